Background: an optimization exercise with open tools, aiming at small area. Do not read the settings as production practice.
Where RTL was checked, it was by simulation tests only, not by an equivalence proof against the original.
Order is by start time. A run may have started before the one above it ended, and the first run may already hold edits.
The series may have gaps, and a smaller design here may also do less where the tests do not look.
Function not checked in run 2: the RTL went through the layout flow alone.
Power is estimated from default activity; no workload was simulated. The clock port is modelled as an ideal driver; clocking choices that lean on that would not hold on a real chip.

<file path="flow/config.mk">
export PLATFORM = sky130hd
export DESIGN_NAME = regfile_scoreboard
export DESIGN_NICKNAME = regfile_scoreboard
export VERILOG_FILES = /design/flow/design.v
export SDC_FILE = /design/flow/constraint.sdc
export NUM_CORES = 4
export LEC_CHECK = 0
export CAP_MARGIN = 20
export CORE_MARGIN = 2
export CORE_UTILIZATION = 30
export PLACE_DENSITY = 0.45
export SLEW_MARGIN = 20
</file>
<file path="flow/constraint.sdc">
create_clock -name core_clock -period 10.0 [get_ports {clock}]
set_input_delay 2.0000 -clock core_clock [delete_from_list [all_inputs] [get_ports {clock}]]
set_output_delay 2.0000 -clock core_clock [all_outputs]
set_load 0.01 [all_outputs]
</file>
<file path="flow/design.v">
package regfile_pkg;
    localparam int DEF_XLEN     = 32;
    localparam int DEF_NUM_REGS = 32;
    localparam int DEF_AW       = $clog2(DEF_NUM_REGS);
    localparam int MAX_READ   = 4;
    localparam int ADDR_MAX_W = 16;
    typedef logic [$clog2(MAX_READ)-1:0] rport_idx_t;
    function automatic logic addr_is_zero(
        input logic [ADDR_MAX_W-1:0] addr
    );
        addr_is_zero = (addr == '0);
    endfunction
endpackage
module regfile_read_port
#(
    parameter int XLEN     = regfile_pkg::DEF_XLEN,
    parameter int AW       = regfile_pkg::DEF_AW,
    parameter int FORWARD  = 1,
    parameter int ZERO_REG = 1
) (
    input  logic [AW-1:0]   rd_addr,
    input  logic [XLEN-1:0] rd_stored,
    input  logic            rd_busy,
    input  logic            fwd_en,
    input  logic [AW-1:0]   wb_addr,
    input  logic [XLEN-1:0] wb_data,
    output logic [XLEN-1:0] rd_data,
    output logic            rd_ready
);
    logic is_zero;
    logic fwd_hit;
    assign is_zero = (ZERO_REG != 0)
                   && regfile_pkg::addr_is_zero(regfile_pkg::ADDR_MAX_W'(rd_addr));
    assign fwd_hit = (FORWARD != 0) && fwd_en
                   && (wb_addr == rd_addr) && !is_zero;
    always_comb begin
        rd_data  = rd_stored;
        rd_ready = ~rd_busy;
        unique case (1'b1)
            is_zero: begin
                rd_data  = '0;
                rd_ready = 1'b1;
            end
            fwd_hit: begin
                rd_data  = wb_data;
                rd_ready = 1'b1;
            end
            default: ;
        endcase
    end
endmodule
module regfile_scoreboard
#(
    parameter int XLEN     = regfile_pkg::DEF_XLEN,
    parameter int NUM_REGS = regfile_pkg::DEF_NUM_REGS,
    parameter int NUM_READ = 2,
    parameter int FORWARD  = 1,
    parameter int ZERO_REG = 1,
    localparam int AW      = $clog2(NUM_REGS)
) (
    input  logic                     clock,
    input  logic                     reset,
    input  logic [NUM_READ*AW-1:0]   rs_addr,
    output logic [NUM_READ*XLEN-1:0] rs_data,
    output logic [NUM_READ-1:0]      rs_ready,
    input  logic                     wb_en,
    input  logic [AW-1:0]            wb_addr,
    input  logic [XLEN-1:0]          wb_data,
    input  logic                     issue_en,
    input  logic [AW-1:0]            issue_addr,
    input  logic                     flush,
    output logic [NUM_REGS-1:0]      busy_vec
);
    localparam logic ZR = 1'(ZERO_REG != 0);
    logic [XLEN-1:0]     regs [NUM_REGS];
    logic [NUM_REGS-1:0] busy;
    logic [NUM_REGS-1:0] wb_mask;
    logic [NUM_REGS-1:0] iss_mask;
    logic                wb_blk;
    logic                iss_ok;
    logic                fwd_en;
    assign wb_blk = ZR && regfile_pkg::addr_is_zero(regfile_pkg::ADDR_MAX_W'(wb_addr));
    assign iss_ok = issue_en
                  && !(ZR && regfile_pkg::addr_is_zero(regfile_pkg::ADDR_MAX_W'(issue_addr)));
    assign fwd_en = wb_en & ~reset;
    always_comb begin
        wb_mask  = '0;
        iss_mask = '0;
        if (wb_en)
            wb_mask[wb_addr] = 1'b1;
        if (iss_ok)
            iss_mask[issue_addr] = 1'b1;
    end
    always_ff @(posedge clock or posedge reset) begin
        if (reset) begin
            for (int r = 0; r < NUM_REGS; r++)
                regs[r] <= '0;
        end else if (wb_en && !wb_blk) begin
            regs[wb_addr] <= wb_data;
        end
    end
    always_ff @(posedge clock or posedge reset) begin
        if (reset)
            busy <= '0;
        else if (flush)
            busy <= '0;
        else
            busy <= (busy & ~wb_mask) | iss_mask;
    end
    assign busy_vec = busy;
    for (genvar p = 0; p < NUM_READ; p++) begin : g_rd
        logic [AW-1:0] a;
        assign a = rs_addr[p*AW +: AW];
        regfile_read_port #(
            .XLEN     (XLEN),
            .AW       (AW),
            .FORWARD  (FORWARD),
            .ZERO_REG (ZERO_REG)
        ) u_port (
            .rd_addr   (a),
            .rd_stored (regs[a]),
            .rd_busy   (busy[a]),
            .fwd_en    (fwd_en),
            .wb_addr   (wb_addr),
            .wb_data   (wb_data),
            .rd_data   (rs_data[p*XLEN +: XLEN]),
            .rd_ready  (rs_ready[p])
        );
    end
endmodule
</file>
<file path="flow/run.sh">
#!/bin/bash
# synth_recipe.tcl (not shown) runs the flow's synth.tcl, then flattens the netlist and writes it again
# the make line also repeats each setting of config.mk as NAME=value (left out here)
make -C /OpenROAD-flow-scripts/flow DESIGN_CONFIG=/design/flow/config.mk WORK_HOME=/design/flow/orfs CLKGATE_MAP_FILE= SYNTH_SCRIPT=/design/flow/synth_recipe.tcl finish
</file>
==> reports/metrics.yaml, run 1 <==
outcome:
  status: "no timing/DRC/antenna violations"
power_and_ir_drop:
  p_clk_frac: 0.381
  power.share.switching: 0.3088
  ir_drop_mv: 0.1323
  net-switching-power_mw: 3.849
  p_leak_nw: 28.01
  intPower_mw: 8.618
  comb_power_share: 0.153
  powerDensity_nw_per_um2: 197.3
  power_frac_seq: 0.466
die:
  row_count: 155
  start_util: 0.3023
  die_y_um: 428.5
  ios: 155
  die_width_um: 428.5
  core-area_um2: 178800
  die-area_um2: 183600
timing:
  fin_ws_ns: 1.489
  drv_slew: 0
  tightest_slew_ns: 1.275
  finalHoldViolCount: 0
  setup_viol: 0
  post-route-period-util: 0.8511
  finalCriticalPeriod_ns: 8.511
  fmax_mhz: 117.5
  tns_ns: 0
  fin_skew_ns: 0
  grt_setup_unrepaired: "false"
  slew_headroom: 0.1479
final_layout:
  drive_above_1_share: 0.3279
  area_delta_synth_final_pct: 16.88
  design_area_um2: 63170
  fin_nets: 4897
worst_setup_path:
  cp.required_ns: 8.00
  crit_path_start_kind: "input port"
  cp.arrival_ns: 6.51
  worst-path-max-fanout: 18
  rrSetupSlack_ns: 9.07
  crit_type: "in2out"
  cp_num_buf_inv: 4
  crit_path_frequent_cell: "buf_4"
  worstReg2RegStart: "regs[17][3]"
  critPathSlowestCell: "nor2_4"
  critPathCaptureType: "primary output"
  critical-path-top-delay-family: "buffers and inverters"
  crit_chain: "buf_2 > buf_4 > nand3b_1 > nor2_4 > buf_4 > a22oi_1 > nand4_1 > nor4_1 > o21ai_0 > clkdlybuf4s50_1"
  rr_worst_depth: 1
  r2r_end: "regs[17][3]"
  critPathMaxStageDelay_ns: 1.08
logic_synthesis:
  ys_seq_area_frac: 0.4741
  synth_flop_cell: "dfrtp_1"
  mappedNetlistNets: 4886
  netlist_instances: 4819
  synth_warnings: 4
  synth_edf_count: 0
  async_reset_ff_frac: 1.000
  syn_avg_cell_area_um2: 11.22
  synth_cell_type_count: 76
  netlist_area_um2: 54050
  ys_ff_latch: 1024
clock_tree:
  cts_root_buf: "clkbuf_16"
  cts_resized: 0
  cts_hold_buf: 0
  cts_tree: "built"
  clkSinkCount: 1024
  postCtsSetupRepairBufs: 0
  cts_buffers: 118
  htreeDepth: 3
  clk_latency_ns: 0.77
  clock_path_buffers: 3
  clkTransAtPathRegs_ns: 0.06
global_route:
  grt_use_total: 0.3379
  grt-ovfl-total: 0
  first_global_vias: 47452
  antenna_found_initial: 39
  grt_max_degree: 160
  grt_pass1_wl_mm: 428.7
worst_hold_path:
  min_path_cells: 1
  min-delay-path-class: "reg2reg"
  hold_start: "regs[8][7]"
  whs_endpoint: "regs[8][7]"
drt:
  firstDrtPassIters: 10
  avgRoutedWirePerCell_um: 43.96
  postRouteAntennaNets: 0
  drc: 0
  num_vias: 50343
  dr.first_iter.drc_count: 9372
  drt_wl_total_mm: 321.5
  viasPerCell: 6.883
run:
  cap_violations: 0
placement:
  placed_area_um2: 58830
  io_buffers: 154
  gp_congestion: 0.9728
  dpl.hpwl_mm: 195.3
  pre_cts_slack_ns: 1.786
## flip-flops by register name, indices dropped and copies added (netlist names)
name,flops
busy,32
regs,992
## metal layers
layer | global-route usage | part of all wire | wire [um] | vias to the layer above
met3 | 0.1116 | 0.12 | 39520 | 1387
met4 | 0.2136 | 0.076 | 24590 | 25
li1 | - | - | - | 18512
met2 | 0.4854 | 0.41 | 132900 | 4457
met5 | 0.002602 | 0.00057 | 183 | -
met1 | 0.4350 | 0.39 | 124300 | 25962
## power by group through the flow
stage | Combinational [mW] | Clock [mW] | Sequential, mW
final | 1.91 | 4.75 | 5.81
after global routing | 2.00 | 4.94 | 5.84
after CTS | 1.87 | 4.79 | 5.74
after detailed placement | 1.86 | 0 | 5.81
after global placement | 1.83 | 0 | 5.82
after floorplan | 1.21 | 0 | 5.42
## Yosys cell counts (all sizes together), types with 12 or more instances
master,count,area [um^2]
dfrtp,1024,25620
mux2,1002,11280
a22oi,563,4227
and3,362,2265
clkbuf,260,977.2
buf,230,1120
nand2,222,838.3
o21ai,169,845.8
nand3,147,735.7
a2111oi,117,1039
nand4,99,619.3
a21oi,93,465.5
nor2,88,377.9
nor4,62,387.9
nand3b,32,247.7
a221oi,28,245.2
nor3,26,130.1
nand2b,21,131.4
mux4,20,450.4
a22o,17,148.9
mux2i,17,170.2
a32oi,14,122.6
and2,14,87.58
inv,14,52.55
nor3b,12,95.09
## metrics by stage
step / hold WS [ns] / utilization / instances / power, mW
after global placement: 0.4912 / 0.3285 / 7056 / 7.643
after floorplan: 0.4794 / - / 4819 / 6.628
after CTS: 0.5100 / 0.3524 / 7276 / 12.39
after detailed placement: 0.4961 / 0.3290 / 7061 / 7.671
after global routing: 0.5133 / 0.3529 / 7284 / 12.78
final: 0.5094 / 0.3533 / 7314 / 12.47
## final cells by class
class,instances,area (um^2)
Sequential cell,1024,25620
Timing Repair Buffer,381,3341
Clock buffer,162,3432
Tap cell,2355,2947
Antenna cell,34,85.08
Clock inverter,53,758.2
Multi-Input combinational cell,3291,26930
Inverter,14,56.30
Fill cell,17762,115600
## cell families (layout without fill, tap and decap cells)
group	after synthesis	after routing	synth area share
AOI/OAI and AO/OA	1077	1077	0.1422
xor gates and xnor gates	18	18	0.002917
adders and majority gates	10	10	0.002315
buffers and inverters	504	610	0.03977
DFF	1024	1024	0.4741
muxes	1039	1039	0.2202
other	0	34	0
and+or+nand+nor	1147	1147	0.1185
## how the worst max path moves through the flow
| stage | from | end | cells past startpoint |
|---|---|---|---|
| detailed placement | wb_addr[2] | rs_data[6] | 9 |
| global route | rs_addr[4] | rs_data[15] | 10 |
| finish | rs_addr[2] | rs_data[1] | 10 |
| floorplan | reset | rs_data[26] | 6 |
| global placement | rs_addr[8] | rs_data[63] | 11 |
| CTS | wb_addr[2] | rs_data[6] | 9 |
## cell usage in the layout (no fill, tap or decap), types with 34 or more instances in the layout
cell                n
and3_1            359
a2111oi_0         113
nor4_1             59
buf_4             218
clkbuf_16         121
a21oi_1            92
clkdlybuf4s50_1   131
nor2_4             52
o21ai_0           102
nand3_1           146
mux2_2           1001
dfrtp_1          1024
o21ai_1            66
diode_2            34
a22oi_1           561
nand4_1            99
nand2_1           195
==> run 2, diff against run 1 <==
==> flow/design.v (replaced) <==
package regfile_pkg;
    localparam int DEF_XLEN     = 32;
    localparam int DEF_NUM_REGS = 32;
    localparam int DEF_AW       = $clog2(DEF_NUM_REGS);
endpackage
module regfile_read_port
#(
    parameter int XLEN     = regfile_pkg::DEF_XLEN,
    parameter int NUM_REGS = regfile_pkg::DEF_NUM_REGS
) (
    input  logic [NUM_REGS-1:1]          sel,
    input  logic [(NUM_REGS-1)*XLEN-1:0] stored,    
    input  logic                         fwd_hit,
    input  logic [XLEN-1:0]              wb_data,
    output logic [XLEN-1:0]              rd_data
);
    always_comb begin
        rd_data = {XLEN{fwd_hit}} & wb_data;
        for (int r = 1; r < NUM_REGS; r++)
            rd_data = rd_data | ({XLEN{sel[r]}} & stored[(r-1)*XLEN +: XLEN]);
    end
endmodule
module regfile_scoreboard
#(
    parameter int XLEN     = regfile_pkg::DEF_XLEN,
    parameter int NUM_REGS = regfile_pkg::DEF_NUM_REGS,
    localparam int NUM_READ = 2,
    localparam int AW       = $clog2(NUM_REGS)
) (
    input  logic                     clock,
    input  logic                     reset,
    input  logic [NUM_READ*AW-1:0]   rs_addr,
    output logic [NUM_READ*XLEN-1:0] rs_data,
    output logic [NUM_READ-1:0]      rs_ready,
    input  logic                     wb_en,
    input  logic [AW-1:0]            wb_addr,
    input  logic [XLEN-1:0]          wb_data,
    input  logic                     issue_en,
    input  logic [AW-1:0]            issue_addr,
    input  logic                     flush,
    output logic [NUM_REGS-1:0]      busy_vec
);
    logic [(NUM_REGS-1)*XLEN-1:0] regs;    
    logic [NUM_REGS-1:1]          valid;
    logic [NUM_REGS-1:1]          busy;
    logic [NUM_REGS-1:1]          wdec;
    logic [NUM_REGS-1:1]          idec;
    always_comb begin
        for (int r = 1; r < NUM_REGS; r++) begin
            wdec[r] = wb_en && (wb_addr == AW'(r));
            idec[r] = issue_en && (issue_addr == AW'(r));
        end
    end
    always_ff @(posedge clock) begin
        for (int r = 1; r < NUM_REGS; r++)
            if (wdec[r])
                regs[(r-1)*XLEN +: XLEN] <= wb_data;
    end
    always_ff @(posedge clock or posedge reset) begin
        if (reset)
            valid <= '0;
        else
            valid <= valid | wdec;
    end
    always_ff @(posedge clock or posedge reset) begin
        if (reset)
            busy <= '0;
        else if (flush)
            busy <= '0;
        else
            busy <= (busy & ~wdec) | idec;
    end
    assign busy_vec = {busy, 1'b0};
    for (genvar p = 0; p < NUM_READ; p++) begin : g_rd
        logic [AW-1:0]       a;
        logic                fwd_hit;
        logic [NUM_REGS-1:1] sel;
        logic                bsy;
        assign a = rs_addr[p*AW +: AW];
        assign fwd_hit = wb_en && !reset && (wb_addr == a) && (a != '0);
        always_comb begin
            bsy = 1'b0;
            for (int r = 1; r < NUM_REGS; r++) begin
                sel[r] = (a == AW'(r)) && valid[r] && !fwd_hit;
                bsy    = bsy | ((a == AW'(r)) && busy[r]);
            end
        end
        assign rs_ready[p] = fwd_hit || !bsy;
        regfile_read_port #(
            .XLEN     (XLEN),
            .NUM_REGS (NUM_REGS)
        ) u_port (
            .sel     (sel),
            .stored  (regs),
            .fwd_hit (fwd_hit),
            .wb_data (wb_data),
            .rd_data (rs_data[p*XLEN +: XLEN])
        );
    end
endmodule
==> run 2 against run 1 <==
Effect of this change:
- count of clock-buffer cells in the layout down 8
- non-clock buffer count down 34
- sequential cell count up 30
- core utilization up 0.051 points
- sequential share of layout area up 15 points
- critical path depth unchanged
- critical endpoint is now rs_data[58]
- largest power group unchanged
- highest routed layer unchanged
==> reports/metrics.yaml, run 2 <==
clock_tree:
  clkTransAtPathRegs_ns: 0.07  # about the same
  cts_tree: "built"
  clkSinkCount: 1054  # +2.9%
  postCtsSetupRepairBufs: 0  # unchanged
  cts_hold_buf: 0  # unchanged
  clock_path_buffers: 3  # unchanged
  htreeDepth: 3  # unchanged
  clk_latency_ns: 0.72  # -0.05 ns
  cts_buffers: 115  # -2.5%
  cts_resized: 0  # unchanged
  cts_root_buf: "clkbuf_16"
timing:
  fmax_mhz: 111.0  # -5.5%
  finalHoldViolCount: 0  # unchanged
  tns_ns: 0  # unchanged
  drv_slew: 0  # unchanged
  finalCriticalPeriod_ns: 9.011  # +0.4998 ns
  slew_headroom: 0.2192  # +0.07135
  grt_setup_unrepaired: "false"
  setup_viol: 0  # unchanged
  fin_skew_ns: 0  # unchanged
  post-route-period-util: 0.9011  # +0.04998
  tightest_slew_ns: 1.165  # -0.1102 ns
outcome:
  status: "no timing/DRC/antenna violations"
worst_setup_path:
  worst-path-max-fanout: 28  # +10
  rr_worst_depth: 2  # +1
  cp.arrival_ns: 7.01  # +0.50 ns
  crit_chain: "clkdlybuf4s50_1 > buf_4 > nand4bb_4 > buf_4 > o22ai_1 > a2111oi_0 > a21oi_1 > a2111oi_2 > nand4_1 > clkdlybuf4s50_1"
  critPathCaptureType: "primary output"
  crit_cells: 10  # unchanged
  crit_type: "in2out"
  cp.required_ns: 8.00  # about the same
  worstReg2RegStart: "valid[13]"
  critical-path-top-delay-family: "buffers and inverters"
  rrSetupSlack_ns: 8.27  # -0.80 ns
  crit_path_start_kind: "input port"
  critPathSlowestCell: "clkdlybuf4s50_1"
  cp_num_buf_inv: 4  # unchanged
  critPathMaxStageDelay_ns: 0.87  # -0.21 ns
  r2r_end: "valid[13]"
die:
  row_count: 146  # -5.8%
  die_y_um: 403.3  # -5.9%
  start_util: 0.3020  # -0.0003267
  ios: 155  # unchanged
  core-area_um2: 158400  # -11%
  die-area_um2: 162600  # -11%
  die_width_um: 403.3  # -5.9%
final_layout:
  largest_reg_flops: 992  # unchanged
  post-route-util: 0.3538  # +0.0005110
  final_cell_mix: "992 x edfxtp_1, 363 x nand2_1, 336 x a22oi_1"
  instances_no_fill: 6053  # -17%
  regMostFlops: "regs"
  drive_above_1_share: 0.1189  # -0.2090
  layout_commonest_cell: "edfxtp_1"
  area_delta_synth_final_pct: 17.17
  top_regs: "regs (992), busy (31), valid (31)"
  fin_nets: 3938  # -20%
  fill_cells: 15302  # -14%
drt:
  postRouteAntennaNets: 0  # unchanged
  drt_wl_total_mm: 226.0  # -30%
  num_vias: 38244  # -24%
  drc: 0  # unchanged
  dr.first_iter.drc_count: 5469  # -42%
  avgRoutedWirePerCell_um: 37.34  # -15%
  firstDrtPassIters: 8  # -2
  viasPerCell: 6.318  # -8.2%
logic_synthesis:
  synth-simple-area-share: 0.1123  # -0.006131
  synth_compound_area_frac: 0.1918  # +0.04960
  synth.most_common_cell: "edfxtp_1"
  synthTopCellsByArea: "edfxtp_1 62%, a22oi_1 5.3%, dfrtp_1 3.2%, nand2_1 2.8%, clkbuf_1 1.9%"
  mappedNetlistNets: 3828  # -22%
  synth_top_area_frac: 0.6229  # +0.1488
  synth_edf_count: 992  # +992
  async_reset_ff_frac: 0.05882  # -0.9412
  synth_flop_cell: "edfxtp_1"
  synthMuxAreaShare: 0.005128  # -0.2151
  syn_avg_cell_area_um2: 12.68  # +13%
  synth_comb_area_leader: "compound AO/OA/AOI/OAI gates"
  netlist_instances: 3771  # -22%
  synth_warnings: 2  # -2
  synthAdderAreaFrac: 0  # -0.002315
  synth_cell_type_count: 83  # +9.2%
  synth_top_cell_by_area: "edfxtp_1"
  netlist_area_um2: 47820  # -12%
  ys_seq_area_frac: 0.6553  # +0.1812
  synth_xor_xnor_area_share: 0.001465  # -0.001452
  yosys-top-cells-count: "992 x edfxtp_1, 363 x nand2_1, 336 x a22oi_1"
  ys_ff_latch: 1054  # +2.9%
global_route:
  grtUsageMet2: 0.4377  # -0.04768
  grt_pass1_wl_mm: 308.1  # -28%
  gr-usage-met3: 0.04138  # -0.07020
  grt_max_degree: 62  # -61%
  antenna_found_initial: 9  # -77%
  top_usage_layer: "met2"
  grt_util_met1: 0.3486  # -0.08641
  first_global_vias: 37289  # -21%
  grt_use_total: 0.2699  # -0.06803
  grt-ovfl-total: 0  # unchanged
worst_hold_path:
  whs_endpoint: "valid[19]"
  min-delay-path-class: "reg2reg"
  hold_start: "valid[19]"
  min_path_cells: 1  # unchanged
power_and_ir_drop:
  ir_drop_mv: 0.1428  # +8.0%
  powerDensity_nw_per_um2: 186.9  # -5.3%
  p_leak_nw: 17.29  # -38%
  total_power_mw: 10.47  # -16%
placement:
  io_buffers: 153  # -0.65%
  placed_cells: 5836  # -17%
  dpl.hpwl_mm: 153.1  # -22%
  gp_congestion: 0.9810  # +0.84%
run:
  cap_violations: 0  # unchanged
## run 2: worst max path at each step
stage                           from          end  slack, ns
after CTS                 rs_addr[6]  rs_data[58]       1.06
after global placement    rs_addr[5]  rs_data[33]       0.15
final                     rs_addr[6]  rs_data[58]       0.99
after floorplan                reset  rs_data[37]       3.26
after detailed placement  rs_addr[6]  rs_data[58]       1.05
after global routing      rs_addr[6]  rs_data[58]       0.94
## run 2: final cells by class
class / count / area, um^2 / area share
repair buffers: 347 / 3008 / 0.05368
diodes: 3 / 7.507 / 0.0001340
clock buffers: 154 / 3148 / 0.05618
clock inverters: 60 / 554.3 / 0.009891
flip-flops and latches: 1054 / 31350 / 0.5594
multi-input cells: 2332 / 15260 / 0.2724
well taps: 2072 / 2592 / 0.04626
inverters: 31 / 117.6 / 0.002099
## run 2: cell families after synthesis
family | Yosys count
simple gates | 1044
compound gates | 1259
other cells | 1
mux | 20
xor+xnor | 8
buf+inv | 385
flops | 1054
## run 2: power by group
group	total, mW	leakage, nW	switching, mW	internal (mW)
logic	1.19	5.78	0.857	0.331
clock network	4.29	1.80	1.86	2.43
registers	5.00	9.72	0.0883	4.91
total	10.5	17.3	2.80	7.67
## run 2: stage by stage
stage,setup slack (ns),cell area (um^2),hold slack [ns]
2_1_floorplan,3.259,47820,0.4402
3_3_place_gp,0.1545,52300,0.4618
3_5_place_dp,1.050,52320,0.4715
4_1_cts,1.056,56020,0.4873
5_1_grt,0.9388,56030,0.4966
6_report,0.9889,56040,0.4906
## run 2: per-layer routing
| metal | vias to the layer above | share of wire |
|---|---|---|
| met4 | 2 | 0.060 |
| li1 | 15657 | - |
| met2 | 2382 | 0.47 |
| met1 | 19740 | 0.39 |
| met5 | - | 0.000066 |
| met3 | 463 | 0.080 |
==> run 3, diff against run 2 <==
--- a/flow/design.v
+++ b/flow/design.v
@@ -3,6 +3,50 @@
     localparam int DEF_NUM_REGS = 32;
     localparam int DEF_AW       = $clog2(DEF_NUM_REGS);
 endpackage
+module regfile_aoi3 (
+    input  logic [2:0] s,
+    input  logic [2:0] d,
+    output logic       y
+);
+    assign y = ~|(s & d);
+endmodule
+module regfile_aoi2 (
+    input  logic [1:0] s,
+    input  logic [1:0] d,
+    output logic       y
+);
+    assign y = ~|(s & d);
+endmodule
+module regfile_join #(
+    parameter int N = 11
+) (
+    input  logic [N-1:0] y,
+    output logic         o
+);
+    assign o = ~&y;
+endmodule
+module regfile_read_bit #(
+    parameter int N = 32
+) (
+    input  logic [N-1:0] sel,
+    input  logic [N-1:0] d,
+    output logic         o
+);
+    localparam int G3 = N / 3;
+    localparam int R  = N % 3;
+    localparam int NG = G3 + (R != 0 ? 1 : 0);
+    logic [NG-1:0] y;
+    for (genvar g = 0; g < G3; g++) begin : g_aoi3
+        regfile_aoi3 u_aoi (.s(sel[3*g +: 3]), .d(d[3*g +: 3]), .y(y[g]));
+    end
+    if (R == 2) begin : g_aoi2
+        regfile_aoi2 u_aoi (.s(sel[3*G3 +: 2]), .d(d[3*G3 +: 2]), .y(y[G3]));
+    end
+    if (R == 1) begin : g_nand
+        assign y[G3] = ~(sel[3*G3] & d[3*G3]);
+    end
+    regfile_join #(.N(NG)) u_join (.y(y), .o(o));
+endmodule
 module regfile_read_port
 #(
     parameter int XLEN     = regfile_pkg::DEF_XLEN,
@@ -14,10 +58,17 @@
     input  logic [XLEN-1:0]              wb_data,
     output logic [XLEN-1:0]              rd_data
 );
-    always_comb begin
-        rd_data = {XLEN{fwd_hit}} & wb_data;
-        for (int r = 1; r < NUM_REGS; r++)
-            rd_data = rd_data | ({XLEN{sel[r]}} & stored[(r-1)*XLEN +: XLEN]);
+    for (genvar b = 0; b < XLEN; b++) begin : g_bit
+        logic [NUM_REGS-1:0] d;
+        assign d[0] = wb_data[b];
+        for (genvar r = 1; r < NUM_REGS; r++) begin : g_reg
+            assign d[r] = stored[(r-1)*XLEN + b];
+        end
+        regfile_read_bit #(.N(NUM_REGS)) u_bit (
+            .sel ({sel, fwd_hit}),
+            .d   (d),
+            .o   (rd_data[b])
+        );
     end
 endmodule
 module regfile_scoreboard
--- a/flow/config.mk
+++ b/flow/config.mk
@@ -8,5 +8,7 @@
 export CAP_MARGIN = 20
 export CORE_MARGIN = 2
 export CORE_UTILIZATION = 30
+export CTS_BUF_LIST = sky130_fd_sc_hd__clkbuf_4 sky130_fd_sc_hd__clkbuf_8
 export PLACE_DENSITY = 0.45
 export SLEW_MARGIN = 20
+export SYNTH_HIERARCHICAL = 1
==> run 3 against run 2 <==
Effect of this change:
- fmax is 0.34% higher
- core utilization is 0.62 points higher
- sequential cell count stayed put
- sequential share of layout area is 5.6 points higher
- critical endpoint is now rs_data[38]
- highest routed layer unchanged
==> reports/metrics.yaml, run 3 <==
worst_setup_path:
  critPathCaptureType: "primary output"
  critPathSlowestCell: "clkdlybuf4s50_1"
  crit_path_start_kind: "input port"
  crit_path_frequent_cell: "clkdlybuf4s50_1"
  critPathMaxStageDelay_ns: 1.02  # +0.15 ns
  cp.arrival_ns: 6.98  # -0.03 ns
  critical-path-top-delay-family: "buffers and inverters"
  worst-path-max-fanout: 19  # -32%
  cp.required_ns: 8.00  # about the same
  crit_chain: "clkdlybuf4s50_1 > xnor2_1 > nand3_1 > o31a_1 > and2_1 > and3_2 > buf_4 > a222oi_1 > nand4_1 > or3_1 > clkdlybuf4s50_1"
  crit_type: "in2out"
  cp_num_buf_inv: 3  # -1
global_route:
  antenna_found_initial: 15  # +6
  grt-ovfl-total: 0  # unchanged
  grt_max_degree: 63  # +1.6%
  first_global_vias: 32242  # -14%
  grt_use_total: 0.2514  # -0.01851
  grt_pass1_wl_mm: 256.6  # -17%
logic_synthesis:
  synth_warnings: 7  # +5
  synth_flop_cell: "edfxtp_1"
  synth_cell_type_count: 57  # -31%
  synthTopCellsByArea: "edfxtp_1 70%, a222oi_1 15%, dfrtp_1 3.6%, nand4_1 1.9%, a22oi_2 1.9%"
  synth_top_cell_by_area: "edfxtp_1"
  synth_edf_count: 992  # unchanged
  ys_ff_latch: 1054  # unchanged
  synth_top_area_frac: 0.6973  # +0.07444
  netlist_area_um2: 42720  # -11%
  syn_avg_cell_area_um2: 17.29  # +36%
  synth.most_common_cell: "edfxtp_1"
  netlist_instances: 2471  # -34%
  mappedNetlistNets: 2528  # -34%
  yosys-top-cells-count: "992 x edfxtp_1, 640 x a222oi_1, 132 x nand4_1"
  async_reset_ff_frac: 0.05882  # unchanged
  ys_seq_area_frac: 0.7336  # +0.07831
die:
  die-area_um2: 145400  # -11%
  core-area_um2: 141400  # -11%
  row_count: 138  # -5.5%
  die_y_um: 381.4  # -5.4%
  ios: 155  # unchanged
  start_util: 0.3021  # about the same
  die_width_um: 381.4  # -5.4%
placement:
  io_buffers: 153  # unchanged
  gp_congestion: 0.8810  # -10%
  dpl.hpwl_mm: 110.8  # -28%
  placed_cells: 4584  # -21%
  pre_cts_slack_ns: 1.181  # +0.1309 ns
clock_tree:
  cts_root_buf: "clkbuf_8"
  cts_hold_buf: 0  # unchanged
  cts_buffers: 176  # +53%
  clk_latency_ns: 0.88  # +0.16 ns
  cts_resized: 0  # unchanged
  cts_tree: "built"
  htreeDepth: 4  # +1
  clock_path_buffers: 3  # unchanged
  clkTransAtPathRegs_ns: 0.06  # about the same
  clkSinkCount: 1054  # unchanged
  postCtsSetupRepairBufs: 0  # unchanged
drt:
  drt_wl_total_mm: 190.7  # -16%
  avgRoutedWirePerCell_um: 38.85  # +4.0%
  viasPerCell: 6.764  # +7.1%
  postRouteAntennaNets: 0  # unchanged
  drc: 0  # unchanged
  firstDrtPassIters: 12  # +4
  num_vias: 33210  # -13%
  dr.first_iter.drc_count: 8854  # +62%
timing:
  finalCriticalPeriod_ns: 8.980  # -0.03072 ns
  fin_skew_ns: 0  # unchanged
  tns_ns: 0  # unchanged
  post-route-period-util: 0.8980  # -0.003072
  drv_slew: 0  # unchanged
  setup_viol: 0  # unchanged
  fmax_mhz: 111.4  # +0.34%
  tightest_slew_ns: 1.211  # +0.04610 ns
  slew_headroom: 0.1926  # -0.02662
  finalHoldViolCount: 0  # unchanged
  fin_ws_ns: 1.020  # +0.03072 ns
  grt_setup_unrepaired: "false"
power_and_ir_drop:
  power_frac_seq: 0.523  # +0.046
  p_leak_nw: 16.09  # -6.9%
  powerDensity_nw_per_um2: 186.4  # -0.24%
  total_power_mw: 9.491  # -9.4%
  p_clk_frac: 0.407  # -0.003
  ir_drop_mv: 0.1099  # -23%
  comb_power_share: 0.070  # -0.043
  net-switching-power_mw: 2.283  # -19%
  power.share.switching: 0.2406  # -0.02696
  intPower_mw: 7.207  # -6.0%
run:
  cap_violations: 0  # unchanged
final_layout:
  top_regs: "regs (992), busy (31), valid (31)"
  multi_input_area_um2: 11340  # -26%
  fill_cells: 13306  # -13%
  drive_above_1_share: 0.1884  # +0.06949
  regMostFlops: "regs"
  layout_commonest_cell: "edfxtp_1"
  instances_no_fill: 4910  # -19%
  final_cell_mix: "992 x edfxtp_1, 640 x a222oi_1, 183 x clkbuf_8"
  fin_nets: 2931  # -26%
  largest_reg_flops: 992  # unchanged
  regArea_um2: 31340  # about the same
  post-route-util: 0.3600  # +0.006164
  area_delta_synth_final_pct: 19.16
outcome:
  status: "no timing/DRC/antenna violations"
worst_hold_path:
  min-delay-path-class: "reg2reg"
==> run 3: cell count changes in the layout (fill, tap and decap cells not counted), moves of 108 or more <==
cell	change
a222oi_1	+586
a22oi_1	-317
nand2_1	-314
clkbuf_8	+177
o22ai_1	-148
clkbuf_16	-118
a21oi_1	-115
a31oi_1	-108
==> run 3: path summary, 6_finish.rpt <==
path	start	end	slack [ns]	cells past startpoint
setup / recovery	rs_addr[7]	rs_data[38]	1.02	11
max in group asynchronous	reset	valid[10]	7.71	3
hold reg to reg	valid[17]	valid[17]	0.47	1
hold / removal	valid[17]	valid[17]	0.47	1
setup reg to reg	busy[29]	busy[29]	9.09	2
min in group asynchronous	reset	busy[28]	1.71	3
==> run 3: kinds of logic (layout without fill, tap and decap cells) <==
group	after synthesis	count (layout)	synth area share
DFF	1054	1054	0.7336
AOI/OAI and AO/OA	794	794	0.1836
and+or+nand+nor	549	549	0.07246
buffers and inverters	56	600	0.006033
muxes	9	9	0.002226
xor gates and xnor gates	8	8	0.001992
other	1	6	0.00008778
==> run 3: routing by layer <==
layer,up-vias,track usage,part of all wire
met5,-,0,0.00018
met4,6,0.1063,0.042
met3,486,0.07191,0.13
met2,2948,0.3809,0.44
met1,17049,0.3365,0.38
li1,12721,-,-
==> run 3: cell type report <==
type                       instances  area share
sequential                      1054      0.6157
multi-input combinational       1361      0.2229
clock buffer                     240     0.05788
tap                             1890     0.04645
timing repair buffer             255     0.04454
clock inverter                    79     0.01040
inverter                          26    0.001966
antenna                            5   0.0002458
==> run 3: through the flow <==
step | cell area (um^2) | hold slack, ns
CTS | 50890 | 0.4756
detailed placement | 47420 | 0.4607
floorplan | 42720 | 0.4403
global placement | 47390 | 0.4645
finish | 50910 | 0.4731
global route | 50900 | 0.5090
==> run 3: power by group through the flow <==
stage	Clock [mW]	Sequential [mW]	Combinational, mW
3_5_place_dp	0	5.05	0.652
3_3_place_gp	0	5.05	0.646
5_1_grt	4.11	4.97	0.685
4_1_cts	3.92	4.96	0.654
2_1_floorplan	0	5.03	0.253
6_report	3.87	4.96	0.660
==> run 3: worst register-to-register path, delay by kind of cell (launching register included) <==
| kind | cells | cell delay, ns |
|---|---|---|
| DFF | 1 | 0.54 |
| AOI/OAI and AO/OA | 2 | 0.30 |
==> run 3: modules after synthesis (local to each module, per instance), excerpt <==
module,flip-flops and latches,area [um^2],copies in the design
regfile_aoi2,0,12.51,64
regfile_scoreboard,1054,33990,1
regfile_aoi3,0,10.01,640
==> run 4, diff against run 3 <==
--- a/flow/config.mk
+++ b/flow/config.mk
@@ -8,7 +8,6 @@
 export CAP_MARGIN = 20
 export CORE_MARGIN = 2
 export CORE_UTILIZATION = 30
-export CTS_BUF_LIST = sky130_fd_sc_hd__clkbuf_4 sky130_fd_sc_hd__clkbuf_8
 export PLACE_DENSITY = 0.45
 export SLEW_MARGIN = 20
 export SYNTH_HIERARCHICAL = 1
==> run 4 against run 3 <==
Effect of this change:
- critical path depth unchanged
- core utilization rose by 0.061 points
- clock power up 7.2%
- non-clock buffer count down 1
- fmax increased by 0.10%
- sequential cell count did not move
- via count shrank 1.3%
- area after synthesis did not move
- combinational power hardly changed
==> reports/metrics.yaml, run 4 <==
timing:
  setup_viol: 0  # unchanged
  tightest_slew_ns: 1.265  # +0.05437 ns
  finalCriticalPeriod_ns: 8.971  # -0.009210 ns
  post-route-period-util: 0.8971  # -0.0009210
  drv_slew: 0  # unchanged
  fin_skew_ns: 0  # unchanged
  grt_setup_unrepaired: "false"
  tns_ns: 0  # unchanged
  slew_headroom: 0.1564  # -0.03625
  finalHoldViolCount: 0  # unchanged
  fmax_mhz: 111.5  # +0.10%
final_layout:
  drive_above_1_share: 0.1573  # -0.03110
  fill_cells: 13225  # -0.61%
  post-route-util: 0.3606  # +0.0006110
  top_regs: "regs (992), busy (31), valid (31)"
  final_cell_mix: "992 x edfxtp_1, 640 x a222oi_1, 142 x clkdlybuf4s50_1"
  design_area_um2: 50990  # +0.17%
  instances_no_fill: 4790  # -2.4%
  largest_reg_flops: 992  # unchanged
  regMostFlops: "regs"
  fin_nets: 2864  # -2.3%
  layout_commonest_cell: "edfxtp_1"
  area_delta_synth_final_pct: 19.37
die:
  start_util: 0.3021  # unchanged
  row_count: 138  # unchanged
  die-area_um2: 145400  # unchanged
  ios: 155  # unchanged
  core-area_um2: 141400  # unchanged
  die_y_um: 381.4  # unchanged
  die_width_um: 381.4  # unchanged
clock_tree:
  cts_hold_buf: 0  # unchanged
  cts_resized: 0  # unchanged
  postCtsSetupRepairBufs: 0  # unchanged
  cts_root_buf: "clkbuf_16"
  clkSinkCount: 1054  # unchanged
  clkTransAtPathRegs_ns: 0.06  # about the same
  clock_path_buffers: 3  # unchanged
  cts_tree: "built"
  htreeDepth: 3  # -1
  cts_buffers: 110  # -38%
  clk_latency_ns: 0.71  # -0.17 ns
worst_hold_path:
  min_path_cells: 1  # unchanged
  min-delay-path-class: "reg2reg"
global_route:
  grt-ovfl-total: 0  # unchanged
  first_global_vias: 31584  # -2.0%
  grt_use_total: 0.2483  # -0.003099
  antenna_found_initial: 12  # -3
  grt_max_degree: 63  # unchanged
  grt_pass1_wl_mm: 254.0  # -1.0%
logic_synthesis:
  syn_avg_cell_area_um2: 17.29  # unchanged
  netlist_instances: 2471  # unchanged
  synth_top_area_frac: 0.6973  # unchanged
  ys_seq_area_frac: 0.7336  # unchanged
  synth_flop_cell: "edfxtp_1"
  synth_top_cell_by_area: "edfxtp_1"
  async_reset_ff_frac: 0.05882  # unchanged
  mappedNetlistNets: 2528  # unchanged
  yosys-top-cells-count: "992 x edfxtp_1, 640 x a222oi_1, 132 x nand4_1"
  synthTopCellsByArea: "edfxtp_1 70%, a222oi_1 15%, dfrtp_1 3.6%, nand4_1 1.9%, a22oi_2 1.9%"
  synth_cell_type_count: 57  # unchanged
  synth_warnings: 7  # unchanged
  synth_edf_count: 992  # unchanged
  netlist_area_um2: 42720  # unchanged
  synth.most_common_cell: "edfxtp_1"
  ys_ff_latch: 1054  # unchanged
drt:
  postRouteAntennaNets: 0  # unchanged
  drc: 0  # unchanged
  avgRoutedWirePerCell_um: 39.43  # +1.5%
  drt_wl_total_mm: 188.9  # -0.97%
  dr.first_iter.drc_count: 9046  # +2.2%
  num_vias: 32768  # -1.3%
  firstDrtPassIters: 13  # +1
  viasPerCell: 6.841  # +1.1%
placement:
  io_buffers: 153  # unchanged
  placed_area_um2: 47420  # unchanged
  dpl.hpwl_mm: 110.8  # unchanged
  placed_cells: 4584  # unchanged
  gp_congestion: 0.8810  # unchanged
worst_setup_path:
  worst-path-max-fanout: 19  # unchanged
  cp.required_ns: 8.00  # about the same
  critPathSlowestCell: "clkdlybuf4s50_1"
  crit_type: "in2out"
  cp.arrival_ns: 6.97  # about the same
  critPathMaxStageDelay_ns: 1.00  # -0.02 ns
  crit_chain: "clkdlybuf4s50_1 > xnor2_1 > nand3_1 > o41a_1 > and2_1 > and3_2 > buf_4 > a222oi_1 > nand3_1 > or3_1 > clkdlybuf4s50_1"
  crit_path_start_kind: "input port"
  rr_worst_depth: 2  # unchanged
  critPathCaptureType: "primary output"
run:
  cap_violations: 0  # unchanged
power_and_ir_drop:
  powerDensity_nw_per_um2: 191.7  # +2.8%
  p_leak_nw: 16.01  # -0.52%
  total_power_mw: 9.774  # +3.0%
  ir_drop_mv: 0.1296  # +18%
outcome:
  status: "no timing/DRC/antenna violations"
==> run 4: metrics by stage <==
step / setup WS [ns] / hold slack, ns
detailed placement: 1.181 / 0.4607
global route: 1.048 / 0.5092
global placement: 1.037 / 0.4645
finish: 1.029 / 0.4791
CTS: 1.158 / 0.4763
floorplan: 3.501 / 0.4403
==> run 4: cell type report <==
cell class | instances | area [um^2] | share of cell area
diodes | 1 | 2.502 | 0.00004907
clock buffers | 138 | 2910 | 0.05707
clock inverters | 66 | 681.9 | 0.01337
inverters | 26 | 100.1 | 0.001963
multi-input cells | 1361 | 11340 | 0.2225
flip-flops and latches | 1054 | 31340 | 0.6146
well taps | 1890 | 2365 | 0.04638
repair buffers | 254 | 2247 | 0.04407
==> run 4: worst max-delay path: cells and delay by family <==
kind	cells	cell delay, ns
xor gates and xnor gates	1	0.19
and+or+nand+nor	5	1.57
AOI/OAI and AO/OA	2	1.25
buffers and inverters	3	1.90
==> run 4: worst paths after layout <==
| kind | slack (ns) | startpoint | to |
|---|---|---|---|
| setup / recovery | 1.03 | rs_addr[7] | rs_data[54] |
| min in group asynchronous | 1.88 | reset | busy[28] |
| hold / removal | 0.48 | valid[17] | valid[17] |
| max in group asynchronous | 7.53 | reset | valid[31] |
| setup reg to reg | 9.09 | busy[26] | busy[26] |
| hold reg to reg | 0.48 | valid[17] | valid[17] |
==> run 4: per-layer routing <==
metal,vias to the layer above,global-route usage,share of wire
met5,-,0,0.000069
met4,2,0.1001,0.044
met3,469,0.06996,0.13
met2,2873,0.3765,0.44
met1,16869,0.3347,0.38
li1,12555,-,-
==> run 4: cell families after synthesis <==
kind of cell    count (synthesis)  share of synthesized area
other cells                     1                 0.00008778
mux                             9                   0.002226
simple gates                  549                    0.07246
compound gates                794                     0.1836
buf+inv                        56                   0.006033
xor+xnor                        8                   0.001992
flops                        1054                     0.7336
==> run 4: per-module statistics from Yosys (local to each module, per instance), a selection <==
module,cells inside,cell area [um^2],flops+latches,times used
regfile_scoreboard,1511,33990,1054,1
regfile_aoi2,1,12.51,0,64
regfile_aoi3,1,10.01,0,640
==> run 4: where the power goes <==
group	leakage [nW]	switching [mW]	internal, mW
sequential	9.72	0.0536	4.91
clock	1.76	1.78	2.37
combinational	4.53	0.425	0.234
==> run 5, diff against run 4 <==
--- a/flow/design.v
+++ b/flow/design.v
@@ -10,15 +10,15 @@
 );
     assign y = ~|(s & d);
 endmodule
-module regfile_aoi2 (
-    input  logic [1:0] s,
-    input  logic [1:0] d,
-    output logic       y
+module regfile_nand2 (
+    input  logic s,
+    input  logic d,
+    output logic y
 );
-    assign y = ~|(s & d);
+    assign y = ~(s & d);
 endmodule
 module regfile_join #(
-    parameter int N = 11
+    parameter int N = 12
 ) (
     input  logic [N-1:0] y,
     output logic         o
@@ -34,18 +34,14 @@
 );
     localparam int G3 = N / 3;
     localparam int R  = N % 3;
-    localparam int NG = G3 + (R != 0 ? 1 : 0);
-    logic [NG-1:0] y;
+    logic [G3+R-1:0] y;
     for (genvar g = 0; g < G3; g++) begin : g_aoi3
         regfile_aoi3 u_aoi (.s(sel[3*g +: 3]), .d(d[3*g +: 3]), .y(y[g]));
     end
-    if (R == 2) begin : g_aoi2
-        regfile_aoi2 u_aoi (.s(sel[3*G3 +: 2]), .d(d[3*G3 +: 2]), .y(y[G3]));
+    for (genvar k = 0; k < R; k++) begin : g_nand
+        regfile_nand2 u_nand (.s(sel[3*G3 + k]), .d(d[3*G3 + k]), .y(y[G3 + k]));
     end
-    if (R == 1) begin : g_nand
-        assign y[G3] = ~(sel[3*G3] & d[3*G3]);
-    end
-    regfile_join #(.N(NG)) u_join (.y(y), .o(o));
+    regfile_join #(.N(G3 + R)) u_join (.y(y), .o(o));
 endmodule
 module regfile_read_port
 #(
@@ -91,16 +87,26 @@
     input  logic                     flush,
     output logic [NUM_REGS-1:0]      busy_vec
 );
+    localparam int NLO = 4;
+    localparam int NHI = NUM_REGS / NLO;
     logic [(NUM_REGS-1)*XLEN-1:0] regs;    
     logic [NUM_REGS-1:1]          valid;
     logic [NUM_REGS-1:1]          busy;
     logic [NUM_REGS-1:1]          wdec;
     logic [NUM_REGS-1:1]          idec;
-    always_comb begin
-        for (int r = 1; r < NUM_REGS; r++) begin
-            wdec[r] = wb_en && (wb_addr == AW'(r));
-            idec[r] = issue_en && (issue_addr == AW'(r));
-        end
+    logic [NLO-1:0]               wlo, ilo;
+    logic [NHI-1:0]               whi, ihi;
+    for (genvar l = 0; l < NLO; l++) begin : g_wilo
+        assign wlo[l] = wb_en && (wb_addr[1:0] == 2'(l));
+        assign ilo[l] = issue_en && !flush && (issue_addr[1:0] == 2'(l));
+    end
+    for (genvar h = 0; h < NHI; h++) begin : g_wihi
+        assign whi[h] = (wb_addr[AW-1:2] == (AW-2)'(h));
+        assign ihi[h] = (issue_addr[AW-1:2] == (AW-2)'(h));
+    end
+    for (genvar r = 1; r < NUM_REGS; r++) begin : g_wdec
+        assign wdec[r] = wlo[r % NLO] && whi[r / NLO];
+        assign idec[r] = ilo[r % NLO] && ihi[r / NLO];
     end
     always_ff @(posedge clock) begin
         for (int r = 1; r < NUM_REGS; r++)
@@ -116,27 +122,42 @@
     always_ff @(posedge clock or posedge reset) begin
         if (reset)
             busy <= '0;
-        else if (flush)
-            busy <= '0;
         else
-            busy <= (busy & ~wdec) | idec;
+            busy <= (busy & ~wdec & {(NUM_REGS-1){!flush}}) | idec;
     end
     assign busy_vec = {busy, 1'b0};
     for (genvar p = 0; p < NUM_READ; p++) begin : g_rd
         logic [AW-1:0]       a;
         logic                fwd_hit;
+        logic [NLO-1:0]      lo;
+        logic [NHI-1:0]      hi;
+        logic [NHI-1:0]      hi_nf;
+        logic [NHI-1:0]      bsy_hi;
         logic [NUM_REGS-1:1] sel;
-        logic                bsy;
         assign a = rs_addr[p*AW +: AW];
         assign fwd_hit = wb_en && !reset && (wb_addr == a) && (a != '0);
-        always_comb begin
-            bsy = 1'b0;
-            for (int r = 1; r < NUM_REGS; r++) begin
-                sel[r] = (a == AW'(r)) && valid[r] && !fwd_hit;
-                bsy    = bsy | ((a == AW'(r)) && busy[r]);
+        for (genvar l = 0; l < NLO; l++) begin : g_lo
+            assign lo[l] = (a[1:0] == 2'(l));
+        end
+        for (genvar h = 0; h < NHI; h++) begin : g_hi
+            assign hi[h]    = (a[AW-1:2] == (AW-2)'(h));
+            assign hi_nf[h] = hi[h] && !fwd_hit;
+        end
+        for (genvar r = 1; r < NUM_REGS; r++) begin : g_sel
+            assign sel[r] = lo[r % NLO] && hi_nf[r / NLO] && valid[r];
+        end
+        for (genvar h = 0; h < NHI; h++) begin : g_bsy
+            logic [NLO-1:0] b;
+            for (genvar l = 0; l < NLO; l++) begin : g_b
+                if (h * NLO + l == 0) begin : g_zero
+                    assign b[l] = 1'b0;
+                end else begin : g_reg
+                    assign b[l] = busy[h * NLO + l];
+                end
             end
+            assign bsy_hi[h] = hi[h] && |(lo & b);
         end
-        assign rs_ready[p] = fwd_hit || !bsy;
+        assign rs_ready[p] = fwd_hit || !(|bsy_hi);
         regfile_read_port #(
             .XLEN     (XLEN),
             .NUM_REGS (NUM_REGS)
==> flow/flow/run.sh (new file) <==
#!/bin/bash
# Layout flow: the standard ORFS flow, with three changes passed to ORFS
# through its own variables:
#  - ports are buffered with the smallest buffer (buf_1) instead of ORFS's pick,
#  - the clock tree uses clkbuf_8, larger sink clusters and no dummy loads.
# Each run's full output goes to flow_make.log in this folder; ORFS's per-step
# logs are under orfs/logs/.
set -euo pipefail
export BUFFER_PORTS_ARGS="-buffer_cell sky130_fd_sc_hd__buf_1"
export CTS_ARGS="-sink_clustering_enable -repair_clock_nets -dont_use_dummy_load -buf_list {sky130_fd_sc_hd__clkbuf_8} -sink_clustering_size 16 -sink_clustering_max_diameter 60"
bash standard.sh > flow_make.log 2>&1
==> flow/standard.sh (new file) <==
#!/bin/bash
# synth_recipe.tcl (not shown) runs the flow's synth.tcl, then flattens the netlist and writes it again
# the make line also repeats each setting of config.mk as NAME=value (left out here)
make -C /OpenROAD-flow-scripts/flow DESIGN_CONFIG=/design/flow/config.mk WORK_HOME=/design/flow/orfs CLKGATE_MAP_FILE= SYNTH_SCRIPT=/design/flow/synth_recipe.tcl "${@:-finish}"
--- a/flow/config.mk
+++ b/flow/config.mk
@@ -7,7 +7,7 @@
 export LEC_CHECK = 0
 export CAP_MARGIN = 20
 export CORE_MARGIN = 2
-export CORE_UTILIZATION = 30
-export PLACE_DENSITY = 0.45
+export CORE_UTILIZATION = 45
+export PLACE_DENSITY = 0.6
 export SLEW_MARGIN = 20
 export SYNTH_HIERARCHICAL = 1
removed: flow/run.sh
==> run 5 against run 4 <==
Effect of this change:
- wire length decreased by 10%
- global-route usage is 9.7 points higher
- fmax up 9.8%
- count of clock-buffer cells in the layout shrank 60
- clock skew is the same
- via count is 1.3% lower
- power is 23% lower
- final area shrank 9.2%
- combinational power shrank 14%
- critical path type unchanged
- highest routed layer unchanged
==> reports/metrics.yaml, run 5 <==
worst_setup_path:
  rrSetupSlack_ns: 9.04  # -0.05 ns
  rr_worst_depth: 2  # unchanged
  crit_type: "in2out"
  worstReg2RegStart: "busy[1]"
  critPathCaptureType: "primary output"
  crit_path_start_kind: "input port"
  cp.required_ns: 8.00  # about the same
  crit_start: "rs_addr[0]"
  cp.arrival_ns: 6.17  # -0.80 ns
  worst-path-max-fanout: 32  # +13
  r2r_end: "busy[1]"
  crit_path_end: "rs_data[2]"
drt:
  dr.first_iter.drc_count: 9964  # +10%
  drc: 0  # unchanged
  drt_wl_total_mm: 170.0  # -10%
  avgRoutedWirePerCell_um: 42.70  # +8.3%
  viasPerCell: 8.128  # +19%
  postRouteAntennaNets: 0  # unchanged
  num_vias: 32356  # -1.3%
  firstDrtPassIters: 17  # +4
die:
  die_width_um: 309.8  # -19%
  ios: 155  # unchanged
  row_count: 112  # -19%
  start_util: 0.4524  # +0.1503
  die-area_um2: 96000  # -34%
  core-area_um2: 93050  # -34%
  die_y_um: 309.8  # -19%
global_route:
  grt_max_degree: 39  # -38%
  antenna_found_initial: 7  # -5
  grt-ovfl-total: 0  # unchanged
  first_global_vias: 31072  # -1.6%
  grt_pass1_wl_mm: 230.5  # -9.2%
  grt_use_total: 0.3449  # +0.09661
timing:
  fin_ws_ns: 1.828  # +0.7988 ns
  finalCriticalPeriod_ns: 8.172  # -0.7988 ns
  tightest_slew_ns: 1.266  # +0.0009917 ns
  tns_ns: 0  # unchanged
  post-route-period-util: 0.8172  # -0.07988
  setup_viol: 0  # unchanged
  grt_setup_unrepaired: "false"
  fin_skew_ns: 0  # unchanged
  fmax_mhz: 122.4  # +9.8%
  drv_slew: 0  # unchanged
  slew_headroom: 0.1557  # -0.0006610
  finalHoldViolCount: 0  # unchanged
logic_synthesis:
  netlist_instances: 2416  # -2.2%
  ys_ff_latch: 1054  # unchanged
  synth_top_cell_by_area: "edfxtp_1"
  syn_avg_cell_area_um2: 17.42  # +0.78%
  async_reset_ff_frac: 0.05882  # unchanged
  synth_flop_cell: "edfxtp_1"
  synth_top_area_frac: 0.7077  # +0.01034
  mappedNetlistNets: 2473  # -2.2%
  ys_seq_area_frac: 0.7445  # +0.01088
  netlist_area_um2: 42090  # -1.5%
  synth_warnings: 7  # unchanged
  synthTopCellsByArea: "edfxtp_1 71%, a222oi_1 15%, dfrtp_1 3.7%, nand4_1 2.9%, nand2_1 1.2%"
  synth_cell_type_count: 44  # -23%
  yosys-top-cells-count: "992 x edfxtp_1, 640 x a222oi_1, 193 x nand4_1"
  synth_edf_count: 992  # unchanged
  synth.most_common_cell: "edfxtp_1"
clock_tree:
  cts_tree: "built"
  cts_resized: 0  # unchanged
  postCtsSetupRepairBufs: 0  # unchanged
  htreeDepth: 3  # unchanged
  cts_hold_buf: 0  # unchanged
  cts_root_buf: "clkbuf_8"
  clkSinkCount: 1054  # unchanged
  clk_latency_ns: 0.68  # -0.03 ns
  cts_buffers: 78  # -29%
  clock_path_buffers: 3  # unchanged
  clkTransAtPathRegs_ns: 0.10  # +0.04 ns
power_and_ir_drop:
  p_leak_nw: 14.08  # -12%
  powerDensity_nw_per_um2: 163.0  # -15%
  total_power_mw: 7.543  # -23%
  ir_drop_mv: 0.09708  # -25%
placement:
  dpl.hpwl_mm: 93.06  # -16%
  gp_congestion: 0.9983  # +13%
  io_buffers: 153  # unchanged
  pre_cts_slack_ns: 2.218  # +1.037 ns
final_layout:
  post-route-util: 0.4974  # +0.1368
  final_cell_mix: "992 x edfxtp_1, 640 x a222oi_1, 193 x nand4_1"
  top_regs: "regs (992), busy (31), valid (31)"
  layout_commonest_cell: "edfxtp_1"
  largest_reg_flops: 992  # unchanged
  area_delta_synth_final_pct: 9.946
  drive_above_1_share: 0.1201  # -0.03716
  fin_nets: 2781  # -2.9%
  regMostFlops: "regs"
worst_hold_path:
  min-delay-path-class: "reg2reg"
  min_path_cells: 1  # unchanged
  hold_start: "valid[22]"
outcome:
  status: "no timing/DRC/antenna violations"
run:
  cap_violations: 0  # unchanged
-- run 5: cell count changes after synthesis, moves of 17 or more --
cell,before,now
a21oi_1,19,0
a22oi_2,64,0
nand2_1,49,138
nand2b_1,29,2
nand3_1,79,5
nand4_1,132,193
nor2b_1,21,3
o21ai_0,19,1
o32ai_1,2,31
or2_2,14,31
-- run 5: worst min path at each step --
stage / slack [ns] / end
2_1_floorplan: 0.45 / valid[10]
3_3_place_gp: 0.48 / valid[13]
3_5_place_dp: 0.47 / valid[22]
4_1_cts: 0.49 / valid[22]
5_1_grt: 0.52 / valid[6]
6_report: 0.49 / valid[22]
-- run 5: layer usage --
layer,part of all wire,vias up,GRT usage
met5,0.00036,-,0.003033
met2,0.43,3461,0.5021
met1,0.33,16060,0.4407
met4,0.062,4,0.1809
li1,-,12143,-
met3,0.18,688,0.1437
-- run 5: critical path: stages --
cell and delay [ns]:
buf_1 0.70, inv_1 0.34, a2111oi_1 0.91, and3_2 1.15, a222oi_1 0.26, nand4_1 0.26, or3_1 0.20, buf_1 0.32
-- run 5: Yosys stat by module, one instance, submodules excluded, a selection --
module / flip-flops and latches / cell area [um^2] / copies in the design / cells
regfile_nand2: 0 / 3.754 / 128 / 1
regfile_scoreboard: 1054 / 33610 / 1 / 1392
regfile_aoi3: 0 / 10.01 / 640 / 1
-- run 5: through the flow --
| step | instances | hold slack, ns | cell area (um^2) |
|---|---|---|---|
| CTS | 3976 | 0.4896 | 46270 |
| global route | 3977 | 0.5175 | 46270 |
| floorplan | 2416 | 0.4455 | 42090 |
| global placement | 3898 | 0.4825 | 45190 |
| finish | 3981 | 0.4942 | 46280 |
| detailed placement | 3898 | 0.4650 | 45190 |
-- run 5: area by class of cell --
cell class              instances  area, um^2
clock buffers                  78        1074
well taps                    1254        1569
fillers                      7691       46770
inverters                      39       146.4
repair buffers                252        1319
flip-flops and latches       1054       31340
diodes                          5       12.51
multi-input cells            1299       10820
-- run 5: cell families (layout without fill, tap and decap cells) --
logic type,count (synthesis),after routing,share of synthesized area
buffers and inverters,63,369,0.006004
multiplexers,16,16,0.007698
AND/OR/NAND/NOR,576,576,0.07597
flip-flops,1054,1054,0.7445
XOR/XNOR,10,10,0.002081
AO/OA/AOI/OAI,696,696,0.1636
other,1,6,0.00008909
-- run 5: where the power goes --
part	switching, mW	internal [mW]	total [mW]
Combinational	0.406	0.158	0.564
Clock	1.33	0.702	2.03
Sequential	0.0502	4.90	4.95
Total	1.78	5.76	7.54
==> run 6, diff against run 5 <==
==> flow/flow/run.sh (replaced) <==
#!/bin/bash
# Layout flow: the standard ORFS flow, with three changes passed to ORFS
# through its own variables:
#  - ports are buffered with the smallest buffer (buf_1) instead of ORFS's pick,
#  - the clock tree uses clkbuf_16, larger sink clusters and no dummy loads.
# Each run's full output goes to flow_make.log in this folder; ORFS's per-step
# logs are under orfs/logs/.
set -euo pipefail
export BUFFER_PORTS_ARGS="-buffer_cell sky130_fd_sc_hd__buf_1"
export CTS_ARGS="-sink_clustering_enable -repair_clock_nets -dont_use_dummy_load -buf_list {sky130_fd_sc_hd__clkbuf_16} -sink_clustering_size 30 -sink_clustering_max_diameter 80"
bash standard.sh > flow_make.log 2>&1
==> run 6 against run 5 <==
Effect of this change:
- die area is the same
- fmax is essentially flat
- highest routed layer unchanged
- combinational power is essentially flat
- worst hold slack gained 0.0057 ns
- worst setup slack gained 0.0074 ns
- critical path depth is the same
==> reports/metrics.yaml, run 6 <==
logic_synthesis:
  synth_top_cell_by_area: "edfxtp_1"
  mappedNetlistNets: 2473  # unchanged
  synth_flop_cell: "edfxtp_1"
  synth.most_common_cell: "edfxtp_1"
  synth_cell_type_count: 44  # unchanged
  synthTopCellsByArea: "edfxtp_1 71%, a222oi_1 15%, dfrtp_1 3.7%, nand4_1 2.9%, nand2_1 1.2%"
  ys_seq_area_frac: 0.7445  # unchanged
  synth_edf_count: 992  # unchanged
  async_reset_ff_frac: 0.05882  # unchanged
  netlist_instances: 2416  # unchanged
  netlist_area_um2: 42090  # unchanged
  yosys-top-cells-count: "992 x edfxtp_1, 640 x a222oi_1, 193 x nand4_1"
  synth_top_area_frac: 0.7077  # unchanged
  synth_warnings: 7  # unchanged
  syn_avg_cell_area_um2: 17.42  # unchanged
  ys_ff_latch: 1054  # unchanged
power_and_ir_drop:
  powerDensity_nw_per_um2: 164.5  # +0.92%
  ir_drop_mv: 0.1249  # +29%
  p_leak_nw: 14.08  # about the same
worst_setup_path:
  crit_start: "rs_addr[0]"
  worst-path-max-fanout: 32  # unchanged
  critPathSlowestCell: "and3_2"
  critPathCaptureType: "primary output"
  critical-path-top-delay-family: "simple AND/OR/NAND/NOR gates"
  critPathMaxStageDelay_ns: 1.14  # about the same
  crit_path_start_kind: "input port"
  cp.arrival_ns: 6.16  # about the same
  crit_path_frequent_cell: "buf_1"
  crit_chain: "buf_1 > inv_1 > a2111oi_1 > and3_2 > a222oi_1 > nand4_1 > or3_1 > buf_1"
  cp_num_buf_inv: 3  # unchanged
  cp.required_ns: 8.00  # about the same
  worstReg2RegStart: "busy[1]"
  crit_type: "in2out"
die:
  die-area_um2: 96000  # unchanged
  core-area_um2: 93050  # unchanged
  die_y_um: 309.8  # unchanged
  ios: 155  # unchanged
  die_width_um: 309.8  # unchanged
  start_util: 0.4524  # unchanged
  row_count: 112  # unchanged
placement:
  dpl.hpwl_mm: 93.06  # unchanged
  gp_congestion: 0.9983  # unchanged
  io_buffers: 153  # unchanged
final_layout:
  layout_commonest_cell: "edfxtp_1"
  post-route-util: 0.4978  # about the same
  fin_nets: 2748  # -1.2%
  final_cell_mix: "992 x edfxtp_1, 640 x a222oi_1, 193 x nand4_1"
  largest_reg_flops: 992  # unchanged
  area_delta_synth_final_pct: 10.04  # about the same
  regMostFlops: "regs"
  drive_above_1_share: 0.1093  # -0.01080
  n_antenna_cell: 0  # -5
  top_regs: "regs (992), busy (31), valid (31)"
run:
  cap_violations: 0  # unchanged
global_route:
  grt_pass1_wl_mm: 229.7  # -0.38%
  grt_use_total: 0.3430  # -0.001932
  grt-ovfl-total: 0  # unchanged
  first_global_vias: 30775  # -0.96%
  grt_max_degree: 39  # unchanged
  antenna_found_initial: 6  # -1
clock_tree:
  cts_root_buf: "clkbuf_16"
  htreeDepth: 2  # -1
  clock_path_buffers: 3  # unchanged
  cts_resized: 0  # unchanged
  clk_latency_ns: 0.60  # -0.08 ns
  cts_tree: "built"
  clkTransAtPathRegs_ns: 0.10  # about the same
  cts_buffers: 45  # -42%
  clkSinkCount: 1054  # unchanged
  cts_hold_buf: 0  # unchanged
  postCtsSetupRepairBufs: 0  # unchanged
timing:
  fmax_mhz: 122.5  # about the same
  finalCriticalPeriod_ns: 8.165  # -0.007430 ns
  setup_viol: 0  # unchanged
  slew_headroom: 0.1213  # -0.03437
  finalHoldViolCount: 0  # unchanged
  drv_slew: 0  # unchanged
  tns_ns: 0  # unchanged
  post-route-period-util: 0.8165  # about the same
  grt_setup_unrepaired: "false"
  tightest_slew_ns: 1.318  # +0.05156 ns
  fin_skew_ns: 0  # unchanged
drt:
  drc: 0  # unchanged
  drt_wl_total_mm: 169.4  # -0.36%
  postRouteAntennaNets: 0  # unchanged
  num_vias: 32119  # -0.73%
  dr.first_iter.drc_count: 9916  # -0.48%
  avgRoutedWirePerCell_um: 42.96  # +0.60%
  viasPerCell: 8.146  # +0.22%
  firstDrtPassIters: 13  # -4
worst_hold_path:
  min-delay-path-class: "reg2reg"
  hold_start: "valid[22]"
outcome:
  status: "no timing/DRC/antenna violations"
## run 6: cell counts after synthesis
Identical to the previous run, type by type.
## run 6: worst reg2reg max path, cell delays in order (launching register included)
cell and delay [ns]:
dfrtp_1 0.49, inv_1 0.07, o32ai_1 0.29
## run 6: final cells by class
cell class / count / area, um^2
clock buffers: 45 / 1126
fillers: 7674 / 46730
inverters: 39 / 146.4
multi-input cells: 1299 / 10820
flip-flops and latches: 1054 / 31340
well taps: 1254 / 1569
repair buffers: 252 / 1319
## run 6: per-module statistics from Yosys, one instance, submodules excluded, a selection
| module | cell area, um^2 | copies in the design | flip-flops and latches | cells |
|---|---|---|---|---|
| regfile_scoreboard | 33610 | 1 | 1054 | 1392 |
| regfile_nand2 | 3.754 | 128 | 0 | 1 |
| regfile_aoi3 | 10.01 | 640 | 0 | 1 |
## run 6: per-layer routing
layer	GRT usage	routed length, um
met5	0.003033	54
met4	0.1687	9860
met3	0.1419	30990
met2	0.5000	72280
met1	0.4429	56210
## run 6: path summary, 6_finish.rpt
check,slack [ns],cells after the start,endpoint
min in group asynchronous,1.41,2,busy[18]
min reg2reg,0.50,1,valid[22]
max in group asynchronous,7.64,3,busy[25]
max,1.84,8,rs_data[2]
max reg2reg,9.05,2,busy[1]
min,0.50,1,valid[22]
## run 6: logic make-up (layout without fill, tap and decap cells)
logic type,after synthesis,after routing,synth area share
AOI/OAI and AO/OA,696,696,0.1636
buffers and inverters,63,336,0.006004
muxes,16,16,0.007698
DFF,1054,1054,0.7445
xor gates and xnor gates,10,10,0.002081
other,1,1,0.00008909
and+or+nand+nor,576,576,0.07597
## run 6: where the power goes
| part | leakage, nW | switching [mW] | internal (mW) |
|---|---|---|---|
| registers | 9.72 | 0.0500 | 4.90 |
| logic | 3.80 | 0.406 | 0.158 |
| clock network | 0.555 | 1.30 | 0.810 |
## run 6: metrics by stage
stage	worst slack (ns)	power, mW	hold WS [ns]	instances	area [um^2]
floorplan	3.533	5.273	0.4455	2416	42090
global route	1.794	7.793	0.5203	3943	46320
finish	1.835	7.619	0.4999	3943	46320
detailed placement	2.218	5.584	0.4650	3898	45190
CTS	2.209	7.589	0.4901	3943	46320
global placement	2.205	5.572	0.4825	3898	45190
==> run 7, diff against run 6 <==
--- a/flow/flow/run.sh
+++ b/flow/flow/run.sh
@@ -1,5 +1,5 @@
 #!/bin/bash
-# Layout flow: the standard ORFS flow, with three changes passed to ORFS
+# Layout flow: the standard ORFS flow, with two changes passed to ORFS
 # through its own variables:
 #  - ports are buffered with the smallest buffer (buf_1) instead of ORFS's pick,
 #  - the clock tree uses clkbuf_16, larger sink clusters and no dummy loads.
==> flow/config.mk (replaced) <==
export PLATFORM = sky130hd
export DESIGN_NAME = regfile_scoreboard
export DESIGN_NICKNAME = regfile_scoreboard
export VERILOG_FILES = /design/flow/design.v
export SDC_FILE = /design/flow/constraint.sdc
export NUM_CORES = 4
export LEC_CHECK = 0
export CAP_MARGIN = 5
export CORE_MARGIN = 2
export CORE_UTILIZATION = 30
export PLACE_DENSITY = 0.45
export SLEW_MARGIN = 5
export SYNTH_HIERARCHICAL = 1
==> run 7 against run 6 <==
Effect of this change:
- core utilization fell by 16 points
- wire length is 14% higher
- largest cell class unchanged
- final area up 2.2%
- worst setup slack worse by 0.21 ns
==> reports/metrics.yaml, run 7 <==
worst_setup_path:
  worst-path-max-fanout: 17  # -47%
  rrSetupSlack_ns: 9.04  # about the same
  crit_path_start_kind: "input port"
  critPathCaptureType: "primary output"
  rr_worst_depth: 2  # unchanged
  cp.arrival_ns: 6.38  # +0.22 ns
  cp.required_ns: 8.00  # about the same
  r2r_end: "busy[12]"
  worstReg2RegStart: "busy[12]"
  crit_type: "in2out"
drt:
  firstDrtPassIters: 14  # +1
  num_vias: 32312  # +0.60%
  postRouteAntennaNets: 0  # unchanged
  viasPerCell: 7.035  # -14%
  drc: 0  # unchanged
  dr.first_iter.drc_count: 9403  # -5.2%
  drt_wl_total_mm: 193.2  # +14%
  avgRoutedWirePerCell_um: 42.05  # -2.1%
clock_tree:
  cts_root_buf: "clkbuf_16"
  postCtsSetupRepairBufs: 0  # unchanged
  cts_tree: "built"
  cts_resized: 0  # unchanged
  cts_hold_buf: 0  # unchanged
  htreeDepth: 2  # unchanged
  clk_latency_ns: 0.68  # +0.08 ns
  clkSinkCount: 1054  # unchanged
  clkTransAtPathRegs_ns: 0.09  # about the same
  clock_path_buffers: 3  # unchanged
  cts_buffers: 49  # +8.9%
worst_hold_path:
  whs_endpoint: "valid[11]"
  min_path_cells: 1  # unchanged
  hold_start: "valid[11]"
  min-delay-path-class: "reg2reg"
die:
  die_y_um: 378.6  # +22%
  die-area_um2: 143300  # +49%
  die_width_um: 378.6  # +22%
  core-area_um2: 139400  # +50%
  start_util: 0.3021  # -0.1503
  row_count: 137  # +22%
  ios: 155  # unchanged
logic_synthesis:
  synth_xor_xnor_area_share: 0.002081  # unchanged
  synthTopCellsByArea: "edfxtp_1 71%, a222oi_1 15%, dfrtp_1 3.7%, nand4_1 2.9%, nand2_1 1.2%"
  syn_avg_cell_area_um2: 17.42  # unchanged
  netlist_area_um2: 42090  # unchanged
  netlist_instances: 2416  # unchanged
  yosys-top-cells-count: "992 x edfxtp_1, 640 x a222oi_1, 193 x nand4_1"
  synthMuxAreaShare: 0.007698  # unchanged
  synth_comb_area_leader: "compound AO/OA/AOI/OAI gates"
  synth.most_common_cell: "edfxtp_1"
  ys_seq_area_frac: 0.7445  # unchanged
  mappedNetlistNets: 2473  # unchanged
  synthAdderAreaFrac: 0  # unchanged
  synth_top_cell_by_area: "edfxtp_1"
  synth_edf_count: 992  # unchanged
  synth_flop_cell: "edfxtp_1"
  synth_top_area_frac: 0.7077  # unchanged
  synth_cell_type_count: 44  # unchanged
  synth-simple-area-share: 0.07597  # unchanged
  synth_warnings: 7  # unchanged
  ys_ff_latch: 1054  # unchanged
  async_reset_ff_frac: 0.05882  # unchanged
  synth_compound_area_frac: 0.1636  # unchanged
global_route:
  grt_max_degree: 35  # -10%
  first_global_vias: 30943  # +0.55%
  grt_use_total: 0.2597  # -0.08326
  grt_pass1_wl_mm: 255.5  # +11%
  antenna_found_initial: 25  # +19
  grt-ovfl-total: 0  # unchanged
final_layout:
  area_delta_synth_final_pct: 12.49
  instances_no_fill: 4593  # +16%
  layout_commonest_cell: "edfxtp_1"
  drive_above_1_share: 0.1165  # +0.007185
  design_area_um2: 47350  # +2.2%
  post-route-util: 0.3398  # -0.1580
  fin_nets: 2771  # +0.84%
  final_cell_mix: "992 x edfxtp_1, 640 x a222oi_1, 193 x nand4_1"
  top_regs: "regs (992), busy (31), valid (31)"
  largest_reg_flops: 992  # unchanged
  regMostFlops: "regs"
power_and_ir_drop:
  p_leak_nw: 14.23  # +1.1%
  powerDensity_nw_per_um2: 164.5  # about the same
  total_power_mw: 7.787  # +2.2%
  ir_drop_mv: 0.1172  # -6.2%
timing:
  drv_slew: 0  # unchanged
  finalHoldViolCount: 0  # unchanged
  setup_viol: 0  # unchanged
  tightest_slew_ns: 1.374  # +0.05616 ns
  fin_skew_ns: 0  # unchanged
  post-route-period-util: 0.8376  # +0.02113
  hold_slack_ns: 0.4990  # -0.0008650 ns
  slew_headroom: 0.08172  # -0.03961
  grt_setup_unrepaired: "false"
  tns_ns: 0  # unchanged
  finalCriticalPeriod_ns: 8.376  # +0.2113 ns
  fin_ws_ns: 1.624  # -0.2113 ns
  fmax_mhz: 119.4  # -2.5%
placement:
  io_buffers: 153  # unchanged
  dpl.hpwl_mm: 112.1  # +21%
  placed_area_um2: 46110  # +2.0%
  pre_cts_slack_ns: 1.886  # -0.3314 ns
  gp_congestion: 0.8938  # -10%
  placed_cells: 4539  # +16%
run:
  cap_violations: 0  # unchanged
outcome:
  status: "no timing/DRC/antenna violations"
[run 7: cell count changes in the layout (fill, tap and decap cells not counted)]
cell       before  now
buf_4          99  118
diode_2         0    5
clkbuf_16      45   49
buf_1         152  153
buf_2           1    0
[run 7: routing by layer]
metal / wire (um) / track usage
met5: 121 / 0
met4: 8775 / 0.1077
met3: 30240 / 0.08722
met2: 81260 / 0.3772
met1: 72760 / 0.3538
[run 7: how the worst max path moves through the flow]
stage | end | slack, ns | startpoint | cells after the start
after global placement | rs_data[16] | 1.93 | rs_addr[0] | 8
final | rs_data[50] | 1.62 | rs_addr[5] | 10
after detailed placement | rs_data[16] | 1.89 | rs_addr[0] | 8
after global routing | rs_data[50] | 1.49 | rs_addr[5] | 10
after floorplan | rs_data[0] | 3.53 | wb_addr[4] | 8
after CTS | rs_data[16] | 1.89 | rs_addr[0] | 8
[run 7: power by group]
part / total [mW] / internal, mW / leakage [nW] / switching (mW)
Clock: 2.25 / 0.877 / 0.604 / 1.37
Combinational: 0.587 / 0.160 / 3.90 / 0.427
Sequential: 4.95 / 4.90 / 9.72 / 0.0531
Total: 7.79 / 5.94 / 14.2 / 1.85
[run 7: cell families (layout without fill, tap and decap cells)]
logic type / after synthesis / after routing
DFF: 1054 / 1054
AOI/OAI and AO/OA: 696 / 696
and+or+nand+nor: 576 / 576
buffers and inverters: 63 / 359
muxes: 16 / 16
xor gates and xnor gates: 10 / 10
other: 1 / 6
[run 7: layout make-up]
cell class	instances	area [um^2]
Antenna cell	5	12.51
Clock buffer	49	1226
Fill cell	13235	92010
Inverter	39	146.4
Multi-Input combinational cell	1299	10820
Sequential cell	1054	31340
Tap cell	1876	2347
Timing Repair Buffer	271	1460
[run 7: modules after synthesis, one instance, submodules excluded, excerpt]
module	flip-flops and latches	area (um^2)	times used	cells inside
regfile_aoi3	0	10.01	640	1
regfile_scoreboard	1054	33610	1	1392
regfile_nand2	0	3.754	128	1
[run 7: critical path: stages]
cell      delay, ns
buf_1          0.67
xor2_1         0.22
nor2_1         0.12
a211oi_1       0.84
and3_2         1.02
buf_4          0.51
a222oi_1       0.15
nand4_1        0.23
or3_1          0.34
buf_1          0.21
==> run 8, diff against run 7 <==
--- a/flow/config.mk
+++ b/flow/config.mk
@@ -8,6 +8,7 @@
 export CAP_MARGIN = 5
 export CORE_MARGIN = 2
 export CORE_UTILIZATION = 30
+export GPL_TIMING_DRIVEN = 0
 export PLACE_DENSITY = 0.45
 export SLEW_MARGIN = 5
 export SYNTH_HIERARCHICAL = 1
==> run 8 against run 7 <==
Effect of this change:
- still clean
- power increased by 0.21%
- synthesized cell count stayed put
- cell count rose by 0.39%
- wire length fell by 4.8%
- via count is 0.70% lower
==> reports/metrics.yaml, run 8 <==
outcome:
  status: "no timing/DRC/antenna violations"
power_and_ir_drop:
  p_leak_nw: 14.78  # +3.8%
  comb_power_share: 0.076  # about the same
  power_frac_seq: 0.634  # -0.002
  intPower_mw: 5.986  # +0.84%
  power.share.switching: 0.2329  # -0.004789
  p_clk_frac: 0.290  # about the same
  total_power_mw: 7.803  # +0.21%
  powerDensity_nw_per_um2: 158.8  # -3.4%
  ir_drop_mv: 0.09206  # -21%
  net-switching-power_mw: 1.817  # -1.8%
worst_setup_path:
  crit_path_frequent_cell: "buf_1"
  crit_type: "in2out"
  cp.required_ns: 8.00  # about the same
  worst-path-max-fanout: 17  # unchanged
  critPathCaptureType: "primary output"
  crit_chain: "buf_1 > clkbuf_1 > inv_1 > a211oi_1 > and3_2 > buf_12 > nand2_1 > nand4_1 > or3_1 > buf_1"
  crit_path_start_kind: "input port"
  cp.arrival_ns: 5.87  # -0.51 ns
  worstReg2RegStart: "busy[7]"
  crit_start: "rs_addr[6]"
  critPathMaxStageDelay_ns: 0.88  # -0.14 ns
  critPathSlowestCell: "a211oi_1"
placement:
  dpl.hpwl_mm: 124.4  # +11%
  placed_area_um2: 47810  # +3.7%
  io_buffers: 142  # -7.2%
  gp_congestion: 0.8429  # -5.7%
global_route:
  antenna_found_initial: 16  # -36%
  grt_pass1_wl_mm: 246.7  # -3.5%
  grt-ovfl-total: 0  # unchanged
  grt_max_degree: 34  # -2.9%
  grt_use_total: 0.2474  # -0.01235
  first_global_vias: 31668  # +2.3%
clock_tree:
  postCtsSetupRepairBufs: 0  # unchanged
  cts_tree: "built"
  clkSinkCount: 1054  # unchanged
  cts_resized: 0  # unchanged
  clkTransAtPathRegs_ns: 0.06  # -0.03 ns
  htreeDepth: 2  # unchanged
  cts_root_buf: "clkbuf_16"
  cts_hold_buf: 0  # unchanged
  clk_latency_ns: 0.65  # -0.03 ns
  cts_buffers: 51  # +4.1%
  clock_path_buffers: 3  # unchanged
die:
  ios: 155  # unchanged
  die_y_um: 378.6  # unchanged
  row_count: 137  # unchanged
  start_util: 0.3021  # unchanged
  die-area_um2: 143300  # unchanged
  core-area_um2: 139400  # unchanged
  die_width_um: 378.6  # unchanged
drt:
  dr.first_iter.drc_count: 8438  # -10%
  postRouteAntennaNets: 0  # unchanged
  num_vias: 32087  # -0.70%
  drc: 0  # unchanged
  drt_wl_total_mm: 183.9  # -4.8%
  firstDrtPassIters: 13  # -1
  viasPerCell: 6.959  # -1.1%
  avgRoutedWirePerCell_um: 39.88  # -5.2%
logic_synthesis:
  synth_warnings: 7  # unchanged
  syn_avg_cell_area_um2: 17.42  # unchanged
  yosys-top-cells-count: "992 x edfxtp_1, 640 x a222oi_1, 193 x nand4_1"
  synthTopCellsByArea: "edfxtp_1 71%, a222oi_1 15%, dfrtp_1 3.7%, nand4_1 2.9%, nand2_1 1.2%"
  synth_flop_cell: "edfxtp_1"
  ys_seq_area_frac: 0.7445  # unchanged
  mappedNetlistNets: 2473  # unchanged
  synth.most_common_cell: "edfxtp_1"
  synth_edf_count: 992  # unchanged
  synth_top_area_frac: 0.7077  # unchanged
  netlist_instances: 2416  # unchanged
  synth_cell_type_count: 44  # unchanged
  synth_top_cell_by_area: "edfxtp_1"
  ys_ff_latch: 1054  # unchanged
  netlist_area_um2: 42090  # unchanged
  async_reset_ff_frac: 0.05882  # unchanged
timing:
  finalHoldViolCount: 0  # unchanged
  drv_slew: 0  # unchanged
  tns_ns: 0  # unchanged
  tightest_slew_ns: 1.299  # -0.07526 ns
  post-route-period-util: 0.7871  # -0.05053
  grt_setup_unrepaired: "false"
  finalCriticalPeriod_ns: 7.871  # -0.5053 ns
  setup_viol: 0  # unchanged
  fmax_mhz: 127.0  # +6.4%
  slew_headroom: 0.1341  # +0.05235
  hold_slack_ns: 0.4816  # -0.01749 ns
  fin_skew_ns: 0  # unchanged
final_layout:
  design_area_um2: 49140  # +3.8%
  post-route-util: 0.3526  # +0.01285
  largest_reg_flops: 992  # unchanged
  top_regs: "regs (992), busy (31), valid (31)"
  final_cell_mix: "992 x edfxtp_1, 640 x a222oi_1, 193 x nand4_1"
  drive_above_1_share: 0.1284  # +0.01191
  regMostFlops: "regs"
  layout_commonest_cell: "edfxtp_1"
  area_delta_synth_final_pct: 16.75
  fill_cells: 13051  # -1.4%
  fin_nets: 2792  # +0.76%
worst_hold_path:
  min-delay-path-class: "reg2reg"
  hold_start: "valid[2]"
run:
  cap_violations: 0  # unchanged
run 8: through the flow:
| stage | setup WS, ns | cells |
|---|---|---|
| after global placement | -0.04045 | 4434 |
| after floorplan | 3.533 | 2416 |
| after CTS | 2.354 | 4606 |
| after global routing | 2.143 | 4609 |
| after detailed placement | 2.351 | 4555 |
| final | 2.129 | 4611 |
run 8: critical path, delay by kind of cell:
kind,cells,cell delay [ns]
AND/OR/NAND/NOR,4,1.49
buffers and inverters,5,1.44
AO/OA/AOI/OAI,1,0.88
run 8: Yosys stat by module, one instance, submodules excluded, excerpt:
module / flops+latches / area (um^2) / copies in the design
regfile_scoreboard: 1054 / 33610 / 1
regfile_nand2: 0 / 3.754 / 128
regfile_aoi3: 0 / 10.01 / 640
run 8: logic make-up (layout without fill, tap and decap cells):
group	count (synthesis)	in the layout	synth area share
buffers and inverters	63	380	0.006004
muxes	16	16	0.007698
AOI/OAI and AO/OA	696	696	0.1636
DFF	1054	1054	0.7445
and+or+nand+nor	576	576	0.07597
xor gates and xnor gates	10	10	0.002081
other	1	3	0.00008909
run 8: layer usage:
metal	wire length (um)	track usage
met1	69510	0.3348
met2	79750	0.3719
met3	25040	0.05736
met4	9535	0.1231
met5	35	0
run 8: final cells by class:
cell class / count / area, um^2 / area share
multi-input cells: 1299 / 10820 / 0.2202
diodes: 2 / 5.005 / 0.0001018
inverters: 39 / 146.4 / 0.002979
plain buffers: 24 / 106.4 / 0.002164
repair buffers: 266 / 3102 / 0.06312
well taps: 1876 / 2347 / 0.04776
clock buffers: 51 / 1276 / 0.02597
flip-flops and latches: 1054 / 31340 / 0.6377
run 8: worst paths after layout:
path / endpoint / slack (ns) / depth (start not counted)
max: rs_data[59] / 2.13 / 10
min reg2reg: valid[2] / 0.48 / 1
min in group asynchronous: valid[18] / 1.42 / 2
min: valid[2] / 0.48 / 1
max in group asynchronous: valid[28] / 7.89 / 3
max reg2reg: busy[7] / 9.06 / 2
run 8: power by group through the flow:
stage               sequential, mW  clock, mW  combinational [mW]
CTS                           4.95       2.30               0.581
global placement              5.05          0               0.533
floorplan                     5.03          0               0.244
detailed placement            5.05          0               0.580
global route                  4.96       2.43               0.614
finish                        4.95       2.26               0.592
==> run 9, diff against run 8 <==
==> flow/config.mk (replaced) <==
export PLATFORM = sky130hd
export DESIGN_NAME = regfile_scoreboard
export DESIGN_NICKNAME = regfile_scoreboard
export VERILOG_FILES = /design/flow/design.v
export SDC_FILE = /design/flow/constraint.sdc
export NUM_CORES = 4
export LEC_CHECK = 0
export CAP_MARGIN = 20
export CORE_MARGIN = 2
export CORE_UTILIZATION = 45
export PLACE_DENSITY = 0.75
export SLEW_MARGIN = 20
export SYNTH_HIERARCHICAL = 1
==> run 9 against run 8 <==
Effect of this change:
- highest routed layer unchanged
- power is 3.3% lower
- largest power group unchanged
- worst setup slack worse by 0.48 ns
- clock power is 9.7% lower
- synthesized cell count stayed put
- global-route usage is 7.6 points higher
- largest cell class unchanged
- area after synthesis stayed put
- worst hold slack better by 0.015 ns
- sequential cell count stayed put
==> reports/metrics.yaml, run 9 <==
final_layout:
  drive_above_1_share: 0.1007  # -0.02773
  design_area_um2: 46380  # -5.6%
  regArea_um2: 31340  # unchanged
  multi_input_area_um2: 10800  # -0.23%
  regMostFlops: "regs"
  fill_cells: 7554  # -42%
  fin_nets: 2760  # -1.1%
  largest_reg_flops: 992  # unchanged
  layout_commonest_cell: "edfxtp_1"
  final_cell_mix: "992 x edfxtp_1, 640 x a222oi_1, 193 x nand4_1"
  post-route-util: 0.4984  # +0.1458
  top_regs: "regs (992), busy (31), valid (31)"
  area_delta_synth_final_pct: 10.18
drt:
  drt_wl_total_mm: 160.9  # -12%
  firstDrtPassIters: 17  # +4
  num_vias: 32913  # +2.6%
  postRouteAntennaNets: 0  # unchanged
  dr.first_iter.drc_count: 11772  # +40%
  viasPerCell: 8.318  # +20%
  avgRoutedWirePerCell_um: 40.67  # +2.0%
  drc: 0  # unchanged
die:
  ios: 155  # unchanged
  start_util: 0.4524  # +0.1503
  die_width_um: 309.8  # -18%
  core-area_um2: 93050  # -33%
  die_y_um: 309.8  # -18%
  die-area_um2: 96000  # -33%
  row_count: 112  # -18%
logic_synthesis:
  synth_comb_area_leader: "compound AO/OA/AOI/OAI gates"
  netlist_area_um2: 42090  # unchanged
  synthTopCellsByArea: "edfxtp_1 71%, a222oi_1 15%, dfrtp_1 3.7%, nand4_1 2.9%, nand2_1 1.2%"
  async_reset_ff_frac: 0.05882  # unchanged
  mappedNetlistNets: 2473  # unchanged
  ys_seq_area_frac: 0.7445  # unchanged
  syn_avg_cell_area_um2: 17.42  # unchanged
  synth_flop_cell: "edfxtp_1"
  synth_compound_area_frac: 0.1636  # unchanged
  ys_ff_latch: 1054  # unchanged
  synth_top_cell_by_area: "edfxtp_1"
  netlist_instances: 2416  # unchanged
  synthAdderAreaFrac: 0  # unchanged
  synth_warnings: 7  # unchanged
  synth-simple-area-share: 0.07597  # unchanged
  synth_cell_type_count: 44  # unchanged
  synthMuxAreaShare: 0.007698  # unchanged
  synth_xor_xnor_area_share: 0.002081  # unchanged
  synth_edf_count: 992  # unchanged
  synth.most_common_cell: "edfxtp_1"
  synth_top_area_frac: 0.7077  # unchanged
  yosys-top-cells-count: "992 x edfxtp_1, 640 x a222oi_1, 193 x nand4_1"
timing:
  tightest_slew_ns: 1.312  # +0.01264 ns
  drv_slew: 0  # unchanged
  hold_slack_ns: 0.4964  # +0.01484 ns
  post-route-period-util: 0.8348  # +0.04773
  fmax_mhz: 119.8  # -5.7%
  fin_skew_ns: 0  # unchanged
  finalCriticalPeriod_ns: 8.348  # +0.4773 ns
  tns_ns: 0  # unchanged
  setup_viol: 0  # unchanged
  slew_headroom: 0.1256  # -0.008426
  grt_setup_unrepaired: "false"
  finalHoldViolCount: 0  # unchanged
  fin_ws_ns: 1.652  # -0.4773 ns
clock_tree:
  cts_root_buf: "clkbuf_16"
  htreeDepth: 2  # unchanged
  clock_path_buffers: 3  # unchanged
  cts_tree: "built"
  cts_resized: 0  # unchanged
  clkSinkCount: 1054  # unchanged
  cts_buffers: 42  # -18%
  clkTransAtPathRegs_ns: 0.08  # +0.02 ns
  postCtsSetupRepairBufs: 0  # unchanged
  clk_latency_ns: 0.62  # -0.03 ns
  cts_hold_buf: 0  # unchanged
worst_setup_path:
  crit_path_start_kind: "input port"
  cp.required_ns: 8.00  # about the same
  crit_chain: "buf_1 > xor2_1 > nor2_1 > a211oi_1 > and3_1 > buf_4 > a222oi_1 > nand4_1 > or3_1 > buf_1"
  critPathSlowestCell: "and3_1"
  worst-path-max-fanout: 19  # +2
  critPathCaptureType: "primary output"
  critPathMaxStageDelay_ns: 1.15  # +0.27 ns
  cp.arrival_ns: 6.35  # +0.48 ns
  crit_type: "in2out"
  crit_path_frequent_cell: "buf_1"
global_route:
  first_global_vias: 32134  # +1.5%
  grt_use_total: 0.3235  # +0.07609
  grt_pass1_wl_mm: 221.5  # -10%
  grt_max_degree: 36  # +5.9%
  grt-ovfl-total: 0  # unchanged
  antenna_found_initial: 8  # -8
power_and_ir_drop:
  p_leak_nw: 14.17  # -4.1%
  ir_drop_mv: 0.1397  # +52%
  powerDensity_nw_per_um2: 162.7  # +2.4%
placement:
  io_buffers: 153  # +7.7%
  gp_congestion: 0.9569  # +14%
  dpl.hpwl_mm: 87.83  # -29%
  placed_area_um2: 45260  # -5.3%
  pre_cts_slack_ns: 1.977  # -0.3737 ns
worst_hold_path:
  min-delay-path-class: "reg2reg"
run:
  cap_violations: 0  # unchanged
outcome:
  status: "no timing/DRC/antenna violations"
## run 9: layout make-up
type,count,share of cell area
diodes,2,0.0001079
repair buffers,267,0.03173
inverters,39,0.003156
flip-flops and latches,1054,0.6758
clock buffers,42,0.02266
well taps,1254,0.03383
multi-input cells,1299,0.2328
## run 9: through the flow
step	power, mW	std cells
final	7.544	3957
after global routing	7.684	3957
after CTS	7.488	3954
after detailed placement	5.570	3912
after global placement	5.549	3910
after floorplan	5.273	2416
## run 9: power by group
part,switching [mW],leakage (nW),internal [mW],total [mW]
logic,0.398,3.94,0.159,0.557
registers,0.0500,9.72,4.90,4.95
clock network,1.28,0.518,0.761,2.04
total,1.72,14.2,5.82,7.54
## run 9: modules after synthesis, one instance, submodules excluded, a selection
module	flops+latches	times used	cells	cell area, um^2
regfile_aoi3	0	640	1	10.01
regfile_nand2	0	128	1	3.754
regfile_scoreboard	1054	1	1392	33610
## run 9: kinds of logic after synthesis
family          Yosys count
other cells               1
buf+inv                  63
simple gates            576
flops                  1054
compound gates          696
mux                      16
xor+xnor                 10
## run 9: worst max-delay path: cells and delay by family
kind / cells / cell delay (ns)
simple gates: 4 / 1.74
buf+inv: 3 / 1.38
compound gates: 2 / 0.99
xor+xnor: 1 / 0.21
## run 9: path summary, 6_finish.rpt
check	from	endpoint	slack, ns	depth (start not counted)
setup / recovery	rs_addr[5]	rs_data[57]	1.65	10
hold / removal	valid[7]	valid[7]	0.50	1
setup reg to reg	busy[13]	busy[13]	9.07	2
hold reg to reg	valid[7]	valid[7]	0.50	1
max in group asynchronous	reset	valid[31]	7.57	3
min in group asynchronous	reset	busy[16]	1.46	2
## run 9: metal layers
metal	global-route usage	part of all wire
met1	0.4020	0.30
met2	0.4542	0.40
met3	0.1612	0.22
met4	0.1849	0.073
met5	0.02477	0.0025
==> run 10, diff against run 9 <==
--- a/flow/config.mk
+++ b/flow/config.mk
@@ -7,7 +7,7 @@
 export LEC_CHECK = 0
 export CAP_MARGIN = 20
 export CORE_MARGIN = 2
-export CORE_UTILIZATION = 45
+export CORE_UTILIZATION = 55
 export PLACE_DENSITY = 0.75
 export SLEW_MARGIN = 20
 export SYNTH_HIERARCHICAL = 1
==> run 10 against run 9 <==
Effect of this change:
- core utilization grew 11 points
- register-to-register slack hardly changed
- count of clock-buffer cells in the layout is 2 higher
- largest power group unchanged
- clock power hardly changed
- critical path depth shrank 1
- worst setup slack worse by 0.029 ns
- power is 0.40% higher
- non-clock buffer count up 1
- cell count is 6.9% lower
- synthesized cell count did not move
- combinational power fell by 0.9%
- die area down 18%
==> reports/metrics.yaml, run 10 <==
outcome:
  status: "no timing/DRC/antenna violations"
placement:
  io_buffers: 153  # unchanged
  gp_congestion: 0.9440  # -1.3%
  dpl.hpwl_mm: 86.67  # -1.3%
drt:
  firstDrtPassIters: 17  # unchanged
  postRouteAntennaNets: 0  # unchanged
  drt_wl_total_mm: 158.9  # -1.3%
  drc: 0  # unchanged
  dr.first_iter.drc_count: 11830  # +0.49%
  viasPerCell: 8.900  # +7.0%
  num_vias: 32797  # -0.35%
  avgRoutedWirePerCell_um: 43.11  # +6.0%
clock_tree:
  clkTransAtPathRegs_ns: 0.05  # -0.03 ns
  clkSinkCount: 1054  # unchanged
  clock_path_buffers: 3  # unchanged
  postCtsSetupRepairBufs: 0  # unchanged
  cts_hold_buf: 0  # unchanged
  cts_buffers: 44  # +4.8%
  cts_tree: "built"
  htreeDepth: 2  # unchanged
  cts_root_buf: "clkbuf_16"
  cts_resized: 0  # unchanged
  clk_latency_ns: 0.58  # -0.04 ns
global_route:
  grt_max_degree: 63  # +75%
  grt_use_total: 0.3946  # +0.07111
  first_global_vias: 32010  # -0.39%
  grt_pass1_wl_mm: 219.9  # -0.75%
  grt-ovfl-total: 0  # unchanged
  antenna_found_initial: 9  # +1
die:
  die_width_um: 280.7  # -9.4%
  start_util: 0.5552  # +0.1028
  row_count: 101  # -9.8%
  ios: 155  # unchanged
  core-area_um2: 75820  # -19%
  die_y_um: 280.7  # -9.4%
  die-area_um2: 78760  # -18%
logic_synthesis:
  synth_warnings: 7  # unchanged
  synth_edf_count: 992  # unchanged
  mappedNetlistNets: 2473  # unchanged
  syn_avg_cell_area_um2: 17.42  # unchanged
  synth_flop_cell: "edfxtp_1"
  synth_cell_type_count: 44  # unchanged
  yosys-top-cells-count: "992 x edfxtp_1, 640 x a222oi_1, 193 x nand4_1"
  synthTopCellsByArea: "edfxtp_1 71%, a222oi_1 15%, dfrtp_1 3.7%, nand4_1 2.9%, nand2_1 1.2%"
  async_reset_ff_frac: 0.05882  # unchanged
  synth_top_cell_by_area: "edfxtp_1"
  netlist_instances: 2416  # unchanged
  synth_top_area_frac: 0.7077  # unchanged
  ys_seq_area_frac: 0.7445  # unchanged
  netlist_area_um2: 42090  # unchanged
  synth.most_common_cell: "edfxtp_1"
  ys_ff_latch: 1054  # unchanged
power_and_ir_drop:
  ir_drop_mv: 0.1270  # -9.0%
  powerDensity_nw_per_um2: 164.3  # +1.0%
  p_clk_frac: 0.273  # +0.003
  power.share.switching: 0.2272  # -0.001247
  intPower_mw: 5.853  # +0.57%
  power_frac_seq: 0.654  # -0.002
  net-switching-power_mw: 1.721  # -0.15%
  p_leak_nw: 14.19  # +0.14%
  comb_power_share: 0.073  # about the same
worst_setup_path:
  crit_path_start_kind: "input port"
  critPathCaptureType: "primary output"
  worst-path-max-fanout: 19  # unchanged
  cp.required_ns: 8.00  # about the same
  cp.arrival_ns: 6.38  # +0.03 ns
  crit_type: "in2out"
run:
  cap_violations: 0  # unchanged
final_layout:
  layout_commonest_cell: "edfxtp_1"
  fin_nets: 2763  # +0.11%
  final_cell_mix: "992 x edfxtp_1, 640 x a222oi_1, 193 x nand4_1"
  largest_reg_flops: 992  # unchanged
  top_regs: "regs (992), busy (31), valid (31)"
  area_delta_synth_final_pct: 9.497
  regMostFlops: "regs"
  drive_above_1_share: 0.09948  # -0.001221
timing:
  finalCriticalPeriod_ns: 8.378  # +0.02938 ns
  finalHoldViolCount: 0  # unchanged
  tns_ns: 0  # unchanged
  fmax_mhz: 119.4  # -0.35%
  fin_skew_ns: 0  # unchanged
  grt_setup_unrepaired: "false"
  slew_headroom: 0.04515  # -0.08048
  drv_slew: 0  # unchanged
  post-route-period-util: 0.8378  # +0.002938
  tightest_slew_ns: 1.432  # +0.1207 ns
  setup_viol: 0  # unchanged
  hold_slack_ns: 0.4951  # -0.001307 ns
worst_hold_path:
  min-delay-path-class: "reg2reg"
-- run 10: worst paths after layout --
kind                            start     endpoint  slack [ns]  depth (start not counted)
max                        rs_addr[0]  rs_data[28]        1.62                          9
min                         valid[29]    valid[29]        0.50                          1
max reg2reg                  busy[13]     busy[13]        9.07                          2
min reg2reg                 valid[29]    valid[29]        0.50                          1
max in group asynchronous       reset    valid[26]        7.75                          3
min in group asynchronous       reset      busy[3]        1.60                          3
-- run 10: final cells by class --
class | count | area (um^2)
diodes | 3 | 7.507
clock buffers | 44 | 1101
fillers | 5485 | 29730
inverters | 39 | 146.4
multi-input cells | 1299 | 10810
flip-flops and latches | 1054 | 31340
well taps | 978 | 1224
repair buffers | 268 | 1464
-- run 10: Yosys stat by module (local to each module, per instance), excerpt --
module              cell area, um^2  times used
regfile_aoi3                  10.01         640
regfile_scoreboard            33610           1
regfile_nand2                 3.754         128
-- run 10: cell families after synthesis --
| logic type | Yosys count | synth area share |
|---|---|---|
| XOR/XNOR | 10 | 0.002081 |
| multiplexers | 16 | 0.007698 |
| AO/OA/AOI/OAI | 696 | 0.1636 |
| flip-flops | 1054 | 0.7445 |
| buffers and inverters | 63 | 0.006004 |
| AND/OR/NAND/NOR | 576 | 0.07597 |
| other | 1 | 0.00008909 |
-- run 10: metal layers --
| metal | routed length [um] | global-route usage | share of wire |
|---|---|---|---|
| met5 | 129 | 0 | 0.00081 |
| met3 | 33590 | 0.1725 | 0.21 |
| met4 | 11180 | 0.2279 | 0.070 |
| met1 | 47430 | 0.5055 | 0.30 |
| met2 | 66530 | 0.5607 | 0.42 |
-- run 10: critical path: stages --
cell and delay [ns]:
buf_1 0.76, inv_1 0.36, a2111oi_1 0.76, and3_1 1.10, buf_4 0.51, a222oi_1 0.19, nand4_1 0.15, or3_1 0.30
buf_1 0.19
-- run 10: metrics by stage --
step / std cells / utilization / power [mW] / cell area [um^2] / worst slack, ns
after floorplan: 2416 / - / 5.273 / 42090 / 3.533
after global placement: 3637 / 0.5922 / 5.548 / 44900 / 1.960
after detailed placement: 3637 / 0.5922 / 5.566 / 44900 / 1.877
after CTS: 3681 / 0.6067 / 7.515 / 46000 / 1.867
after global routing: 3684 / 0.6079 / 7.701 / 46090 / 1.615
final: 3685 / 0.6079 / 7.575 / 46090 / 1.622
-- run 10: power by group through the flow --
stage               Clock (mW)  Combinational (mW)  Sequential (mW)
floorplan                    0               0.244             5.03
CTS                       2.05               0.522             4.95
global placement             0               0.507             5.04
detailed placement           0               0.520             5.05
finish                    2.07               0.552             4.95
global route              2.18               0.562             4.96
==> run 11, diff against run 10 <==
==> flow/flow/run.sh (replaced) <==
#!/bin/bash
# Layout flow: the standard ORFS flow, with two changes passed to ORFS
# through its own variables:
#  - ports are buffered with the smallest buffer (buf_1) instead of ORFS's pick,
#  - the clock tree uses clkbuf_8, larger sink clusters and no dummy loads.
# Each run's full output goes to flow_make.log in this folder; ORFS's per-step
# logs are under orfs/logs/.
set -euo pipefail
export BUFFER_PORTS_ARGS="-buffer_cell sky130_fd_sc_hd__buf_1"
export CTS_ARGS="-sink_clustering_enable -repair_clock_nets -dont_use_dummy_load -buf_list {sky130_fd_sc_hd__clkbuf_8} -sink_clustering_size 19 -sink_clustering_max_diameter 60"
bash standard.sh > flow_make.log 2>&1
--- a/flow/config.mk
+++ b/flow/config.mk
@@ -7,7 +7,7 @@
 export LEC_CHECK = 0
 export CAP_MARGIN = 20
 export CORE_MARGIN = 2
-export CORE_UTILIZATION = 55
-export PLACE_DENSITY = 0.75
+export CORE_UTILIZATION = 45
+export PLACE_DENSITY = 0.6
 export SLEW_MARGIN = 20
 export SYNTH_HIERARCHICAL = 1
==> run 11 against run 10 <==
Effect of this change:
- still clean
- worst hold slack better by 0.011 ns
- non-clock buffer count is 16 lower
- critical path depth is 1 lower
- via count is 1.5% lower
- sequential cell count stayed put
- global-route usage is 5.0 points lower
- critical path type unchanged
- largest power group unchanged
==> reports/metrics.yaml, run 11 <==
outcome:
  status: "no timing/DRC/antenna violations"
clock_tree:
  clkSinkCount: 1054  # unchanged
  cts_hold_buf: 0  # unchanged
  postCtsSetupRepairBufs: 0  # unchanged
  clkTransAtPathRegs_ns: 0.12  # +0.07 ns
  cts_resized: 0  # unchanged
  clk_latency_ns: 0.69  # +0.11 ns
  clock_path_buffers: 3  # unchanged
  cts_buffers: 72  # +64%
  cts_tree: "built"
  cts_root_buf: "clkbuf_8"
  htreeDepth: 3  # +1
die:
  row_count: 112  # +11%
  die_width_um: 309.8  # +10%
  ios: 155  # unchanged
  core-area_um2: 93050  # +23%
  start_util: 0.4524  # -0.1028
  die_y_um: 309.8  # +10%
  die-area_um2: 96000  # +22%
worst_setup_path:
  worst-path-max-fanout: 32  # +13
  crit_path_start_kind: "input port"
  cp.arrival_ns: 6.11  # -0.27 ns
  critPathSlowestCell: "and3_2"
  rrSetupSlack_ns: 9.06  # about the same
  critPathMaxStageDelay_ns: 1.11  # about the same
  crit_path_frequent_cell: "buf_1"
  r2r_end: "busy[14]"
  crit_chain: "buf_1 > inv_1 > a2111oi_1 > and3_2 > a222oi_1 > nand4_1 > or3_1 > buf_1"
  worstReg2RegStart: "busy[14]"
  crit_type: "in2out"
  critPathCaptureType: "primary output"
  rr_worst_depth: 2  # unchanged
  cp.required_ns: 8.00  # about the same
logic_synthesis:
  syn_avg_cell_area_um2: 17.42  # unchanged
  synth_top_cell_by_area: "edfxtp_1"
  netlist_instances: 2416  # unchanged
  synth_warnings: 7  # unchanged
  synth_cell_type_count: 44  # unchanged
  synth_top_area_frac: 0.7077  # unchanged
  async_reset_ff_frac: 0.05882  # unchanged
  ys_ff_latch: 1054  # unchanged
  ys_seq_area_frac: 0.7445  # unchanged
  synth.most_common_cell: "edfxtp_1"
  synth_flop_cell: "edfxtp_1"
  synthTopCellsByArea: "edfxtp_1 71%, a222oi_1 15%, dfrtp_1 3.7%, nand4_1 2.9%, nand2_1 1.2%"
  netlist_area_um2: 42090  # unchanged
  synth_edf_count: 992  # unchanged
  mappedNetlistNets: 2473  # unchanged
  yosys-top-cells-count: "992 x edfxtp_1, 640 x a222oi_1, 193 x nand4_1"
drt:
  drt_wl_total_mm: 169.9  # +6.9%
  postRouteAntennaNets: 0  # unchanged
  num_vias: 32302  # -1.5%
  dr.first_iter.drc_count: 10107  # -15%
  avgRoutedWirePerCell_um: 42.77  # -0.79%
  viasPerCell: 8.132  # -8.6%
  firstDrtPassIters: 11  # -6
  drc: 0  # unchanged
placement:
  pre_cts_slack_ns: 2.218  # +0.3408 ns
  gp_congestion: 0.9983  # +5.8%
  io_buffers: 153  # unchanged
  dpl.hpwl_mm: 93.06  # +7.4%
  placed_area_um2: 45190  # +0.65%
timing:
  finalHoldViolCount: 0  # unchanged
  finalCriticalPeriod_ns: 8.113  # -0.2650 ns
  post-route-period-util: 0.8113  # -0.02650
  fmax_mhz: 123.3  # +3.3%
  setup_viol: 0  # unchanged
  drv_slew: 0  # unchanged
  grt_setup_unrepaired: "false"
  tightest_slew_ns: 1.271  # -0.1609 ns
  tns_ns: 0  # unchanged
  fin_ws_ns: 1.887  # +0.2650 ns
  slew_headroom: 0.1504  # +0.1052
  fin_skew_ns: 0  # unchanged
final_layout:
  regArea_um2: 31340  # unchanged
  layout_commonest_cell: "edfxtp_1"
  final_cell_mix: "992 x edfxtp_1, 640 x a222oi_1, 193 x nand4_1"
  regMostFlops: "regs"
  multi_input_area_um2: 10820  # +0.10%
  largest_reg_flops: 992  # unchanged
  top_regs: "regs (992), busy (31), valid (31)"
  fill_cells: 7698  # +40%
  design_area_um2: 46190  # +0.21%
  area_delta_synth_final_pct: 9.732
  fin_nets: 2775  # +0.43%
  drive_above_1_share: 0.1182  # +0.01871
  post-route-util: 0.4964  # -0.1115
power_and_ir_drop:
  p_leak_nw: 14.04  # -1.1%
  powerDensity_nw_per_um2: 161.8  # -1.6%
  ir_drop_mv: 0.09620  # -24%
worst_hold_path:
  whs_endpoint: "valid[22]"
  min_path_cells: 1  # unchanged
  hold_start: "valid[22]"
  min-delay-path-class: "reg2reg"
global_route:
  first_global_vias: 31145  # -2.7%
  antenna_found_initial: 7  # -2
  grt_use_total: 0.3444  # -0.05022
  grt_pass1_wl_mm: 230.5  # +4.9%
  grt_max_degree: 39  # -38%
  grt-ovfl-total: 0  # unchanged
run:
  cap_violations: 0  # unchanged
-- run 11: routing by layer --
metal,routed length [um],share of wire,up-vias,GRT usage
met3,29780,0.18,699,0.1374
met2,72420,0.43,3418,0.5014
met4,10610,0.062,4,0.1831
li1,-,-,12118,-
met1,57010,0.34,16063,0.4430
met5,46,0.00027,-,0.003033
-- run 11: cells by family after synthesis --
logic type | Yosys count | share of synthesized area
DFF | 1054 | 0.7445
AOI/OAI and AO/OA | 696 | 0.1636
and+or+nand+nor | 576 | 0.07597
buffers and inverters | 63 | 0.006004
muxes | 16 | 0.007698
xor gates and xnor gates | 10 | 0.002081
other | 1 | 0.00008909
-- run 11: report_power, final --
group	total, mW	internal, mW	switching (mW)
Clock	1.96	0.650	1.31
Sequential	4.95	4.90	0.0501
Combinational	0.563	0.158	0.405
-- run 11: critical path, delay by kind of cell --
family | cells | cell delay [ns]
buf+inv | 3 | 1.16
simple gates | 3 | 1.67
compound gates | 2 | 1.23
-- run 11: layout make-up --
| cell class | count | share of cell area |
|---|---|---|
| repair buffers | 252 | 0.02855 |
| well taps | 1254 | 0.03397 |
| inverters | 39 | 0.003169 |
| diodes | 2 | 0.0001084 |
| multi-input cells | 1299 | 0.2343 |
| clock buffers | 72 | 0.02145 |
| flip-flops and latches | 1054 | 0.6785 |
-- run 11: worst max-delay path by stage --
stage,from,endpoint,slack [ns],cells after the start
2_1_floorplan,wb_addr[4],rs_data[0],3.53,8
3_3_place_gp,rs_addr[0],rs_data[5],2.20,9
3_5_place_dp,rs_addr[0],rs_data[23],2.22,10
4_1_cts,rs_addr[0],rs_data[23],2.21,10
5_1_grt,rs_addr[0],rs_data[5],1.80,8
6_report,rs_addr[0],rs_data[28],1.89,8
-- run 11: stage by stage --
step / power [mW] / instances / hold WS, ns
floorplan: 5.273 / 2416 / 0.4455
global placement: 5.572 / 3898 / 0.4825
detailed placement: 5.584 / 3898 / 0.4650
CTS: 7.451 / 3970 / 0.4927
global route: 7.646 / 3972 / 0.5171
finish: 7.472 / 3972 / 0.5056
-- run 11: Yosys stat by module, one instance, submodules excluded, excerpt --
module              times used  flops+latches
regfile_scoreboard           1           1054
regfile_nand2              128              0
regfile_aoi3               640              0
==> run 12, diff against run 11 <==
--- a/flow/config.mk
+++ b/flow/config.mk
@@ -5,9 +5,9 @@
 export SDC_FILE = /design/flow/constraint.sdc
 export NUM_CORES = 4
 export LEC_CHECK = 0
-export CAP_MARGIN = 20
+export CAP_MARGIN = 10
 export CORE_MARGIN = 2
 export CORE_UTILIZATION = 45
 export PLACE_DENSITY = 0.6
-export SLEW_MARGIN = 20
+export SLEW_MARGIN = 10
 export SYNTH_HIERARCHICAL = 1
==> run 12 against run 11 <==
Effect of this change:
- final area about the same
- largest power group unchanged
- clock power about the same
- worst setup slack worse by 0.059 ns
- combinational power about the same
- sequential cell count unchanged
- clock skew unchanged
- core utilization about the same
- still clean
- fmax down 0.72%
- cell count about the same
==> reports/metrics.yaml, run 12 <==
logic_synthesis:
  synth_top_area_frac: 0.7077  # unchanged
  synth_comb_area_leader: "compound AO/OA/AOI/OAI gates"
  syn_avg_cell_area_um2: 17.42  # unchanged
  ys_ff_latch: 1054  # unchanged
  synth_xor_xnor_area_share: 0.002081  # unchanged
  yosys-top-cells-count: "992 x edfxtp_1, 640 x a222oi_1, 193 x nand4_1"
  ys_seq_area_frac: 0.7445  # unchanged
  netlist_area_um2: 42090  # unchanged
  synthMuxAreaShare: 0.007698  # unchanged
  synth_warnings: 7  # unchanged
  synth.most_common_cell: "edfxtp_1"
  synth_top_cell_by_area: "edfxtp_1"
  synthTopCellsByArea: "edfxtp_1 71%, a222oi_1 15%, dfrtp_1 3.7%, nand4_1 2.9%, nand2_1 1.2%"
  mappedNetlistNets: 2473  # unchanged
  synth_cell_type_count: 44  # unchanged
  synthAdderAreaFrac: 0  # unchanged
  netlist_instances: 2416  # unchanged
  synth-simple-area-share: 0.07597  # unchanged
  synth_compound_area_frac: 0.1636  # unchanged
  async_reset_ff_frac: 0.05882  # unchanged
  synth_edf_count: 992  # unchanged
  synth_flop_cell: "edfxtp_1"
clock_tree:
  clkTransAtPathRegs_ns: 0.12  # about the same
  clock_path_buffers: 3  # unchanged
  clk_latency_ns: 0.67  # -0.02 ns
  cts_tree: "built"
  clkSinkCount: 1054  # unchanged
  postCtsSetupRepairBufs: 0  # unchanged
  cts_root_buf: "clkbuf_8"
  htreeDepth: 3  # unchanged
  cts_hold_buf: 0  # unchanged
  cts_buffers: 72  # unchanged
  cts_resized: 0  # unchanged
timing:
  finalHoldViolCount: 0  # unchanged
  tns_ns: 0  # unchanged
  drv_slew: 0  # unchanged
  hold_slack_ns: 0.5096  # +0.003958 ns
  setup_viol: 0  # unchanged
  post-route-period-util: 0.8172  # +0.005894
  finalCriticalPeriod_ns: 8.172  # +0.05894 ns
  grt_setup_unrepaired: "false"
  fmax_mhz: 122.4  # -0.72%
  slew_headroom: 0.1381  # -0.01233
  tightest_slew_ns: 1.293  # +0.02151 ns
  fin_skew_ns: 0  # unchanged
final_layout:
  regMostFlops: "regs"
  layout_commonest_cell: "edfxtp_1"
  regArea_um2: 31340  # unchanged
  fill_cells: 7729  # +0.40%
  fin_nets: 2775  # unchanged
  multi_input_area_um2: 10820  # unchanged
  area_delta_synth_final_pct: 9.738  # about the same
  top_regs: "regs (992), busy (31), valid (31)"
  final_cell_mix: "992 x edfxtp_1, 640 x a222oi_1, 193 x nand4_1"
  drive_above_1_share: 0.1182  # unchanged
  largest_reg_flops: 992  # unchanged
drt:
  viasPerCell: 8.142  # +0.12%
  postRouteAntennaNets: 0  # unchanged
  firstDrtPassIters: 12  # +1
  drc: 0  # unchanged
  dr.first_iter.drc_count: 10262  # +1.5%
  num_vias: 32350  # +0.15%
  drt_wl_total_mm: 170.1  # +0.15%
  avgRoutedWirePerCell_um: 42.82  # +0.13%
global_route:
  grt_util_met1: 0.4447  # +0.001705
  grt_use_total: 0.3453  # +0.0009068
  grt_max_degree: 39  # unchanged
  grtUsageMet2: 0.5072  # +0.005827
  grt-ovfl-total: 0  # unchanged
  first_global_vias: 31028  # -0.38%
  top_usage_layer: "met2"
  antenna_found_initial: 12  # +5
  gr-usage-met3: 0.1385  # +0.001025
  grt_pass1_wl_mm: 230.4  # about the same
worst_setup_path:
  cp.required_ns: 8.00  # about the same
  worstReg2RegStart: "busy[14]"
  rrSetupSlack_ns: 9.06  # about the same
  worst-path-max-fanout: 32  # unchanged
  crit_path_end: "rs_data[2]"
  crit_start: "rs_addr[0]"
  r2r_end: "busy[14]"
  crit_type: "in2out"
  critPathCaptureType: "primary output"
  cp.arrival_ns: 6.17  # +0.06 ns
  crit_path_start_kind: "input port"
  rr_worst_depth: 2  # unchanged
power_and_ir_drop:
  powerDensity_nw_per_um2: 161.9  # about the same
  ir_drop_mv: 0.07953  # -17%
  p_leak_nw: 14.04  # about the same
die:
  core-area_um2: 93050  # unchanged
  die-area_um2: 96000  # unchanged
  die_width_um: 309.8  # unchanged
  start_util: 0.4524  # unchanged
  die_y_um: 309.8  # unchanged
  ios: 155  # unchanged
  row_count: 112  # unchanged
placement:
  dpl.hpwl_mm: 92.96  # about the same
  gp_congestion: 0.9983  # unchanged
  io_buffers: 153  # unchanged
run:
  cap_violations: 0  # unchanged
worst_hold_path:
  min-delay-path-class: "reg2reg"
outcome:
  status: "no timing/DRC/antenna violations"
-- run 12: cell counts after synthesis --
No cell type changed its count.
-- run 12: final cells by class --
class / instances / area share
flip-flops and latches: 1054 / 0.6785
multi-input cells: 1299 / 0.2342
well taps: 1254 / 0.03397
repair buffers: 252 / 0.02855
clock buffers: 72 / 0.02145
inverters: 39 / 0.003169
diodes: 3 / 0.0001625
-- run 12: metal layers --
metal	wire length, um	share of wire
met3	31270	0.18
met4	9858	0.058
met5	115	0.00068
met2	73140	0.43
met1	55750	0.33
-- run 12: logic make-up (layout without fill, tap and decap cells) --
| family | after synthesis | in the layout |
|---|---|---|
| flip-flops | 1054 | 1054 |
| AO/OA/AOI/OAI | 696 | 696 |
| AND/OR/NAND/NOR | 576 | 576 |
| buffers and inverters | 63 | 363 |
| multiplexers | 16 | 16 |
| XOR/XNOR | 10 | 10 |
| other | 1 | 4 |
-- run 12: power breakdown --
part	internal (mW)	switching [mW]
logic	0.158	0.403
registers	4.90	0.0504
clock network	0.650	1.32
total	5.71	1.77
-- run 12: per-stage QoR --
stage / power [mW] / instances / util / worst slack [ns] / instance area, um^2
final: 7.480 / 3973 / 0.4964 / 1.828 / 46190
after global routing: 7.644 / 3971 / 0.4964 / 1.859 / 46190
after CTS: 7.454 / 3970 / 0.4963 / 2.189 / 46180
after detailed placement: 5.584 / 3898 / 0.4857 / 2.196 / 45190
after global placement: 5.572 / 3898 / 0.4857 / 2.205 / 45190
after floorplan: 5.273 / 2416 / - / 3.533 / 42090
-- run 12: worst min path at each step --
stage                            to  cells past startpoint       from  slack, ns
after detailed placement   valid[9]                      1   valid[9]       0.47
after global placement    valid[13]                      1  valid[13]       0.48
after CTS                 valid[22]                      1  valid[22]       0.50
after floorplan           valid[10]                      1  valid[10]       0.45
final                     valid[28]                      1  valid[28]       0.51
after global routing      valid[22]                      1  valid[22]       0.53
-- run 12: modules after synthesis (local to each module, per instance), a selection --
module              flip-flops and latches  cell area (um^2)
regfile_aoi3                             0             10.01
regfile_nand2                            0             3.754
regfile_scoreboard                    1054             33610
-- run 12: worst max-delay path, stage by stage --
cell	delay, ns
buf_1	0.68
inv_1	0.34
a2111oi_1	0.93
and3_2	1.15
a222oi_1	0.27
nand4_1	0.26
or3_1	0.20
buf_1	0.31

## re-timing with driven ports
The flow's constraints put no driver on any port. The routed layouts listed below were extracted and timed again, unchanged, in two steps. Step 1: set_driving_cell puts a clkbuf_16 on clock and a buf_2 on each other input, an assumption about the parent block. Step 2 adds t to the input delays and takes it off the output delays; t is the mean of the earliest and latest rising clock arrival at the registers after step 1. Input paths then give back, and output paths get back, about the clock's delay inside the block. a / b / c = ideal / step 1 / step 2; a / b = the first two.
| run | shift t [ns] | slack for setup (ns) | worst hold slack (ns) | worst data-port slew with drivers (ns) |
|---|---|---|---|---|
| run 1 | 0.859 | 1.489 / 1.465 / 1.465 | 0.509 / 0.509 / 0.509 | 0.11 |
| run 2 | 0.816 | 0.989 / 0.913 / 0.913 | 0.491 / 0.491 / 0.491 | 0.07 |
| run 3 | 0.968 | 1.020 / 0.991 / 0.991 | 0.473 / 0.473 / 0.473 | 0.11 |
| run 4 | 0.787 | 1.029 / 1.000 / 1.000 | 0.479 / 0.479 / 0.479 | 0.11 |
| run 5 | 0.770 | 1.828 / 1.785 / 1.785 | 0.494 / 0.494 / 0.494 | 0.09 |
| run 6 | 0.698 | 1.835 / 1.791 / 1.791 | 0.500 / 0.500 / 0.500 | 0.10 |
| run 7 | 0.759 | 1.624 / 1.597 / 1.597 | 0.499 / 0.499 / 0.499 | 0.09 |
| run 8 | 0.730 | 2.129 / 2.100 / 2.100 | 0.482 / 0.482 / 0.482 | 0.14 |
| run 9 | 0.702 | 1.652 / 1.622 / 1.622 | 0.496 / 0.496 / 0.496 | 0.19 |
| run 10 | 0.691 | 1.622 / 1.573 / 1.573 | 0.495 / 0.495 / 0.495 | 0.14 |
| run 11 | 0.775 | 1.887 / 1.849 / 1.849 | 0.506 / 0.506 / 0.506 | 0.09 |
| run 12 | 0.775 | 1.828 / 1.787 / 1.787 | 0.510 / 0.510 / 0.510 | 0.09 |
After both steps every run listed still meets setup and hold. For run 2, which loses most, drivers alone change the setup slack by -0.076 ns; drivers and shift together by -0.076 ns.
